From an optimization exercise on the open Yosys and OpenROAD flow, aimed at small area; shortcuts taken in it are not production practice. At most, simulation tests tie the RTL to the original design; equivalence was not proved. Order is by start time. A run may have started before the one above it ended, and the first run may already hold edits. Some runs may be left out. An edit can pass the tests and still lose a function that they never use. The RTL of runs 4 and 5 was laid out without a check of its function. Power figures rest on the tool's default switching activity, not on a simulated workload. The clock port is modelled as an ideal driver; clocking choices that lean on that would not hold on a real chip.

==> design.v <==
module data_memory_responder #(
  parameter int DEPTH       = 32,
  parameter int WAIT_STATES = 2
) (
  input  logic        CLK,
  input  logic        RESET_N,
  input  logic        MemRead_control,
  input  logic        MemWrite_control,
  input  logic [63:0] Address,
  input  logic [63:0] Write_data,
  output logic [63:0] Read_data,
  output logic        Mem_ready,
  output logic        Mem_busy,
  output logic        Mem_error
);
  localparam int AW = $clog2(DEPTH);
  logic [1:0]    state;
  logic          idle, accept, live_mis;
  logic          cap_ld, cap_mis;
  logic [AW-1:0] cap_idx, live_idx;
  logic [DEPTH-1:0] valid;
  logic [63:0]   mem [DEPTH];
  assign live_mis = |Address[2:0];
  assign live_idx = Address[AW+2:3];
  assign idle     = (state == 2'd0);
  assign accept   = idle && (MemRead_control ^ MemWrite_control);
  always_ff @(posedge CLK or negedge RESET_N) begin
    if (!RESET_N) state <= 2'd0;
    else if (!idle || accept) state <= state + 2'd1;
  end
  always_ff @(posedge CLK) begin
    if (idle) begin
      cap_idx <= live_idx;
      cap_ld  <= MemRead_control && !live_mis;
      cap_mis <= live_mis;
    end
  end
  always_ff @(posedge CLK or negedge RESET_N) begin
    if (!RESET_N) valid <= '0;
    else if (accept && MemWrite_control && !live_mis) valid[live_idx] <= 1'b1;
  end
  always_ff @(posedge CLK) begin
    if (accept && MemWrite_control && !live_mis) mem[live_idx] <= Write_data;
  end
  always_ff @(posedge CLK or negedge RESET_N) begin
    if (!RESET_N) Read_data <= '0;
    else if (state == 2'd2 && cap_ld) Read_data <= valid[cap_idx] ? mem[cap_idx] : 64'd0;
  end
  assign Mem_busy  = !idle;
  assign Mem_ready = (state == 2'd3);
  assign Mem_error = Mem_ready && cap_mis;
endmodule
==> run.sh <==
#!/bin/bash
# synth_recipe.tcl (not shown) runs the flow's synth.tcl, then flattens the netlist and writes it again
# the make line also repeats each setting of config.mk as NAME=value (left out here)
make -C /OpenROAD-flow-scripts/flow DESIGN_CONFIG=/design/flow/config.mk WORK_HOME=/design/flow/orfs CLKGATE_MAP_FILE= SYNTH_SCRIPT=/design/flow/synth_recipe.tcl finish
==> config.mk <==
export PLATFORM = sky130hd
export DESIGN_NAME = data_memory_responder
export DESIGN_NICKNAME = data_memory_responder
export VERILOG_FILES = /design/flow/design.v
export SDC_FILE = /design/flow/constraint.sdc
export NUM_CORES = 4
export LEC_CHECK = 0
export CAP_MARGIN = 20
export CORE_MARGIN = 2
export CORE_UTILIZATION = 30
export SLEW_MARGIN = 20
==> constraint.sdc <==
create_clock -name core_clock -period 5.0 [get_ports {CLK}]
set_input_delay 1.0000 -clock core_clock [delete_from_list [all_inputs] [get_ports {CLK}]]
set_output_delay 1.0000 -clock core_clock [all_outputs]
set_load 0.01 [all_outputs]
==> impl_metrics.toml, run 1 <==
[route]
firstDrtPassIters = 5
drt_iter0_markers = 4095
vias = 39600
wirelength_um = 208000
vias_per_cell = 5.12
drc = 0
avgRoutedWirePerCell_um = 26.9
ant_nets = 0

[sta]
clock_skew_ns = 0.0255
worstMarginPinSlew_ns = 1.32
worst_slack_ns = 1.18
max_freq_mhz = 262
setup_viol = 0
hold_violations = 0
maxSlewHeadroom = 0.117
slew_violations = 0
rsz0062_at_grt = "false"
period_needed_ns = 3.82
tns_ns = 0
fin_crit_sh = 0.763

[placed_design]
dp_slack_ns = 0.796
place_hpwl_um = 112000
gp_congestion = 0.755
placed_cells = 7340
portBuffers = 142

[synthesis]
synth_nets = 3838
ys_types = 48
synth-edff-count = 2055
yosysWarnings = 1
async_flop_share = 0.0454
mappedNetlistArea_mm2 = 0.0826
syn_inst = 3699
ys_seq_area_frac = 0.778
syn_avg_cell_area_um2 = 22.3
synthFlopType = "edfxtp_1"
ys_ff_latch = 2158

[clock_tree]
root_buffer = "clkbuf_16"
cts_tree = "done"
cts_setup_buffers = 0
htree_levels = 4
clock-sinks = 2158
cts_resized = 0
path_clk_slew_ns = 0.06
clock_latency_ns = 0.83
numCtsBuffers = 204
cts_hold_buf = 0
clock_path_buffers = 3

[critical_path]
worstPathRequired_ns = 5.75
r2r_end = "Read_data[18]$_DFFE_PN0P_"
end_kind = "flop"
startpoint_type = "flop"
path_max_fanout = 54
reg2reg_slack_ns = 1.18
reg2reg_depth = 7
worstSetupPathType = "flop to flop"
arrival_ns = 4.57

[layout]
reg_top3 = "mem x2048, Read_data x64, valid x32"
nNetsFinal = 4096
instances_no_fill = 7726
top_register = "mem"
largest_reg_flops = 2048
multi_input_comb_area_mm2 = 0.0174
area_growth_pct = 15.5
fillers = 25200
drive_gt1_frac = 0.244
seqCellArea_mm2 = 0.0643

[grt]
grt_pass1_vias = 40300
grt_pass1_wl_um = 298000
grt.overflow.total = 0
grt_usage = 0.147
grt_max_degree = 100
antenna_found_initial = 24

[pwr]
powerDensity_mw_per_mm2 = 498
leakage_nw = 30.1
ir_drop_uv = 360
p_total_mw = 47.6

[die]
rows = 192
start_util = 0.302
die-area_mm2 = 0.280
ios = 199
die_width_um = 529
core-area_mm2 = 0.274
die_h_um = 529

[job]
drv_cap = 0

[run_status]
status = "timing/DRC/antenna clean"

[min_path]
hp-class = "primary input to asynchronous set/reset pin"
## layout by cell type (no fill, tap or decap), types with 5 or more instances in the layout
| cell | instances |
|---|---|
| mux2_2 | 8 |
| or2_2 | 11 |
| o221ai_1 | 12 |
| clkinvlp_4 | 8 |
| nor3_1 | 40 |
| a21oi_1 | 50 |
| nand2_1 | 68 |
| nor2_4 | 33 |
| clkdlybuf4s50_1 | 101 |
| clkinv_1 | 37 |
| clkinv_2 | 47 |
| ha_1 | 7 |
| clkbuf_1 | 50 |
| o32ai_1 | 11 |
| inv_1 | 11 |
| dfrtp_1 | 98 |
| mux4_2 | 465 |
| edfxtp_1 | 2055 |
| inv_6 | 7 |
| o21bai_1 | 31 |
| dfxtp_4 | 5 |
| buf_2 | 40 |
| nor2_1 | 9 |
| mux2i_1 | 248 |
| clkbuf_16 | 205 |
| buf_12 | 41 |
| buf_4 | 85 |
| o31ai_1 | 50 |
| a22o_1 | 64 |
| bufinv_16 | 15 |
| a211oi_1 | 11 |
| a221oi_2 | 16 |
| a221oi_1 | 106 |
| nand2b_1 | 41 |
## worst max-delay path by stage
stage                from                   endpoint  depth (start not counted)
3_3_place_gp   Address[1]      mem[12][44]$_DFFE_PP_                          7
6_report             flop  Read_data[18]$_DFFE_PN0P_                          7
2_1_floorplan  Address[1]       mem[30][0]$_DFFE_PP_                          4
5_1_grt              flop  Read_data[18]$_DFFE_PN0P_                          7
3_5_place_dp   Address[1]      mem[23][34]$_DFFE_PP_                          7
4_1_cts              flop  Read_data[18]$_DFFE_PN0P_                          7
## cell families (layout without fill, tap and decap cells)
family	Yosys count	count (layout)	share of synthesized area
AOI/OAI and AO/OA	363	363	0.0360
xor gates and xnor gates	3	3	0.000318
adders and majority gates	7	7	0.00106
buffers and inverters	229	663	0.0141
DFF	2158	2158	0.778
muxes	721	721	0.158
other	0	4	0
and+or+nand+nor	218	218	0.0126
## cell usage after synthesis (2+ instances only)
cell      instances  area, µm²
buf_2            43        215
mux4_2          465      10500
edfxtp_1       2055      61700
or2_2            11       68.8
nor3_1           40        200
a221oi_1        106        928
nor3b_1           2       15.0
nor2_1           42        158
a221oi_2         16        240
nand2b_1         41        257
a22oi_1           2       15.0
nor2b_1           2       12.5
o21bai_1         31        233
nand3_1           2       10.0
buf_6            20        225
o32ai_1          11       96.3
ha_1              7       87.6
dfxtp_1           5        100
o221ai_1         12        105
a21oi_1          50        250
a22o_1           64        561
inv_1            11       41.3
mux2_2            8       90.1
mux2i_1         248       2480
xnor2_1           2       17.5
clkbuf_1         99        372
buf_4            22        165
o22ai_1           3       18.8
a32oi_1           2       17.5
a211oi_1         11       82.6
inv_2             2       7.51
or3_1             3       18.8
nand2_1          69        259
o31ai_1          50        375
and2_1            3       18.8
dfrtp_1          98       2450
buf_1            30        113
## critical path, cell delays in order (launching register included)
cell and delay (ns):
dfxtp_4 0.93, inv_2 0.07, nor2_1 0.79, buf_4 0.32, a221oi_1 0.12, o32ai_1 1.13
buf_4 0.25, a22o_1 0.11
## routing by layer
layer,GRT usage,part of all wire,vias to the layer above
met5,0,0.00027,-
met4,0.0364,0.023,10
met3,0.0223,0.066,302
met2,0.238,0.48,1411
met1,0.206,0.43,21500
li1,-,-,16300
## cell type report
type	count	share of cell area
inverter	13	0.000590
clock inverter	124	0.0115
antenna	4	0.000105
multi-input combinational	1312	0.183
clock buffer	258	0.0562
sequential	2158	0.674
tap	3589	0.0471
timing repair buffer	268	0.0281
## report_power, final
part | leakage, nW | total (mW) | switching (mW) | internal, mW
Sequential | 19.9 | 20.2 | 0.333 | 19.9
Clock | 3.16 | 15.1 | 6.71 | 8.39
Combinational | 7.06 | 12.2 | 6.89 | 5.34
## per-stage QoR
step                       util  hold WS [ns]  cell area [µm²]
final                     0.348         0.157            95400
after global routing      0.348         0.158            95400
after CTS                 0.349         0.145            95600
after detailed placement  0.326         0.458            89200
after global placement    0.326         0.453            89200
after floorplan               -         0.432            82600
==> inputs of run 2 (changes only) <==
==> design.v (replaced) <==
module data_memory_responder #(
  parameter int DEPTH       = 32,
  parameter int WAIT_STATES = 2
) (
  input  logic        CLK,
  input  logic        RESET_N,
  input  logic        MemRead_control,
  input  logic        MemWrite_control,
  input  logic [63:0] Address,
  input  logic [63:0] Write_data,
  output logic [63:0] Read_data,
  output logic        Mem_ready,
  output logic        Mem_busy,
  output logic        Mem_error
);
  logic [1:0]  state, state_nxt;
  logic [1:0]  rot, rot_nxt;
  logic        idle, accept, live_mis;
  logic        cap_ld, cap_mis, wr_pend, wr_pend_nxt;
  logic [4:0]  cap_idx, idx_nxt;
  logic [63:0] wr_buf, rd_buf, rd_tap;
  logic [31:0] valid;
  logic [63:0] ring [8][4];
  logic [7:0]  wr_fire, wr_fire_nxt;
  logic [15:0] tap_sel, tap_sel_nxt;
  logic        rd_live, rd_buf_sel, commit_nxt;
  assign live_mis = |Address[2:0];
  assign idle      = (state == 2'd0);
  assign accept    = idle && (MemRead_control ^ MemWrite_control);
  assign state_nxt = (!idle || accept) ? state + 2'd1 : state;
  assign rot_nxt   = rot + 2'd1;
  assign idx_nxt   = idle ? Address[7:3] : cap_idx;
  always_ff @(posedge CLK or negedge RESET_N) begin
    if (!RESET_N) begin
      state <= 2'd0;
      rot   <= 2'd0;
    end else begin
      state <= state_nxt;
      rot   <= rot_nxt;
    end
  end
  always_ff @(posedge CLK) begin
    if (idle) begin
      cap_idx <= Address[7:3];
      cap_ld  <= MemRead_control && !live_mis;
      cap_mis <= live_mis;
      wr_buf  <= Write_data;
    end
  end
  always_comb begin
    wr_pend_nxt = accept ? (MemWrite_control && !live_mis) : (wr_pend && !(|wr_fire));
    for (int r = 0; r < 8; r++)
      wr_fire_nxt[r] = wr_pend_nxt && (idx_nxt[4:2] == 3'(r)) && (2'(idx_nxt[1:0] + rot_nxt) == 2'd3);
  end
  always_ff @(posedge CLK or negedge RESET_N) begin
    if (!RESET_N) begin
      wr_pend <= 1'b0;
      wr_fire <= '0;
    end else begin
      wr_pend <= wr_pend_nxt;
      wr_fire <= wr_fire_nxt;
    end
  end
  always_ff @(posedge CLK or negedge RESET_N) begin
    if (!RESET_N) valid <= '0;
    else if (|wr_fire) valid[cap_idx] <= 1'b1;
  end
  always_ff @(posedge CLK) begin
    for (int r = 0; r < 8; r++) begin
      ring[r][0] <= wr_fire[r] ? wr_buf : ring[r][3];
      ring[r][1] <= ring[r][0];
      ring[r][2] <= ring[r][1];
      ring[r][3] <= ring[r][2];
    end
  end
  always_comb begin
    for (int r = 0; r < 8; r++) begin
      tap_sel_nxt[2*r]   = (idx_nxt[4:2] == 3'(r)) && (2'(idx_nxt[1:0] + rot_nxt) == 2'd0);
      tap_sel_nxt[2*r+1] = (idx_nxt[4:2] == 3'(r)) && (2'(idx_nxt[1:0] + rot_nxt) == 2'd2);
    end
    rd_tap = '0;
    for (int r = 0; r < 8; r++)
      rd_tap = rd_tap | ({64{tap_sel[2*r]}} & ring[r][0]) | ({64{tap_sel[2*r+1]}} & ring[r][2]);
  end
  always_ff @(posedge CLK) begin
    tap_sel <= tap_sel_nxt;
    rd_buf  <= rd_tap;
  end
  assign commit_nxt = (state_nxt == 2'd2) && cap_ld && valid[cap_idx];
  always_ff @(posedge CLK or negedge RESET_N) begin
    if (!RESET_N) begin
      rd_live    <= 1'b0;
      rd_buf_sel <= 1'b0;
    end else begin
      rd_live    <= commit_nxt && !(idx_nxt[0] ^ rot_nxt[0]);
      rd_buf_sel <= commit_nxt &&  (idx_nxt[0] ^ rot_nxt[0]);
    end
  end
  always_ff @(posedge CLK or negedge RESET_N) begin
    if (!RESET_N) Read_data <= '0;
    else if (state == 2'd2 && cap_ld)
      Read_data <= ({64{rd_live}} & rd_tap) | ({64{rd_buf_sel}} & rd_buf);
  end
  assign Mem_busy  = !idle;
  assign Mem_ready = (state == 2'd3);
  assign Mem_error = Mem_ready && cap_mis;
endmodule
==> impl_metrics.toml, run 2 <==
[synthesis]
async_flop_share = 0.0481
synth_nets = 4106
synth.top_cell.area_share = 0.698
ys_top_cells_by_count = "dfxtp_1 (2133), mux2_2 (512), a221oi_1 (256), a22o_1 (256), clkbuf_1 (127)"
syn_avg_cell_area_um2 = 15.4
ys_types = 43
mappedNetlistArea_mm2 = 0.0611
synthFlopType = "dfxtp_1"
synth.largest_area_cell = "dfxtp_1"
syn_inst = 3966
synth.most_common_cell = "dfxtp_1"
ys_ff_latch = 2310
ys_seq_area_frac = 0.776
yosysWarnings = 2
synth.top_cells.by_area = "dfxtp_1 (70%), mux2_2 (9.4%), dfrtp_1 (4.5%), a221oi_1 (3.7%), a22o_1 (3.7%)"
synth-edff-count = 66

[clock_tree]
clock_latency_ns = 0.83
clock-sinks = 2310
cts_resized = 0
cts_setup_buffers = 0
cts_tree = "done"
cts_hold_buf = 0
htree_levels = 4
root_buffer = "clkbuf_16"
clock_path_buffers = 3
numCtsBuffers = 205
path_clk_slew_ns = 0.07

[layout]
largest_reg_flops = 2048
instances_no_fill = 6997
final_common_cell = "dfxtp_1"
final_util = 0.359
top_register = "ring"
nNetsFinal = 4284
drive_gt1_frac = 0.215
final_cell_mix = "dfxtp_1 (2117), mux2_2 (512), a22o_1 (256), a221oi_1 (256), clkbuf_16 (212)"
area_growth_pct = 18.7

[critical_path]
path_max_fanout = 16
worstSetupPathType = "flop to output pin"
r2r_end = "wr_fire[2]$_DFF_PN0_"
startpoint_type = "flop"
crit_path_end = "Mem_busy"
reg2reg_slack_ns = 2.16
worstPathRequired_ns = 4.00
r2r-start = "state[0]$_DFF_PN0_"
worstSetupStartpoint = "state[0]$_DFF_PN0_"
arrival_ns = 2.39
end_kind = "output pin"
reg2reg_depth = 7

[run_status]
status = "timing/DRC/antenna clean"

[sta]
hold_violations = 0
fin_crit_sh = 0.677
maxSlewHeadroom = 0.242
worstMarginPinSlew_ns = 1.14
slew_violations = 0
whs_ns = 0.248
period_needed_ns = 3.39
setup_viol = 0
rsz0062_at_grt = "false"
tns_ns = 0
clock_skew_ns = 0.0452
max_freq_mhz = 295

[die]
ios = 199
die_width_um = 455
core-area_mm2 = 0.202
rows = 165
die_h_um = 455
start_util = 0.302
die-area_mm2 = 0.207

[grt]
busiest_layer = "met2"
grt_max_degree = 74
grt_util_met2 = 0.244
grt.overflow.total = 0
grt_util_met3 = 0.0296
antenna_found_initial = 13
grt_pass1_wl_um = 233000
grt_pass1_vias = 33800
grtUsageMet1 = 0.202
grt_usage = 0.151

[pwr]
p_int_mw = 31.3
powerDensity_mw_per_mm2 = 574
p_total_mw = 41.7
leakage_nw = 28.5
switchingPower_mw = 10.4
pwr-share-comb = 0.058
swShare = 0.250
ir_drop_uv = 280
pwr-share-seq = 0.550
clockPowerShare = 0.392

[placed_design]
placed_cells = 6609
place_hpwl_um = 83700
portBuffers = 142
gp_congestion = 0.722

[job]
drv_cap = 0

[route]
avgRoutedWirePerCell_um = 22.8
firstDrtPassIters = 5
drc = 0
vias = 32100
ant_nets = 0
vias_per_cell = 4.59
wirelength_um = 160000
drt_iter0_markers = 2110

[min_path]
hp-class = "primary input to asynchronous set/reset pin"
[run 2: cell type report]
class | instances | area, µm²
Fill cell | 19100 | 130000
Sequential cell | 2310 | 47600
Multi-Input combinational cell | 1439 | 12800
Clock buffer | 306 | 6170
Tap cell | 2672 | 3340
Timing Repair Buffer | 178 | 1690
Clock inverter | 81 | 955
Inverter | 10 | 37.5
Antenna cell | 1 | 2.50
[run 2: worst min path at each step]
stage	endpoint	slack, ns	cells after the start
after floorplan	ring[10][0]$_DFF_P_	0.31	0
after global placement	ring[2][0]$_DFF_P_	0.31	0
after detailed placement	ring[26][53]$_DFF_P_	0.31	0
after CTS	Read_data[8]$_DFFE_PN0P_	0.21	1
after global routing	wr_fire[4]$_DFF_PN0_	0.26	1
final	Read_data[8]$_DFFE_PN0P_	0.25	1
[run 2: power by group through the flow]
| stage | registers, mW | clock network (mW) | logic (mW) |
|---|---|---|---|
| after floorplan | 22.0 | 0 | 1.83 |
| after global placement | 23.2 | 0 | 2.44 |
| after detailed placement | 23.3 | 0 | 2.48 |
| after CTS | 22.9 | 16.6 | 2.50 |
| after global routing | 23.2 | 17.4 | 2.62 |
| final | 22.9 | 16.3 | 2.44 |
[run 2: logic make-up after synthesis]
group,share of synthesized area
fa+ha+maj,0.00164
flops,0.776
compound gates,0.0922
simple gates,0.0165
xor+xnor,0.000860
mux,0.0983
buf+inv,0.0143
[run 2: per-stage QoR]
| stage | cell area [µm²] | setup WS [ns] |
|---|---|---|
| after floorplan | 61100 | 1.26 |
| after global routing | 72600 | 1.43 |
| after global placement | 65500 | 1.77 |
| after detailed placement | 65500 | 1.79 |
| after CTS | 72600 | 1.42 |
| final | 72600 | 1.61 |
[run 2: per-layer routing]
layer  up-vias  share of wire
li1      14700              -
met1     16400           0.46
met2       703           0.46
met3       286          0.046
met4         8          0.030
met5         -        0.00028
[run 2: critical path: stages, from the launching register on]
cell and delay, ns:
dfrtp_1 0.40, inv_1 0.16, ha_4 0.33, inv_1 0.16, clkdlybuf4s50_1 0.51
==> inputs of run 3 (changes only) <==
--- a/config.mk
+++ b/config.mk
@@ -8,4 +8,6 @@
 export CAP_MARGIN = 20
 export CORE_MARGIN = 2
 export CORE_UTILIZATION = 30
+export CTS_BUF_LIST = sky130_fd_sc_hd__clkbuf_4 sky130_fd_sc_hd__clkbuf_8
+export CTS_CLUSTER_SIZE = 30
 export SLEW_MARGIN = 20
==> impl_metrics.toml, run 3 <==
[run_status]
status = "timing/DRC/antenna clean"

[grt]
grt.overflow.total = 0
antenna_found_initial = 10
grt_usage = 0.153
grt_max_degree = 74
grt_pass1_vias = 35200
grt_pass1_wl_um = 236000

[synthesis]
synthAdderAreaFrac = 0.00164
synth_compound_area_frac = 0.0922
synth_xor_area_frac = 0.000860
yosys.area_share.simple = 0.0165
synth.largest_area_cell = "dfxtp_1"
synth-edff-count = 66
synth_comb_area_leader = "multiplexers"
ys_types = 43
synthFlopType = "dfxtp_1"
ys_ff_latch = 2310
async_flop_share = 0.0481
synth.top_cells.by_area = "dfxtp_1 (70%), mux2_2 (9.4%), dfrtp_1 (4.5%), a221oi_1 (3.7%), a22o_1 (3.7%)"
yosysWarnings = 2
ys_seq_area_frac = 0.776
synth.most_common_cell = "dfxtp_1"
ys_top_cells_by_count = "dfxtp_1 (2133), mux2_2 (512), a221oi_1 (256), a22o_1 (256), clkbuf_1 (127)"
synthMuxAreaShare = 0.0983
syn_avg_cell_area_um2 = 15.4
synth.top_cell.area_share = 0.698
synth_nets = 4106
mappedNetlistArea_mm2 = 0.0611
syn_inst = 3966

[pwr]
swShare = 0.253
ir_drop_uv = 243
leakage_nw = 28.9
powerDensity_mw_per_mm2 = 569
pwr-share-seq = 0.553
switchingPower_mw = 10.5
pwr-share-comb = 0.059
clockPowerShare = 0.388
p_int_mw = 31.0

[clock_tree]
clock_latency_ns = 1.05
numCtsBuffers = 356
htree_levels = 5
cts_tree = "done"
path_clk_slew_ns = 0.06
clock-sinks = 2310
root_buffer = "clkbuf_8"
clock_path_buffers = 4

[die]
start_util = 0.302
die_width_um = 455
die-area_mm2 = 0.207
die_h_um = 455
ios = 199
rows = 165
core-area_mm2 = 0.202

[sta]
worst_slack_ns = 1.46
slew_violations = 0
tns_ns = 0
maxSlewHeadroom = 0.259
rsz0062_at_grt = "false"
clock_skew_ns = 0.0851
fin_crit_sh = 0.709
hold_violations = 0
worstMarginPinSlew_ns = 1.11
max_freq_mhz = 282
period_needed_ns = 3.54
setup_viol = 0

[layout]
design_area_mm2 = 0.0729
top_register = "ring"
final_common_cell = "dfxtp_1"
largest_reg_flops = 2048
instances_no_fill = 7230
nNetsFinal = 4436
area_growth_pct = 19.2
drive_gt1_frac = 0.264
final_cell_mix = "dfxtp_1 (2117), mux2_2 (512), clkbuf_8 (441), a22o_1 (256), a221oi_1 (256)"
fillers = 19200

[critical_path]
worstPathCellList = "inv_1 -> ha_4 -> inv_1 -> clkdlybuf4s50_1"
max_stage_delay_ns = 0.51
worstSetupPathType = "flop to output pin"
worstSetupStartpoint = "state[0]$_DFF_PN0_"
crit_path_top_delay_cell = "clkdlybuf4s50_1"
worstPathRequired_ns = 4.00
startpoint_type = "flop"
end_kind = "output pin"
r2r-start = "state[0]$_DFF_PN0_"
arrival_ns = 2.54
path_max_fanout = 16
path_buf_inv = 3
crit_family = "buffers and inverters"
cp_common_cell = "inv_1"

[placed_design]
portBuffers = 142
placed_cell_area_mm2 = 0.0655
placed_cells = 6609
gp_congestion = 0.722
dp_slack_ns = 1.79
place_hpwl_um = 83700

[route]
vias = 33000
avgRoutedWirePerCell_um = 22.4
vias_per_cell = 4.56
wirelength_um = 162000
firstDrtPassIters = 5
ant_nets = 0
drc = 0
drt_iter0_markers = 1975

[min_path]
hp-class = "flop to flop"
worst_hold_startpoint = "ring[13][2]$_DFF_P_"

[job]
drv_cap = 0
## run 3: changes by cell type in the layout (fill, tap and decap cells not counted), moves of 2 or more
cell        change
clkinv_8        -5
clkbuf_1       -43
clkinvlp_4      +3
clkbuf_16     -212
inv_4           -3
inv_16          -2
clkbuf_8      +390
clkbuf_4      +114
clkinv_2        +7
inv_6           -6
bufinv_16       -9
## run 3: power groups by stage
stage	clock (mW)	sequential (mW)	combinational, mW
after global placement	0	23.2	2.44
after detailed placement	0	23.3	2.48
final	16.1	22.9	2.44
after global routing	17.3	23.2	2.62
after floorplan	0	22.0	1.83
after CTS	16.4	22.9	2.50
## run 3: metrics by stage
stage,utilization,power [mW],hold WS [ns]
6_report,0.360,41.5,0.254
2_1_floorplan,-,23.8,0.310
3_3_place_gp,0.324,25.7,0.310
5_1_grt,0.360,43.1,0.280
4_1_cts,0.360,41.9,0.274
3_5_place_dp,0.324,25.8,0.312
## run 3: what timing repair did
item	in CTS	in global routing
resized for setup	0	0
endpoints found under the hold margin	11	0
setup buffers	0	0
hold buffers	1	0
## run 3: layer usage
layer / global-route usage / routed length [µm]
met1: 0.200 / 74000
met2: 0.245 / 75400
met3: 0.0354 / 7640
met4: 0.0573 / 4890
met5: 0 / 34
## run 3: cells by family (layout without fill, tap and decap cells)
| logic type | Yosys count | in the layout |
|---|---|---|
| xor gates and xnor gates | 6 | 6 |
| and+or+nand+nor | 208 | 208 |
| buffers and inverters | 217 | 807 |
| muxes | 530 | 530 |
| other | 0 | 2 |
| DFF | 2310 | 2310 |
| adders and majority gates | 8 | 8 |
| AOI/OAI and AO/OA | 687 | 687 |
## run 3: final cells by class
class,instances,area [µm²],area share
sequential,2310,47600,0.652
multi-input combinational,1439,12800,0.176
clock buffer,555,6930,0.0950
tap,2672,3340,0.0459
timing repair buffer,179,1700,0.0234
clock inverter,63,499,0.00685
inverter,10,37.5,0.000515
antenna,2,5.00,0.0000687
## run 3: path summary, 6_finish.rpt
| check | endpoint | slack, ns | depth (start not counted) |
|---|---|---|---|
| min in group asynchronous | valid[14]$_DFFE_PN0P_ | 0.67 | 2 |
| hold / removal | ring[14][2]$_DFF_P_ | 0.25 | 0 |
| max in group asynchronous | Read_data[39]$_DFFE_PN0P_ | 3.38 | 3 |
| hold reg to reg | ring[14][2]$_DFF_P_ | 0.25 | 0 |
| setup / recovery | Mem_busy | 1.46 | 4 |
| setup reg to reg | wr_fire[4]$_DFF_PN0_ | 2.18 | 7 |
==> inputs of run 4 (changes only) <==
--- a/design.v
+++ b/design.v
@@ -15,13 +15,13 @@
 );
   logic [1:0]  state, state_nxt;
   logic [1:0]  rot, rot_nxt;
+  logic [2:0]  since_rst;      
   logic        idle, accept, live_mis;
   logic        cap_ld, cap_mis, wr_pend, wr_pend_nxt;
   logic [4:0]  cap_idx, idx_nxt;
   logic [63:0] wr_buf, rd_buf, rd_tap;
-  logic [31:0] valid;
   logic [63:0] ring [8][4];
-  logic [7:0]  wr_fire, wr_fire_nxt;
+  logic [7:0]  wr_fire, wr_fire_nxt, wr_keep;
   logic [15:0] tap_sel, tap_sel_nxt;
   logic        rd_live, rd_buf_sel, commit_nxt;
   assign live_mis = |Address[2:0];
@@ -32,11 +32,13 @@
   assign idx_nxt   = idle ? Address[7:3] : cap_idx;
   always_ff @(posedge CLK or negedge RESET_N) begin
     if (!RESET_N) begin
-      state <= 2'd0;
-      rot   <= 2'd0;
+      state     <= 2'd0;
+      rot       <= 2'd0;
+      since_rst <= 3'd0;
     end else begin
-      state <= state_nxt;
-      rot   <= rot_nxt;
+      state     <= state_nxt;
+      rot       <= rot_nxt;
+      since_rst <= {since_rst[1:0], 1'b1};
     end
   end
   always_ff @(posedge CLK) begin
@@ -56,18 +58,16 @@
     if (!RESET_N) begin
       wr_pend <= 1'b0;
       wr_fire <= '0;
+      wr_keep <= '0;
     end else begin
       wr_pend <= wr_pend_nxt;
       wr_fire <= wr_fire_nxt;
+      wr_keep <= ~wr_fire_nxt & {8{since_rst[2]}};
     end
-  end
-  always_ff @(posedge CLK or negedge RESET_N) begin
-    if (!RESET_N) valid <= '0;
-    else if (|wr_fire) valid[cap_idx] <= 1'b1;
   end
   always_ff @(posedge CLK) begin
     for (int r = 0; r < 8; r++) begin
-      ring[r][0] <= wr_fire[r] ? wr_buf : ring[r][3];
+      ring[r][0] <= ({64{wr_fire[r]}} & wr_buf) | ({64{wr_keep[r]}} & ring[r][3]);
       ring[r][1] <= ring[r][0];
       ring[r][2] <= ring[r][1];
       ring[r][3] <= ring[r][2];
@@ -76,7 +76,8 @@
   always_comb begin
     for (int r = 0; r < 8; r++) begin
       tap_sel_nxt[2*r]   = (idx_nxt[4:2] == 3'(r)) && (2'(idx_nxt[1:0] + rot_nxt) == 2'd0);
-      tap_sel_nxt[2*r+1] = (idx_nxt[4:2] == 3'(r)) && (2'(idx_nxt[1:0] + rot_nxt) == 2'd2);
+      tap_sel_nxt[2*r+1] = (idx_nxt[4:2] == 3'(r)) && (2'(idx_nxt[1:0] + rot_nxt) == 2'd2)
+                           && since_rst[1];
     end
     rd_tap = '0;
     for (int r = 0; r < 8; r++)
@@ -86,7 +87,7 @@
     tap_sel <= tap_sel_nxt;
     rd_buf  <= rd_tap;
   end
-  assign commit_nxt = (state_nxt == 2'd2) && cap_ld && valid[cap_idx];
+  assign commit_nxt = (state_nxt == 2'd2) && cap_ld;
   always_ff @(posedge CLK or negedge RESET_N) begin
     if (!RESET_N) begin
       rd_live    <= 1'b0;
@@ -98,7 +99,7 @@
   end
   always_ff @(posedge CLK or negedge RESET_N) begin
     if (!RESET_N) Read_data <= '0;
-    else if (state == 2'd2 && cap_ld)
+    else if (rd_live || rd_buf_sel)
       Read_data <= ({64{rd_live}} & rd_tap) | ({64{rd_buf_sel}} & rd_buf);
   end
   assign Mem_busy  = !idle;
==> flow/run.sh (new file) <==
#!/bin/bash
# Standard synthesis and layout, with plain buf_1 port buffers and a clock tree of our own settings.
set -euo pipefail
bash standard.sh synth > synth.log 2>&1
bash standard.sh finish \
  BUFFER_PORTS_ARGS="-buffer_cell sky130_fd_sc_hd__buf_1" \
  CTS_ARGS="-sink_clustering_enable -repair_clock_nets -dont_use_dummy_load -buf_list sky130_fd_sc_hd__clkbuf_16 -sink_clustering_size 30 -sink_clustering_max_diameter 80" \
  > layout.log 2>&1
==> standard.sh (new file) <==
#!/bin/bash
# synth_recipe.tcl (not shown) runs the flow's synth.tcl, then flattens the netlist and writes it again
# the make line also repeats each setting of config.mk as NAME=value (left out here)
make -C /OpenROAD-flow-scripts/flow DESIGN_CONFIG=/design/flow/config.mk WORK_HOME=/design/flow/orfs CLKGATE_MAP_FILE= SYNTH_SCRIPT=/design/flow/synth_recipe.tcl "${@:-finish}"
--- a/config.mk
+++ b/config.mk
@@ -7,7 +7,6 @@
 export LEC_CHECK = 0
 export CAP_MARGIN = 20
 export CORE_MARGIN = 2
-export CORE_UTILIZATION = 30
-export CTS_BUF_LIST = sky130_fd_sc_hd__clkbuf_4 sky130_fd_sc_hd__clkbuf_8
-export CTS_CLUSTER_SIZE = 30
+export CORE_UTILIZATION = 65
+export PLACE_DENSITY = 0.75
 export SLEW_MARGIN = 20
removed: run.sh
==> impl_metrics.toml, run 4 <==
[sta]
max_freq_mhz = 318
hold_violations = 0
clock_skew_ns = 0.0654
rsz0062_at_grt = "false"
whs_ns = 0.310
slew_violations = 0
period_needed_ns = 3.14
worst_slack_ns = 1.86
tns_ns = 0
fin_crit_sh = 0.629
maxSlewHeadroom = 0.173
worstMarginPinSlew_ns = 1.24
setup_viol = 0

[synthesis]
synthFlopType = "dfxtp_1"
synth.top_cells.by_area = "dfxtp_1 (72%), a22o_1 (12%), dfrtp_1 (3.8%), a221oi_1 (3.8%), edfxtp_1 (3.4%)"
mappedNetlistArea_mm2 = 0.0591
synth_comb_area_leader = "compound AO/OA/AOI/OAI gates"
syn_avg_cell_area_um2 = 15.1
yosys.area_share.simple = 0.0111
ys_top_cells_by_count = "dfxtp_1 (2133), a22o_1 (832), a221oi_1 (256)"
ys_ff_latch = 2289
ys_seq_area_frac = 0.795
yosysWarnings = 2
synth-edff-count = 66
ys_types = 36
async_flop_share = 0.0393
synth_compound_area_frac = 0.171
synth.largest_area_cell = "dfxtp_1"
synth_nets = 4038
syn_inst = 3902
synth_xor_area_frac = 0.000847
synthMuxAreaShare = 0.000974
synth.top_cell.area_share = 0.723
synthAdderAreaFrac = 0.000847
synth.most_common_cell = "dfxtp_1"

[route]
vias_per_cell = 6.44
drt_iter0_markers = 3564
top_layer_used = "met5"
ant_nets = 0
vias = 32500
dr_wl_met2_um = 68000
wirelength_um = 150000
wl_met3_um = 12300
drc = 0
firstDrtPassIters = 5
wl_met1_um = 64700
avgRoutedWirePerCell_um = 29.8

[layout]
final_cell_mix = "dfxtp_1 (2117), a22o_1 (832), a221oi_1 (256), buf_1 (141), clkbuf_16 (86)"
drive_gt1_frac = 0.0454
design_area_mm2 = 0.0625
seqCellArea_mm2 = 0.0471
final_util = 0.694
final_common_cell = "dfxtp_1"
largest_reg_flops = 2048
area_growth_pct = 5.78
top_register = "ring"
fillers = 6054
nNetsFinal = 3996
multi_input_comb_area_mm2 = 0.0109

[critical_path]
cp_common_cell = "inv_1"
worstSetupPathType = "flop to output pin"
startpoint_type = "flop"
worstPathCellList = "inv_1 -> ha_4 -> inv_1 -> buf_1"
end_kind = "output pin"
max_stage_delay_ns = 0.64
path_buf_inv = 3
crit_family = "adder cells"
worstPathRequired_ns = 4.00
path_max_fanout = 38
crit_path_top_delay_cell = "ha_4"
arrival_ns = 2.14

[clock_tree]
cts_setup_buffers = 0
cts_tree = "done"
cts_hold_buf = 0
htree_levels = 3
clock-sinks = 2289
root_buffer = "clkbuf_16"
clock_latency_ns = 0.70
numCtsBuffers = 86
cts_resized = 0
clock_path_buffers = 3
path_clk_slew_ns = 0.11

[die]
die_h_um = 305
die-area_mm2 = 0.0933
core-area_mm2 = 0.0900
rows = 110
die_width_um = 305
ios = 199
start_util = 0.656

[grt]
grt_pass1_wl_um = 217000
antenna_found_initial = 3
grt_usage = 0.318
grt_pass1_vias = 32200
grt.overflow.total = 0
grt_max_degree = 53

[placed_design]
place_hpwl_um = 76100
gp_congestion = 0.758
dp_slack_ns = 2.08
placed_cell_area_mm2 = 0.0603
portBuffers = 142

[pwr]
leakage_nw = 24.5
ir_drop_uv = 345
powerDensity_mw_per_mm2 = 479

[run_status]
status = "timing/DRC/antenna clean"

[job]
drv_cap = 0

[min_path]
hp-class = "flop to flop"
[run 4: cell types whose count changed after synthesis, sizes merged, moves of 64 or more]
cell and change:
a22o +576, mux2 -509, buf +83, nand2 -70, o21ai -70, a22oi -64
[run 4: cell type report]
| type | count | area share |
|---|---|---|
| Antenna cell | 1 | 0.0000400 |
| Multi-Input combinational cell | 1294 | 0.175 |
| Clock buffer | 86 | 0.0344 |
| Inverter | 8 | 0.000481 |
| Tap cell | 1176 | 0.0235 |
| Sequential cell | 2289 | 0.753 |
| Timing Repair Buffer | 181 | 0.0133 |
[run 4: cells by family after synthesis]
| group | after synthesis |
|---|---|
| AO/OA/AOI/OAI | 1163 |
| XOR/XNOR | 4 |
| adder cells (fa/ha/maj) | 4 |
| buffers and inverters | 319 |
| flip-flops | 2289 |
| multiplexers | 5 |
| other | 1 |
| AND/OR/NAND/NOR | 117 |
[run 4: layer usage]
| metal | vias to the layer above | GRT usage |
|---|---|---|
| li1 | 14100 | - |
| met1 | 16500 | 0.459 |
| met2 | 1539 | 0.499 |
| met3 | 310 | 0.0458 |
| met4 | 4 | 0.101 |
| met5 | - | 0 |
[run 4: metrics by stage]
| step | power, mW | instances |
|---|---|---|
| CTS | 29.9 | 5034 |
| finish | 30.0 | 5035 |
| global route | 30.7 | 5034 |
| global placement | 22.0 | 4948 |
| floorplan | 20.8 | 3902 |
| detailed placement | 22.1 | 4948 |
[run 4: power by group]
group | switching (mW) | internal (mW)
sequential | 1.32 | 19.0
combinational | 1.11 | 0.318
clock | 5.11 | 3.11
[run 4: worst reg2reg max path, delay by kind of cell, from the launching register on]
family | cells | cell delay, ns
xor gates and xnor gates | 1 | 0.47
DFF | 1 | 0.43
adders and majority gates | 2 | 0.82
and+or+nand+nor | 2 | 0.51
buffers and inverters | 1 | 0.11
muxes | 1 | 0.44
[run 4: worst paths after layout]
path,from,slack (ns),cells after the start,endpoint
min reg2reg,ring[13][20]$_DFF_P_,0.31,0,ring[14][20]$_DFF_P_
max,state[0]$_DFF_PN0_,1.86,4,Mem_busy
min in group asynchronous,RESET_N,0.36,1,Read_data[18]$_DFFE_PN0P_
min,ring[13][20]$_DFF_P_,0.31,0,ring[14][20]$_DFF_P_
max in group asynchronous,RESET_N,3.63,2,Read_data[19]$_DFFE_PN0P_
max reg2reg,state[0]$_DFF_PN0_,2.11,7,tap_sel[6]$_DFF_P_
==> inputs of run 5 (changes only) <==
==> flow/run.sh (replaced) <==
#!/bin/bash
# Standard synthesis and layout, with plain buf_1 port buffers and a clock tree of our own settings.
set -euo pipefail
bash standard.sh synth > synth.log 2>&1
bash standard.sh finish \
  BUFFER_PORTS_ARGS="-buffer_cell sky130_fd_sc_hd__buf_1" \
  CTS_ARGS="-sink_clustering_enable -repair_clock_nets -dont_use_dummy_load -buf_list {sky130_fd_sc_hd__clkbuf_8 sky130_fd_sc_hd__clkbuf_16} -root_buf sky130_fd_sc_hd__clkbuf_16 -tree_buf sky130_fd_sc_hd__clkbuf_16 -sink_clustering_buffer sky130_fd_sc_hd__clkbuf_8 -sink_clustering_size 20 -sink_clustering_max_diameter 60" \
  > layout.log 2>&1
==> impl_metrics.toml, run 5 <==
[layout]
design_area_mm2 = 0.0624
final_util = 0.693
multi_input_comb_area_mm2 = 0.0109
final_cell_mix = "dfxtp_1 (2117), a22o_1 (832), a221oi_1 (256), buf_1 (141), clkbuf_8 (117)"
seqCellArea_mm2 = 0.0471
top_register = "ring"
largest_reg_flops = 2048
antennaDiodeCount = 0
drive_gt1_frac = 0.0571
fillers = 6114
area_growth_pct = 5.58
nNetsFinal = 4044
final_common_cell = "dfxtp_1"

[route]
firstDrtPassIters = 5
vias = 32700
wirelength_um = 150000
avgRoutedWirePerCell_um = 29.6
ant_nets = 0
drc = 0
drt_iter0_markers = 3354
vias_per_cell = 6.44

[critical_path]
crit_path_top_delay_cell = "ha_4"
worstPathCellList = "inv_1 -> ha_4 -> inv_1 -> buf_1"
startpoint_type = "flop"
worstSetupPathType = "flop to output pin"
worstPathRequired_ns = 4.00
max_stage_delay_ns = 0.64
crit_family = "adder cells"
path_max_fanout = 38
cp_common_cell = "inv_1"
arrival_ns = 2.18
path_buf_inv = 3
end_kind = "output pin"

[sta]
tns_ns = 0
worstMarginPinSlew_ns = 1.22
period_needed_ns = 3.18
fin_crit_sh = 0.637
maxSlewHeadroom = 0.187
max_freq_mhz = 314
setup_viol = 0
hold_violations = 0
rsz0062_at_grt = "false"
whs_ns = 0.297
clock_skew_ns = 0.0525
slew_violations = 0

[die]
die_h_um = 305
core-area_mm2 = 0.0900
rows = 110
die-area_mm2 = 0.0933
start_util = 0.656
ios = 199
die_width_um = 305

[clock_tree]
path_clk_slew_ns = 0.11
clock_latency_ns = 0.73
clock_path_buffers = 3
numCtsBuffers = 134
clock-sinks = 2289
cts_hold_buf = 0
root_buffer = "clkbuf_16"
cts_tree = "done"
cts_setup_buffers = 0
cts_resized = 0
htree_levels = 4

[job]
drv_cap = 0

[placed_design]
placed_cell_area_mm2 = 0.0603
place_hpwl_um = 76100
portBuffers = 142
gp_congestion = 0.758

[synthesis]
ys_top_cells_by_count = "dfxtp_1 (2133), a22o_1 (832), a221oi_1 (256)"
synth.top_cells.by_area = "dfxtp_1 (72%), a22o_1 (12%), dfrtp_1 (3.8%), a221oi_1 (3.8%), edfxtp_1 (3.4%)"
synth.top_cell.area_share = 0.723
syn_avg_cell_area_um2 = 15.1
ys_types = 36
yosysWarnings = 2
synthFlopType = "dfxtp_1"
synth-edff-count = 66
ys_ff_latch = 2289
synth.largest_area_cell = "dfxtp_1"
mappedNetlistArea_mm2 = 0.0591
synth.most_common_cell = "dfxtp_1"
ys_seq_area_frac = 0.795
syn_inst = 3902
synth_nets = 4038
async_flop_share = 0.0393

[pwr]
ir_drop_uv = 319
powerDensity_mw_per_mm2 = 476
p_total_mw = 29.7
leakage_nw = 24.5

[run_status]
status = "timing/DRC/antenna clean"

[grt]
grt.overflow.total = 0
grt_pass1_wl_um = 219000
grt_pass1_vias = 32700
antenna_found_initial = 2
grt_usage = 0.319
grt_max_degree = 53

[min_path]
hp-class = "primary input to asynchronous set/reset pin"
-- run 5: cell counts after synthesis --
Identical to the previous run, type by type.
-- run 5: power by group --
group / switching [mW] / total, mW / internal, mW / leakage, nW
clock network: 5.20 / 7.94 / 2.74 / 1.05
registers: 1.32 / 20.3 / 19.0 / 19.0
logic: 1.11 / 1.43 / 0.318 / 4.44
-- run 5: routing by layer --
metal | GRT usage | vias to the layer above | part of all wire
li1 | - | 14200 | -
met1 | 0.460 | 16600 | 0.43
met2 | 0.502 | 1579 | 0.45
met3 | 0.0484 | 337 | 0.082
met4 | 0.103 | 2 | 0.033
met5 | 0 | - | 0.000086
-- run 5: worst paths after layout --
path,start,to,slack (ns),cells after the start
setup reg to reg,state[0]$_DFF_PN0_,tap_sel[6]$_DFF_P_,2.12,7
setup / recovery,state[0]$_DFF_PN0_,Mem_busy,1.82,4
min in group core_clock,ring[13][21]$_DFF_P_,ring[14][21]$_DFF_P_,0.31,0
hold / removal,RESET_N,Read_data[6]$_DFFE_PN0P_,0.30,1
hold reg to reg,ring[13][21]$_DFF_P_,ring[14][21]$_DFF_P_,0.31,0
max in group asynchronous,RESET_N,wr_keep[6]$_DFF_PN0_,3.61,2
-- run 5: metrics by stage --
stage | cells | worst slack [ns]
final | 5082 | 1.82
after global routing | 5082 | 1.62
after CTS | 5082 | 1.72
after detailed placement | 4948 | 2.08
after global placement | 4948 | 2.12
after floorplan | 3902 | 1.19
-- run 5: worst reg2reg max path, stage by stage (launching register included) --
cell and delay [ns]:
dfrtp_1 0.44, inv_1 0.11, ha_4 0.64, mux2_2 0.44, ha_1 0.18, xor3_1 0.46, or2_1 0.45, nor2_2 0.05
-- run 5: cell families (layout without fill, tap and decap cells) --
family,Yosys count,count (layout),synth area share
buffers and inverters,319,323,0.0206
adder cells (fa/ha/maj),4,4,0.000847
other,1,1,0.0000635
multiplexers,5,5,0.000974
XOR/XNOR,4,4,0.000847
flip-flops,2289,2289,0.795
AO/OA/AOI/OAI,1163,1163,0.171
AND/OR/NAND/NOR,117,117,0.0111
-- run 5: cell type report --
cell class,instances,area share
Inverter,8,0.000481
Timing Repair Buffer,181,0.0133
Multi-Input combinational cell,1294,0.175
Sequential cell,2289,0.755
Clock buffer,134,0.0326
Tap cell,1176,0.0236
==> inputs of run 6 (changes only) <==
--- a/design.v
+++ b/design.v
@@ -16,14 +16,14 @@
   logic [1:0]  state, state_nxt;
   logic [1:0]  rot, rot_nxt;
   logic [2:0]  since_rst;      
-  logic        idle, accept, live_mis;
-  logic        cap_ld, cap_mis, wr_pend, wr_pend_nxt;
+  logic        idle, accept, live_mis, hold_buf;
+  logic        cap_ld, cap_st, cap_mis, wr_pend, wr_pend_nxt;
   logic [4:0]  cap_idx, idx_nxt;
-  logic [63:0] wr_buf, rd_buf, rd_tap;
+  logic [63:0] dbuf, dbuf_nxt;
   logic [63:0] ring [8][4];
   logic [7:0]  wr_fire, wr_fire_nxt, wr_keep;
   logic [15:0] tap_sel, tap_sel_nxt;
-  logic        rd_live, rd_buf_sel, commit_nxt;
+  logic        rd_live, rd_buf_sel, ld_nxt, commit_nxt;
   assign live_mis = |Address[2:0];
   assign idle      = (state == 2'd0);
   assign accept    = idle && (MemRead_control ^ MemWrite_control);
@@ -45,8 +45,8 @@
     if (idle) begin
       cap_idx <= Address[7:3];
       cap_ld  <= MemRead_control && !live_mis;
+      cap_st  <= MemWrite_control && !live_mis;
       cap_mis <= live_mis;
-      wr_buf  <= Write_data;
     end
   end
   always_comb begin
@@ -67,26 +67,31 @@
   end
   always_ff @(posedge CLK) begin
     for (int r = 0; r < 8; r++) begin
-      ring[r][0] <= ({64{wr_fire[r]}} & wr_buf) | ({64{wr_keep[r]}} & ring[r][3]);
+      ring[r][0] <= ({64{wr_fire[r]}} & dbuf) | ({64{wr_keep[r]}} & ring[r][3]);
       ring[r][1] <= ring[r][0];
       ring[r][2] <= ring[r][1];
       ring[r][3] <= ring[r][2];
     end
   end
+  assign ld_nxt = (state_nxt != 2'd0) && (idle ? (MemRead_control && !live_mis) : cap_ld);
   always_comb begin
     for (int r = 0; r < 8; r++) begin
-      tap_sel_nxt[2*r]   = (idx_nxt[4:2] == 3'(r)) && (2'(idx_nxt[1:0] + rot_nxt) == 2'd0);
-      tap_sel_nxt[2*r+1] = (idx_nxt[4:2] == 3'(r)) && (2'(idx_nxt[1:0] + rot_nxt) == 2'd2)
+      tap_sel_nxt[2*r]   = ld_nxt && (idx_nxt[4:2] == 3'(r)) && (2'(idx_nxt[1:0] + rot_nxt) == 2'd0);
+      tap_sel_nxt[2*r+1] = ld_nxt && (idx_nxt[4:2] == 3'(r)) && (2'(idx_nxt[1:0] + rot_nxt) == 2'd2)
                            && since_rst[1];
     end
-    rd_tap = '0;
+  end
+  assign hold_buf = !idle && cap_st;
+  always_comb begin
+    dbuf_nxt = ({64{idle}} & Write_data) | ({64{hold_buf}} & dbuf);
     for (int r = 0; r < 8; r++)
-      rd_tap = rd_tap | ({64{tap_sel[2*r]}} & ring[r][0]) | ({64{tap_sel[2*r+1]}} & ring[r][2]);
+      dbuf_nxt = dbuf_nxt | ({64{tap_sel[2*r]}} & ring[r][0]) | ({64{tap_sel[2*r+1]}} & ring[r][2]);
   end
-  always_ff @(posedge CLK) begin
-    tap_sel <= tap_sel_nxt;
-    rd_buf  <= rd_tap;
+  always_ff @(posedge CLK or negedge RESET_N) begin
+    if (!RESET_N) tap_sel <= '0;
+    else tap_sel <= tap_sel_nxt;
   end
+  always_ff @(posedge CLK) dbuf <= dbuf_nxt;
   assign commit_nxt = (state_nxt == 2'd2) && cap_ld;
   always_ff @(posedge CLK or negedge RESET_N) begin
     if (!RESET_N) begin
@@ -99,8 +104,8 @@
   end
   always_ff @(posedge CLK or negedge RESET_N) begin
     if (!RESET_N) Read_data <= '0;
-    else if (rd_live || rd_buf_sel)
-      Read_data <= ({64{rd_live}} & rd_tap) | ({64{rd_buf_sel}} & rd_buf);
+    else if (rd_live) Read_data <= dbuf_nxt;
+    else if (rd_buf_sel) Read_data <= dbuf;
   end
   assign Mem_busy  = !idle;
   assign Mem_ready = (state == 2'd3);
==> run.sh (new file) <==
#!/bin/bash
# synth_recipe.tcl (not shown) runs the flow's synth.tcl, then flattens the netlist and writes it again
# the make line also repeats each setting of config.mk as NAME=value (left out here)
make -C /OpenROAD-flow-scripts/flow DESIGN_CONFIG=/design/flow/config.mk WORK_HOME=/design/flow/orfs CLKGATE_MAP_FILE= SYNTH_SCRIPT=/design/flow/synth_recipe.tcl finish
--- a/config.mk
+++ b/config.mk
@@ -8,5 +8,8 @@
 export CAP_MARGIN = 20
 export CORE_MARGIN = 2
 export CORE_UTILIZATION = 65
+export CTS_BUF_LIST = sky130_fd_sc_hd__clkbuf_16
+export CTS_CLUSTER_DIAMETER = 80
+export CTS_CLUSTER_SIZE = 30
 export PLACE_DENSITY = 0.75
 export SLEW_MARGIN = 20
removed: flow/run.sh
removed: standard.sh
==> impl_metrics.toml, run 6 <==
[run_status]
status = "timing/DRC/antenna clean"

[sta]
hold_violations = 0
worstMarginPinSlew_ns = 1.16
tns_ns = 0
maxSlewHeadroom = 0.224
slew_violations = 0
rsz0062_at_grt = "false"
clock_skew_ns = 0.0241
setup_viol = 0
whs_ns = 0.326
fin_crit_sh = 0.657
max_freq_mhz = 304
period_needed_ns = 3.29

[die]
die_h_um = 303
die_width_um = 303
die-area_mm2 = 0.0920
start_util = 0.657
ios = 199
core-area_mm2 = 0.0886
rows = 109

[clock_tree]
cts_resized = 0
clock-sinks = 2226
cts_tree = "done"
cts_setup_buffers = 0
cts_hold_buf = 0
numCtsBuffers = 84
clock_path_buffers = 3
root_buffer = "clkbuf_16"
path_clk_slew_ns = 0.11
htree_levels = 3
clock_latency_ns = 0.68

[critical_path]
worstSetupStartpoint = "state[0]$_DFF_PN0_"
arrival_ns = 2.29
reg2reg_slack_ns = 1.98
worstSetupPathType = "flop to output pin"
end_kind = "output pin"
worstPathRequired_ns = 4.00
startpoint_type = "flop"
reg2reg_depth = 8
crit_path_end = "Mem_busy"
path_max_fanout = 22
r2r-start = "state[0]$_DFF_PN0_"
r2r_end = "Read_data[6]$_DFFE_PN0P_"

[placed_design]
placed_cell_area_mm2 = 0.0603
place_hpwl_um = 76400
gp_congestion = 0.763
portBuffers = 142

[layout]
final_cell_mix = "dfxtp_1 (2118), a22o_1 (548), a22oi_1 (318), clkdlybuf4s50_1 (141), a222oi_1 (122)"
nNetsFinal = 4202
reg_top3 = "ring x2048, Read_data x64, dbuf x64"
design_area_mm2 = 0.0628
area_growth_pct = 7.84
top_register = "ring"
antennaDiodeCount = 0
final_common_cell = "dfxtp_1"
drive_gt1_frac = 0.0449
largest_reg_flops = 2048

[grt]
antenna_found_initial = 0
grt_max_degree = 73
grt_pass1_wl_um = 220000
grt_pass1_vias = 33500
grt.overflow.total = 0
grt_usage = 0.327

[route]
avgRoutedWirePerCell_um = 28.7
wirelength_um = 151000
vias = 34300
firstDrtPassIters = 8
drc = 0
vias_per_cell = 6.48
drt_iter0_markers = 4243
ant_nets = 0

[synthesis]
ys_ff_latch = 2226
synthFlopType = "dfxtp_1"
ys_seq_area_frac = 0.775
async_flop_share = 0.0476
synth.top_cells.by_area = "dfxtp_1 (73%), a22o_1 (8.2%), dfrtp_1 (4.6%), a22oi_1 (4.1%), a222oi_1 (2.1%)"
yosysWarnings = 2
synth-edff-count = 2
mappedNetlistArea_mm2 = 0.0582
ys_top_cells_by_count = "dfxtp_1 (2118), a22o_1 (548), a22oi_1 (318)"
synth.largest_area_cell = "dfxtp_1"
syn_inst = 4129
synth_nets = 4265
ys_types = 44
syn_avg_cell_area_um2 = 14.1
synth.most_common_cell = "dfxtp_1"
synth.top_cell.area_share = 0.728

[pwr]
p_total_mw = 31.2
powerDensity_mw_per_mm2 = 497
leakage_nw = 24.2
ir_drop_uv = 507

[min_path]
hp-class = "flop to flop"

[job]
drv_cap = 0
run 6: changes by cell type after synthesis, sizes merged, moves of 70 or more:
cell / previous run / this run
nand2: 9 / 83
clkbuf: 148 / 246
a222oi: 0 / 122
nor2b: 1 / 71
a22oi: 0 / 318
a22o: 832 / 548
nand3: 2 / 94
buf: 163 / 86
a221oi: 256 / 38
run 6: cells by family after synthesis:
logic type      share of synthesized area
other cells                     0.0000644
xor+xnor                          0.00127
buf+inv                            0.0225
compound gates                      0.166
fa+ha+maj                        0.000860
flops                               0.775
mux                               0.00140
simple gates                       0.0333
run 6: per-stage QoR:
| stage | setup slack, ns | cells | utilization |
|---|---|---|---|
| 5_1_grt | 1.62 | 5285 | 0.708 |
| 4_1_cts | 1.64 | 5285 | 0.708 |
| 2_1_floorplan | 2.06 | 4129 | - |
| 3_5_place_dp | 1.81 | 5145 | 0.681 |
| 3_3_place_gp | 1.85 | 5145 | 0.681 |
| 6_report | 1.71 | 5285 | 0.708 |
run 6: worst max-delay path, stage by stage, from the launching register on:
cell             delay [ns]
dfrtp_1                0.42
inv_1                  0.14
ha_4                   0.45
inv_2                  0.10
clkdlybuf4s50_1        0.50
run 6: layer usage:
| layer | global-route usage | wire [µm] | vias up |
|---|---|---|---|
| met4 | 0.107 | 4750 | 0 |
| met1 | 0.500 | 66900 | 17200 |
| met3 | 0.0416 | 14300 | 309 |
| met2 | 0.486 | 65600 | 1814 |
| li1 | - | - | 14900 |
| met5 | 0 | 0 | - |
run 6: where the power goes:
| part | internal [mW] | switching, mW |
|---|---|---|
| registers | 18.5 | 1.23 |
| clock network | 3.32 | 5.12 |
| logic | 1.40 | 1.68 |
| total | 23.2 | 8.03 |
run 6: layout make-up:
class | count | area [µm²]
clock buffer | 89 | 2230
clock inverter | 51 | 231
fill | 5952 | 25900
inverter | 10 | 37.5
multi-input combinational | 1561 | 11800
sequential | 2226 | 45200
tap | 1165 | 1460
timing repair buffer | 183 | 1770
run 6: worst min-delay path by stage:
stage | start | end | slack, ns | cells past startpoint
6_report | ring[29][4]$_DFF_P_ | ring[30][4]$_DFF_P_ | 0.33 | 0
5_1_grt | ring[29][4]$_DFF_P_ | ring[30][4]$_DFF_P_ | 0.33 | 0
2_1_floorplan | ring[9][0]$_DFF_P_ | ring[10][0]$_DFF_P_ | 0.31 | 0
3_5_place_dp | ring[21][21]$_DFF_P_ | ring[22][21]$_DFF_P_ | 0.31 | 0
4_1_cts | ring[21][15]$_DFF_P_ | ring[22][15]$_DFF_P_ | 0.33 | 0
3_3_place_gp | ring[29][20]$_DFF_P_ | ring[30][20]$_DFF_P_ | 0.31 | 0
==> inputs of run 7 (changes only) <==
==> flow/run.sh (new file) <==
#!/bin/bash
# Standard synthesis and layout, with plain buf_1 port buffers and a clock tree of our own settings.
set -euo pipefail
bash standard.sh synth > synth.log 2>&1
bash standard.sh finish \
  BUFFER_PORTS_ARGS="-buffer_cell sky130_fd_sc_hd__buf_1" \
  CTS_ARGS="-sink_clustering_enable -repair_clock_nets -dont_use_dummy_load -buf_list sky130_fd_sc_hd__clkbuf_16 -sink_clustering_size 30 -sink_clustering_max_diameter 80" \
  > layout.log 2>&1
==> standard.sh (new file) <==
#!/bin/bash
# synth_recipe.tcl (not shown) runs the flow's synth.tcl, then flattens the netlist and writes it again
# the make line also repeats each setting of config.mk as NAME=value (left out here)
make -C /OpenROAD-flow-scripts/flow DESIGN_CONFIG=/design/flow/config.mk WORK_HOME=/design/flow/orfs CLKGATE_MAP_FILE= SYNTH_SCRIPT=/design/flow/synth_recipe.tcl "${@:-finish}"
--- a/config.mk
+++ b/config.mk
@@ -8,8 +8,5 @@
 export CAP_MARGIN = 20
 export CORE_MARGIN = 2
 export CORE_UTILIZATION = 65
-export CTS_BUF_LIST = sky130_fd_sc_hd__clkbuf_16
-export CTS_CLUSTER_DIAMETER = 80
-export CTS_CLUSTER_SIZE = 30
 export PLACE_DENSITY = 0.75
 export SLEW_MARGIN = 20
removed: run.sh
==> impl_metrics.toml, run 7 <==
[run_status]
status = "timing/DRC/antenna clean"

[sta]
setup_viol = 0
max_freq_mhz = 301
hold_violations = 0
rsz0062_at_grt = "false"
worstMarginPinSlew_ns = 1.19
maxSlewHeadroom = 0.205
worst_slack_ns = 1.68
tns_ns = 0
slew_violations = 0
whs_ns = 0.313
clock_skew_ns = 0.0406
fin_crit_sh = 0.664
period_needed_ns = 3.32

[layout]
instances_no_fill = 5236
reg_top3 = "ring x2048, Read_data x64, dbuf x64"
largest_reg_flops = 2048
final_cell_mix = "dfxtp_1 (2118), a22o_1 (548), a22oi_1 (318), buf_1 (141), a222oi_1 (122)"
area_growth_pct = 5.85
nNetsFinal = 4206
final_common_cell = "dfxtp_1"
drive_gt1_frac = 0.0440
top_register = "ring"
fillers = 6067

[critical_path]
arrival_ns = 2.32
reg2reg_slack_ns = 2.16
startpoint_type = "flop"
reg2reg_depth = 8
worstPathRequired_ns = 4.00
path_max_fanout = 39
crit_family = "buffers and inverters"
max_stage_delay_ns = 0.65
worstSetupPathType = "flop to output pin"
worstPathCellList = "inv_1 -> ha_4 -> buf_4 -> inv_2 -> buf_1"
r2r-start = "state[0]$_DFF_PN0_"
path_buf_inv = 4
end_kind = "output pin"
r2r_end = "wr_keep[5]$_DFF_PN0_"
crit_path_top_delay_cell = "buf_4"

[min_path]
hp-class = "flop to flop"
worstHoldPathCells = 0
worst_hold_startpoint = "ring[22][41]$_DFF_P_"
holdPathEnd = "ring[23][41]$_DFF_P_"

[route]
avgRoutedWirePerCell_um = 29.0
drt_iter0_markers = 4374
wirelength_um = 152000
drc = 0
vias_per_cell = 6.51
firstDrtPassIters = 6
ant_nets = 0
vias = 34100

[synthesis]
synth.top_cell.area_share = 0.728
synth.most_common_cell = "dfxtp_1"
synthFlopType = "dfxtp_1"
syn_inst = 4129
yosysWarnings = 2
ys_ff_latch = 2226
async_flop_share = 0.0476
synth.top_cells.by_area = "dfxtp_1 (73%), a22o_1 (8.2%), dfrtp_1 (4.6%), a22oi_1 (4.1%), a222oi_1 (2.1%)"
ys_top_cells_by_count = "dfxtp_1 (2118), a22o_1 (548), a22oi_1 (318)"
mappedNetlistArea_mm2 = 0.0582
synth_nets = 4265
syn_avg_cell_area_um2 = 14.1
synth.largest_area_cell = "dfxtp_1"
synth-edff-count = 2
ys_seq_area_frac = 0.775
ys_types = 44

[clock_tree]
cts_setup_buffers = 0
htree_levels = 3
cts_tree = "done"
clock_latency_ns = 0.68
path_clk_slew_ns = 0.10
clock-sinks = 2226
clock_path_buffers = 3
root_buffer = "clkbuf_16"
numCtsBuffers = 85
cts_hold_buf = 0
cts_resized = 0

[die]
die-area_mm2 = 0.0920
start_util = 0.657
rows = 109
ios = 199
core-area_mm2 = 0.0886
die_width_um = 303
die_h_um = 303

[grt]
grt_max_degree = 81
grt_pass1_vias = 33400
grt_pass1_wl_um = 220000
grt.overflow.total = 0
grt_usage = 0.327
antenna_found_initial = 3

[placed_design]
portBuffers = 142
dp_slack_ns = 2.10
place_hpwl_um = 76600
placed_cells = 5148
gp_congestion = 0.758

[pwr]
leakage_nw = 23.6
ir_drop_uv = 603
powerDensity_mw_per_mm2 = 494

[job]
drv_cap = 0
[run 7: area by class of cell]
cell class	instances	area, µm²	area share
Inverter	10	37.5	0.000609
Clock buffer	85	2130	0.0345
Timing Repair Buffer	186	937	0.0152
Antenna cell	3	7.51	0.000122
Tap cell	1165	1460	0.0236
Sequential cell	2226	45200	0.734
Multi-Input combinational cell	1561	11800	0.192
[run 7: kinds of logic (layout without fill, tap and decap cells)]
kind of cell / count (synthesis) / count (layout) / share of synthesized area
XOR/XNOR: 6 / 6 / 0.00127
adder cells (fa/ha/maj): 4 / 4 / 0.000860
AND/OR/NAND/NOR: 385 / 385 / 0.0333
flip-flops: 2226 / 2226 / 0.775
multiplexers: 6 / 6 / 0.00140
other: 1 / 4 / 0.0000644
buffers and inverters: 342 / 281 / 0.0225
AO/OA/AOI/OAI: 1159 / 1159 / 0.166
[run 7: power breakdown]
part / switching [mW] / internal (mW)
sequential: 1.19 / 18.5
combinational: 1.72 / 1.04
clock: 4.96 / 3.08
[run 7: routing by layer]
layer,track usage,share of wire,vias to the layer above
met4,0.102,0.030,2
met5,0,0.00011,-
met3,0.0553,0.10,315
met1,0.486,0.43,17100
met2,0.492,0.44,1847
li1,-,-,14900
[run 7: worst max path at each step]
stage / to / startpoint / slack (ns) / cells after the start
3_5_place_dp: wr_keep[5]$_DFF_PN0_ / state[0]$_DFF_PN0_ / 2.10 / 8
6_report: Mem_busy / state[0]$_DFF_PN0_ / 1.68 / 5
4_1_cts: Mem_busy / state[0]$_DFF_PN0_ / 1.67 / 5
3_3_place_gp: wr_fire[5]$_DFF_PN0_ / state[0]$_DFF_PN0_ / 2.15 / 8
5_1_grt: Mem_busy / state[0]$_DFF_PN0_ / 1.57 / 5
2_1_floorplan: wr_keep[1]$_DFF_PN0_ / state[0]$_DFF_PN0_ / 2.06 / 12
[run 7: metrics by stage]
step / area (µm²) / util / power, mW
global placement: 59500 / 0.671 / 22.7
detailed placement: 59500 / 0.671 / 22.7
global route: 61600 / 0.695 / 31.5
floorplan: 58200 / - / 21.4
finish: 61600 / 0.695 / 30.5
CTS: 61600 / 0.695 / 30.4
==> inputs of run 8 (changes only) <==
==> design.v (replaced) <==
module data_memory_responder #(
  parameter int DEPTH       = 32,
  parameter int WAIT_STATES = 2
) (
  input  logic        CLK,
  input  logic        RESET_N,
  input  logic        MemRead_control,
  input  logic        MemWrite_control,
  input  logic [63:0] Address,
  input  logic [63:0] Write_data,
  output logic [63:0] Read_data,
  output logic        Mem_ready,
  output logic        Mem_busy,
  output logic        Mem_error
);
  localparam int NTAP = 12;
  function automatic int tap_pos(input int i);
    tap_pos = 8 * (i / 3) + ((i % 3 == 0) ? 0 : (i % 3 == 1) ? 2 : 5);
  endfunction
  logic [1:0]  state, state_nxt;
  logic [4:0]  rot, rot_nxt;
  logic [2:0]  since_rst;      
  logic [2:0]  since_nxt;
  logic        idle, accept, live_mis, live_ld, take_wdata;
  logic        cap_ld, cap_st, cap_mis, wr_pend, wr_pend_nxt;
  logic        ld_nxt, st_nxt, busy_nxt, hold, hold_nxt;
  logic [4:0]  cap_idx, idx_nxt, pos_nxt;
  logic [63:0] dbuf, dbuf_nxt;
  logic [63:0] ring [32];
  logic [7:0]  wr_fire, wr_fire_nxt, wr_keep;
  logic [NTAP-1:0] tap_reg, tap_reg_nxt, tap_live, tap_sel;
  logic        rd_live, rd_buf_sel, commit_nxt;
  assign live_mis = |Address[2:0];
  assign idle      = (state == 2'd0);
  assign accept    = idle && (MemRead_control ^ MemWrite_control);
  assign live_ld   = accept && MemRead_control && !live_mis;
  assign state_nxt = (!idle || accept) ? state + 2'd1 : state;
  assign rot_nxt   = rot + 5'd1;
  assign idx_nxt   = idle ? Address[7:3] : cap_idx;
  assign since_nxt = {since_rst[1:0], 1'b1};
  always_ff @(posedge CLK or negedge RESET_N) begin
    if (!RESET_N) begin
      state     <= 2'd0;
      rot       <= 5'd0;
      since_rst <= 3'd0;
    end else begin
      state     <= state_nxt;
      rot       <= rot_nxt;
      since_rst <= since_nxt;
    end
  end
  always_ff @(posedge CLK) begin
    if (idle) begin
      cap_idx <= Address[7:3];
      cap_ld  <= MemRead_control && !live_mis;
      cap_st  <= MemWrite_control && !live_mis;
      cap_mis <= live_mis;
    end
  end
  assign pos_nxt = idx_nxt + rot_nxt;
  always_comb begin
    wr_pend_nxt = accept ? (MemWrite_control && !live_mis) : (wr_pend && !(|wr_fire));
    for (int p = 0; p < 8; p++)
      wr_fire_nxt[p] = wr_pend_nxt && (pos_nxt == 5'(4*p + 31));
  end
  always_ff @(posedge CLK or negedge RESET_N) begin
    if (!RESET_N) begin
      wr_pend <= 1'b0;
      wr_fire <= '0;
      wr_keep <= '0;
    end else begin
      wr_pend <= wr_pend_nxt;
      wr_fire <= wr_fire_nxt;
      wr_keep <= ~wr_fire_nxt & {8{since_rst[2]}};
    end
  end
  always_ff @(posedge CLK) begin
    for (int q = 0; q < 32; q++) begin
      if (q % 4 == 0)
        ring[q] <= ({64{wr_fire[q/4]}} & dbuf) | ({64{wr_keep[q/4]}} & ring[(q+31)%32]);
      else
        ring[q] <= ring[q-1];
    end
  end
  assign ld_nxt   = (state_nxt != 2'd0) && (idle ? (MemRead_control && !live_mis) : cap_ld);
  assign st_nxt   = (state_nxt != 2'd0) && (idle ? (MemWrite_control && !live_mis) : cap_st);
  assign busy_nxt = (state_nxt != 2'd0);
  always_comb begin
    for (int i = 0; i < NTAP; i++) begin
      if (tap_pos(i) % 8 == 2)
        tap_live[i] = live_ld && (Address[5:3] == tgt2[2:0])
                      && (2'(Address[7:6] - tgt2[4:3]) == 2'(tap_pos(i) / 8)) && since_rst[tap_pos(i) % 4];
      else if (tap_pos(i) % 8 == 5)
        tap_live[i] = live_ld && (Address[5:3] == tgt5[2:0])
                      && (2'(Address[7:6] - tgt5[4:3]) == 2'(tap_pos(i) / 8)) && since_rst[tap_pos(i) % 4];
      else
        tap_live[i] = 1'b0;
      tap_reg_nxt[i] = ld_nxt && (state_nxt != 2'd3) && (pos_nxt == 5'(tap_pos(i)))
                       && since_nxt[tap_pos(i) % 4];
    end
    hold_nxt = busy_nxt && (st_nxt || (ld_nxt && !(|tap_reg_nxt)));
  end
  assign tap_sel    = tap_reg | tap_live;
  logic [4:0] tgt2, tgt5;
  always_ff @(posedge CLK or negedge RESET_N) begin
    if (!RESET_N) begin
      tgt2 <= 5'd2;
      tgt5 <= 5'd5;
    end else begin
      tgt2 <= 5'd2 - rot_nxt;
      tgt5 <= 5'd5 - rot_nxt;
    end
  end
  assign take_wdata = idle && !MemRead_control;
  always_comb begin
    dbuf_nxt = ({64{take_wdata}} & Write_data) | ({64{hold}} & dbuf);
    for (int i = 0; i < NTAP; i++)
      dbuf_nxt = dbuf_nxt | ({64{tap_sel[i]}} & ring[tap_pos(i)]);
  end
  always_ff @(posedge CLK or negedge RESET_N) begin
    if (!RESET_N) begin
      tap_reg <= '0;
      hold    <= 1'b0;
    end else begin
      tap_reg <= tap_reg_nxt;
      hold    <= hold_nxt;
    end
  end
  always_ff @(posedge CLK) dbuf <= dbuf_nxt;
  assign commit_nxt = (state_nxt == 2'd2) && cap_ld;
  always_ff @(posedge CLK or negedge RESET_N) begin
    if (!RESET_N) begin
      rd_live    <= 1'b0;
      rd_buf_sel <= 1'b0;
    end else begin
      rd_live    <= commit_nxt &&  (|tap_reg_nxt);
      rd_buf_sel <= commit_nxt && !(|tap_reg_nxt);
    end
  end
  always_ff @(posedge CLK or negedge RESET_N) begin
    if (!RESET_N) Read_data <= '0;
    else if (rd_live) Read_data <= dbuf_nxt;
    else if (rd_buf_sel) Read_data <= dbuf;
  end
  assign Mem_busy  = !idle;
  assign Mem_ready = (state == 2'd3);
  assign Mem_error = Mem_ready && cap_mis;
endmodule
==> flow/run.sh (replaced) <==
#!/bin/bash
# Standard synthesis with an area-oriented ABC script, then the standard layout with plain
# buf_1 port buffers and a clock tree of our own settings.
set -euo pipefail
export FLOW_WORK="$PWD"
export MY_ABC_SCRIPT="$PWD/flow/abc_area.script"
SYN="SYNTH_SCRIPT=$PWD/flow/synth.tcl"
bash standard.sh synth "$SYN" > synth.log 2>&1
bash standard.sh finish "$SYN" \
  BUFFER_PORTS_ARGS="-buffer_cell sky130_fd_sc_hd__buf_1" \
  CTS_ARGS="-sink_clustering_enable -repair_clock_nets -dont_use_dummy_load -buf_list sky130_fd_sc_hd__clkbuf_16 -sink_clustering_size 30 -sink_clustering_max_diameter 80" \
  > layout.log 2>&1
==> flow/abc_area.script (new file) <==
&get -n
&st
&dch
&nf -a -R 1000
&put
==> flow/synth.tcl (new file) <==
# The standard synthesis (synth_recipe.tcl, in the work folder), with one change: the
# combinational logic is mapped by ABC with an area-oriented script (abc_area.script here)
# in place of ORFS's speed script. Registers are mapped before ABC and are unchanged.
proc abc {args} {
  set i [lsearch -exact $args -script]
  if {$i >= 0} {
    set args [lreplace $args [expr {$i + 1}] [expr {$i + 1}] $::env(MY_ABC_SCRIPT)]
  }
  puts "abc script: [lindex $args [expr {$i + 1}]]"
  yosys abc {*}$args
}
source $::env(FLOW_WORK)/synth_recipe.tcl
==> impl_metrics.toml, run 8 <==
[clock_tree]
clock_latency_ns = 0.68
cts_resized = 0
clock-sinks = 2234
cts_setup_buffers = 0
htree_levels = 3
root_buffer = "clkbuf_16"
path_clk_slew_ns = 0.11
clock_path_buffers = 3
numCtsBuffers = 84
cts_hold_buf = 0
cts_tree = "done"

[route]
avgRoutedWirePerCell_um = 28.8
ant_nets = 0
vias = 32000
wirelength_um = 144000
firstDrtPassIters = 8
drc = 0
drt_iter0_markers = 4649
vias_per_cell = 6.40

[critical_path]
path_max_fanout = 35
startpoint_type = "flop"
crit_family = "simple AND/OR/NAND/NOR gates"
r2r-start = "state[0]$_DFF_PN0_"
reg2reg_depth = 14
worstSetupPathType = "flop to flop"
worstSetupStartpoint = "state[0]$_DFF_PN0_"
reg2reg_slack_ns = 1.05
crit_path_top_delay_cell = "nor4_1"
max_stage_delay_ns = 0.77
arrival_ns = 4.55
worstPathRequired_ns = 5.60
worstPathCellList = "clkinv_1 -> ha_1 -> buf_4 -> clkinv_1 -> nor2_1 -> nand3_1 -> nor4_1 -> nand3b_1 -> o21bai_4 -> buf_12 -> a222oi_1 -> nand3_1 -> nand2_1 -> nand2_1"
r2r_end = "Read_data[24]$_DFFE_PN0P_"
path_buf_inv = 4
end_kind = "flop"

[min_path]
worstHoldPathCells = 0
worst_hold_startpoint = "ring[4][2]$_DFF_P_"
hp-class = "flop to flop"
holdPathEnd = "ring[5][2]$_DFF_P_"

[grt]
busiest_layer = "met2"
grt_pass1_wl_um = 205000
antenna_found_initial = 5
grt_pass1_vias = 30700
grt_util_met2 = 0.500
grt_usage = 0.324
grt.overflow.total = 0
grtUsageMet1 = 0.478
grt_util_met3 = 0.0496
grt_max_degree = 57

[layout]
seqCellArea_mm2 = 0.0454
multi_input_comb_area_mm2 = 0.0103
final_cell_mix = "dfxtp_1 (2119), a22o_1 (512), a222oi_1 (256), nand2_1 (228), buf_1 (141)"
largest_reg_flops = 2048
fillers = 5590
area_growth_pct = 8.68
drive_gt1_frac = 0.0449
top_register = "ring"
final_common_cell = "dfxtp_1"
instances_no_fill = 5002
nNetsFinal = 4006
reg_top3 = "ring x2048, Read_data x64, dbuf x64"

[pwr]
leakage_nw = 23.7
powerDensity_mw_per_mm2 = 489
switchingPower_mw = 7.53
clockPowerShare = 0.270
ir_drop_uv = 358
pwr-share-seq = 0.649
p_int_mw = 22.0
swShare = 0.255
pwr-share-comb = 0.081

[synthesis]
synth-edff-count = 1
synth.most_common_cell = "dfxtp_1"
synth.top_cells.by_area = "dfxtp_1 (76%), a22o_1 (8.1%), dfrtp_1 (5.0%), a222oi_1 (4.6%), nand2_1 (1.5%)"
ys_types = 33
mappedNetlistArea_mm2 = 0.0556
synth.top_cell.area_share = 0.763
ys_seq_area_frac = 0.815
syn_inst = 3578
synth.largest_area_cell = "dfxtp_1"
ys_ff_latch = 2234
synth_nets = 3726
synthFlopType = "dfxtp_1"
ys_top_cells_by_count = "dfxtp_1 (2119), a22o_1 (512), a222oi_1 (256)"
async_flop_share = 0.0510
syn_avg_cell_area_um2 = 15.5
yosysWarnings = 2

[die]
core-area_mm2 = 0.0850
rows = 107
start_util = 0.654
die_width_um = 296
die-area_mm2 = 0.0879
die_h_um = 296
ios = 199

[sta]
rsz0062_at_grt = "false"
max_freq_mhz = 253
maxSlewHeadroom = 0.213
fin_crit_sh = 0.790
period_needed_ns = 3.95
setup_viol = 0
hold_violations = 0
tns_ns = 0
clock_skew_ns = 0.0349
slew_violations = 0
worstMarginPinSlew_ns = 1.18

[placed_design]
portBuffers = 142
placed_cells = 4915
gp_congestion = 0.798
place_hpwl_um = 74400

[job]
drv_cap = 0

[run_status]
status = "timing/DRC/antenna clean"
run 8: kinds of logic (layout without fill, tap and decap cells):
| group | count (synthesis) | count (layout) | synth area share |
|---|---|---|---|
| AOI/OAI and AO/OA | 917 | 917 | 0.147 |
| xor gates and xnor gates | 29 | 29 | 0.00457 |
| adders and majority gates | 16 | 16 | 0.00374 |
| buffers and inverters | 16 | 294 | 0.00108 |
| DFF | 2234 | 2234 | 0.815 |
| muxes | 4 | 4 | 0.000765 |
| other | 1 | 3 | 0.0000675 |
| and+or+nand+nor | 361 | 361 | 0.0275 |
run 8: through the flow:
| step | util | hold slack, ns | total power, mW | instance area (µm²) | worst slack [ns] |
|---|---|---|---|---|---|
| after floorplan | - | 0.310 | 20.4 | 55600 | 0.0604 |
| after global placement | 0.686 | 0.310 | 21.8 | 58300 | 0.897 |
| after detailed placement | 0.686 | 0.312 | 21.9 | 58300 | 0.814 |
| after CTS | 0.710 | 0.316 | 29.5 | 60400 | 1.08 |
| after global routing | 0.711 | 0.320 | 30.4 | 60400 | 0.751 |
| final | 0.711 | 0.315 | 29.6 | 60400 | 1.05 |
run 8: power groups by stage:
| stage | clock network (mW) | logic, mW | registers (mW) |
|---|---|---|---|
| 6_report | 7.99 | 2.39 | 19.2 |
| 3_5_place_dp | 0 | 2.33 | 19.5 |
| 3_3_place_gp | 0 | 2.30 | 19.5 |
| 2_1_floorplan | 0 | 1.13 | 19.3 |
| 5_1_grt | 8.62 | 2.53 | 19.2 |
| 4_1_cts | 8.03 | 2.35 | 19.1 |
run 8: layout make-up:
class | instances | area share
Timing Repair Buffer | 194 | 0.0182
Sequential cell | 2234 | 0.751
Multi-Input combinational cell | 1328 | 0.171
Clock buffer | 84 | 0.0348
Antenna cell | 2 | 0.0000828
Tap cell | 1144 | 0.0237
Inverter | 16 | 0.000994
run 8: how the worst max path moves through the flow:
| stage | end | slack (ns) | cells past startpoint |
|---|---|---|---|
| 2_1_floorplan | Read_data[10]$_DFFE_PN0P_ | 0.06 | 9 |
| 5_1_grt | Read_data[24]$_DFFE_PN0P_ | 0.75 | 14 |
| 3_3_place_gp | Read_data[38]$_DFFE_PN0P_ | 0.90 | 11 |
| 3_5_place_dp | Read_data[26]$_DFFE_PN0P_ | 0.81 | 12 |
| 6_report | Read_data[24]$_DFFE_PN0P_ | 1.05 | 14 |
| 4_1_cts | Read_data[24]$_DFFE_PN0P_ | 1.08 | 14 |
run 8: metal layers:
layer	part of all wire	vias up
li1	-	13900
met1	0.42	16100
met2	0.45	1724
met3	0.10	299
met4	0.028	4
met5	0.00015	-
==> inputs of run 9 (changes only) <==
--- a/config.mk
+++ b/config.mk
@@ -7,6 +7,6 @@
 export LEC_CHECK = 0
 export CAP_MARGIN = 20
 export CORE_MARGIN = 2
-export CORE_UTILIZATION = 65
-export PLACE_DENSITY = 0.75
+export CORE_UTILIZATION = 72
+export PLACE_DENSITY = 0.8
 export SLEW_MARGIN = 20
==> impl_metrics.toml, run 9 <==
[clock_tree]
clock-sinks = 2234
cts_hold_buf = 0
path_clk_slew_ns = 0.11
htree_levels = 3
numCtsBuffers = 84
cts_tree = "done"
cts_resized = 0
clock_path_buffers = 3
cts_setup_buffers = 0
clock_latency_ns = 0.68
root_buffer = "clkbuf_16"

[synthesis]
synthMuxAreaShare = 0.000765
synth_compound_area_frac = 0.147
synth_xor_area_frac = 0.00457
syn_inst = 3578
yosysWarnings = 2
mappedNetlistArea_mm2 = 0.0556
ys_ff_latch = 2234
synthFlopType = "dfxtp_1"
ys_top_cells_by_count = "dfxtp_1 (2119), a22o_1 (512), a222oi_1 (256)"
synth.most_common_cell = "dfxtp_1"
async_flop_share = 0.0510
synth.top_cell.area_share = 0.763
ys_seq_area_frac = 0.815
synth_nets = 3726
ys_types = 33
synth.top_cells.by_area = "dfxtp_1 (76%), a22o_1 (8.1%), dfrtp_1 (5.0%), a222oi_1 (4.6%), nand2_1 (1.5%)"
synth.largest_area_cell = "dfxtp_1"
syn_avg_cell_area_um2 = 15.5
synth-edff-count = 1
synth_comb_area_leader = "compound AO/OA/AOI/OAI gates"
yosys.area_share.simple = 0.0275
synthAdderAreaFrac = 0.00374

[layout]
drive_gt1_frac = 0.0451
largest_reg_flops = 2048
final_common_cell = "dfxtp_1"
nNetsFinal = 4007
multi_input_comb_area_mm2 = 0.0103
reg_top3 = "ring x2048, Read_data x64, dbuf x64"
area_growth_pct = 8.33
seqCellArea_mm2 = 0.0454
final_cell_mix = "dfxtp_1 (2119), a22o_1 (512), a222oi_1 (256), nand2_1 (228), buf_1 (141)"
fillers = 4228
top_register = "ring"

[sta]
hold_violations = 0
setup_viol = 0
worstMarginPinSlew_ns = 1.10
maxSlewHeadroom = 0.269
tns_ns = 0
whs_ns = 0.302
fin_crit_sh = 0.864
period_needed_ns = 4.32
max_freq_mhz = 231
rsz0062_at_grt = "false"
clock_skew_ns = 0.0379
slew_violations = 0

[die]
die_width_um = 282
die_h_um = 282
ios = 199
start_util = 0.730
rows = 101
core-area_mm2 = 0.0762
die-area_mm2 = 0.0794

[pwr]
p_int_mw = 22.0
clockPowerShare = 0.270
leakage_nw = 23.7
ir_drop_uv = 476
swShare = 0.255
pwr-share-comb = 0.083
powerDensity_mw_per_mm2 = 491
pwr-share-seq = 0.647
switchingPower_mw = 7.55

[route]
top_layer_used = "met5"
vias_per_cell = 6.73
drt_iter0_markers = 4804
ant_nets = 0
wirelength_um = 149000
dr_wl_met2_um = 68100
vias = 32900
drc = 0
firstDrtPassIters = 8
wl_met3_um = 17800
wl_met1_um = 57900
avgRoutedWirePerCell_um = 30.4

[grt]
grt.overflow.total = 0
grt_max_degree = 65
grt_usage = 0.371
grt_pass1_vias = 33300
grt_pass1_wl_um = 216000
antenna_found_initial = 4

[critical_path]
arrival_ns = 4.93
r2r_end = "Read_data[49]$_DFFE_PN0P_"
worstPathRequired_ns = 5.61
startpoint_type = "flop"
reg2reg_depth = 13
worstSetupPathType = "flop to flop"
end_kind = "flop"
worstSetupStartpoint = "state[0]$_DFF_PN0_"
reg2reg_slack_ns = 0.68
path_max_fanout = 31
r2r-start = "state[0]$_DFF_PN0_"

[min_path]
holdPathEnd = "ring[31][63]$_DFF_P_"
hp-class = "flop to flop"
worstHoldPathCells = 0
worst_hold_startpoint = "ring[30][63]$_DFF_P_"

[run_status]
status = "timing/DRC/antenna clean"

[job]
drv_cap = 0

[placed_design]
place_hpwl_um = 76500
portBuffers = 142
gp_congestion = 0.835
==> run 9: cell types whose count changed in the layout (fill, tap and decap cells not counted), sizes merged <==
| cell | previous run | this run |
|---|---|---|
| buf | 193 | 194 |
==> run 9: cell type report <==
class	instances	area share
sequential	2234	0.754
multi-input combinational	1328	0.172
clock buffer	84	0.0349
tap	1030	0.0214
timing repair buffer	195	0.0174
inverter	16	0.000997
antenna	2	0.0000831
==> run 9: stage by stage <==
stage	util	total power, mW	instances	worst slack, ns	area [µm²]
after global routing	0.790	30.3	4888	0.389	60200
after CTS	0.790	29.4	4887	0.749	60200
after detailed placement	0.763	21.9	4803	0.718	58100
after global placement	0.763	21.8	4803	0.831	58100
after floorplan	-	20.4	3578	0.0604	55600
final	0.790	29.6	4889	0.680	60200
==> run 9: kinds of logic (layout without fill, tap and decap cells) <==
group / after synthesis / count (layout)
muxes: 4 / 4
DFF: 2234 / 2234
buffers and inverters: 16 / 295
and+or+nand+nor: 361 / 361
xor gates and xnor gates: 29 / 29
AOI/OAI and AO/OA: 917 / 917
other: 1 / 3
adders and majority gates: 16 / 16
==> run 9: power groups by stage <==
| stage | registers, mW | logic (mW) | clock network, mW |
|---|---|---|---|
| 5_1_grt | 19.2 | 2.58 | 8.54 |
| 3_5_place_dp | 19.5 | 2.37 | 0 |
| 4_1_cts | 19.1 | 2.40 | 7.96 |
| 3_3_place_gp | 19.5 | 2.32 | 0 |
| 2_1_floorplan | 19.3 | 1.13 | 0 |
| 6_report | 19.1 | 2.46 | 7.99 |
==> run 9: worst max-delay path, stage by stage, from the launching register on <==
cell      delay, ns
dfrtp_1        0.41
clkinv_1       0.10
ha_1           0.49
clkinv_1       0.29
nor2_1         0.21
nand3_1        0.14
nor4_1         0.85
nand3b_1       0.36
o21bai_4       0.25
buf_4          0.58
a222oi_1       0.20
nand3_1        0.17
nand2_1        0.07
nand2_1        0.12
==> run 9: worst max path at each step <==
stage	end	slack (ns)	cells after the start
floorplan	Read_data[10]$_DFFE_PN0P_	0.06	9
global placement	Read_data[34]$_DFFE_PN0P_	0.83	11
detailed placement	Read_data[47]$_DFFE_PN0P_	0.72	11
CTS	Read_data[10]$_DFFE_PN0P_	0.75	13
global route	Read_data[34]$_DFFE_PN0P_	0.39	13
finish	Read_data[49]$_DFFE_PN0P_	0.68	13
==> run 9: layer usage <==
layer	GRT usage	vias to the layer above
li1	-	13900
met1	0.518	16400
met2	0.577	2209
met3	0.0814	386
met4	0.137	4
met5	0	-
==> inputs of run 10 (changes only) <==
--- a/design.v
+++ b/design.v
@@ -29,7 +29,7 @@
   logic [63:0] ring [32];
   logic [7:0]  wr_fire, wr_fire_nxt, wr_keep;
   logic [NTAP-1:0] tap_reg, tap_reg_nxt, tap_live, tap_sel;
-  logic        rd_live, rd_buf_sel, commit_nxt;
+  logic        rd_commit, rd_hold, commit_nxt;
   assign live_mis = |Address[2:0];
   assign idle      = (state == 2'd0);
   assign accept    = idle && (MemRead_control ^ MemWrite_control);
@@ -130,17 +130,16 @@
   assign commit_nxt = (state_nxt == 2'd2) && cap_ld;
   always_ff @(posedge CLK or negedge RESET_N) begin
     if (!RESET_N) begin
-      rd_live    <= 1'b0;
-      rd_buf_sel <= 1'b0;
+      rd_commit <= 1'b0;
+      rd_hold   <= 1'b1;
     end else begin
-      rd_live    <= commit_nxt &&  (|tap_reg_nxt);
-      rd_buf_sel <= commit_nxt && !(|tap_reg_nxt);
+      rd_commit <= commit_nxt;
+      rd_hold   <= !commit_nxt;
     end
   end
   always_ff @(posedge CLK or negedge RESET_N) begin
     if (!RESET_N) Read_data <= '0;
-    else if (rd_live) Read_data <= dbuf_nxt;
-    else if (rd_buf_sel) Read_data <= dbuf;
+    else Read_data <= ({64{rd_commit}} & dbuf_nxt) | ({64{rd_hold}} & Read_data);
   end
   assign Mem_busy  = !idle;
   assign Mem_ready = (state == 2'd3);
==> impl_metrics.toml, run 10 <==
[critical_path]
crit_family = "simple AND/OR/NAND/NOR gates"
max_stage_delay_ns = 0.71
worstSetupPathType = "flop to flop"
worstPathRequired_ns = 5.59
arrival_ns = 4.32
startpoint_type = "flop"
path_buf_inv = 3
path_max_fanout = 33
worstSetupStartpoint = "state[0]$_DFF_PN0_"
crit_path_top_delay_cell = "a41o_4"
worstPathCellList = "clkinv_1 -> ha_1 -> nand4_1 -> nor4_1 -> buf_4 -> a41o_4 -> buf_4 -> nand2_1 -> nand4_1 -> a221oi_1 -> nand2_1 -> a22o_1"
r2r-start = "state[0]$_DFF_PN0_"
end_kind = "flop"

[route]
drc = 0
vias_per_cell = 6.68
wirelength_um = 142000
ant_nets = 0
avgRoutedWirePerCell_um = 29.7
drt_iter0_markers = 4192
firstDrtPassIters = 6
vias = 32000

[pwr]
pwr-share-seq = 0.661
switchingPower_mw = 6.72
swShare = 0.235
clockPowerShare = 0.279
powerDensity_mw_per_mm2 = 478
pwr-share-comb = 0.060
p_total_mw = 28.6
leakage_nw = 23.3
p_int_mw = 21.9
ir_drop_uv = 394

[sta]
rsz0062_at_grt = "false"
tns_ns = 0
period_needed_ns = 3.73
worstMarginPinSlew_ns = 1.18
slew_violations = 0
fin_crit_sh = 0.746
clock_skew_ns = 0.0333
maxSlewHeadroom = 0.211
hold_violations = 0
worst_slack_ns = 1.27
max_freq_mhz = 268
setup_viol = 0

[layout]
final_common_cell = "dfxtp_1"
nNetsFinal = 3909
top_register = "ring"
largest_reg_flops = 2048
area_growth_pct = 8.23
fillers = 4212
final_cell_mix = "dfxtp_1 (2119), a22o_1 (576), a222oi_1 (192), nand2_1 (143), buf_1 (141)"
instances_no_fill = 4793
drive_gt1_frac = 0.0436
final_util = 0.788
reg_top3 = "ring x2048, Read_data x64, dbuf x64"

[synthesis]
synth.largest_area_cell = "dfxtp_1"
synth.top_cells.by_area = "dfxtp_1 (77%), a22o_1 (9.1%), dfrtp_1 (5.0%), a222oi_1 (3.5%), a221oi_1 (1.0%)"
synth.top_cell.area_share = 0.767
yosysWarnings = 2
syn_inst = 3489
synthFlopType = "dfxtp_1"
syn_avg_cell_area_um2 = 15.8
ys_top_cells_by_count = "dfxtp_1 (2119), a22o_1 (576), a222oi_1 (192)"
async_flop_share = 0.0510
synth-edff-count = 1
ys_types = 32
ys_seq_area_frac = 0.820
mappedNetlistArea_mm2 = 0.0553
synth_nets = 3637
synth.most_common_cell = "dfxtp_1"
ys_ff_latch = 2234

[placed_design]
dp_slack_ns = 0.869
gp_congestion = 0.853
placed_cells = 4705
place_hpwl_um = 73200
portBuffers = 142

[clock_tree]
cts_tree = "done"
cts_resized = 0
htree_levels = 3
clock_path_buffers = 3
numCtsBuffers = 84
clock_latency_ns = 0.68
path_clk_slew_ns = 0.10
cts_hold_buf = 0
clock-sinks = 2234
root_buffer = "clkbuf_16"
cts_setup_buffers = 0

[min_path]
worst_hold_startpoint = "ring[30][47]$_DFF_P_"
hp-class = "flop to flop"

[grt]
grt_usage = 0.358
grt_max_degree = 115
antenna_found_initial = 6
grt.overflow.total = 0
grt_pass1_wl_um = 208000
grt_pass1_vias = 32300

[job]
drv_cap = 0

[die]
ios = 199
core-area_mm2 = 0.0759
die-area_mm2 = 0.0790
rows = 101
die_width_um = 281
die_h_um = 281
start_util = 0.728

[run_status]
status = "timing/DRC/antenna clean"
## run 10: cell types whose count changed after synthesis, moves of 3 or more
| cell | before | now |
|---|---|---|
| a21oi_1 | 16 | 5 |
| a221oi_1 | 53 | 64 |
| a222oi_1 | 256 | 192 |
| a22o_1 | 512 | 576 |
| and3_1 | 12 | 2 |
| clkinv_1 | 16 | 19 |
| nand2_1 | 228 | 143 |
| nand3_1 | 63 | 8 |
| nand4_1 | 2 | 67 |
| nor2_1 | 32 | 25 |
## run 10: worst paths after layout
path	endpoint	slack [ns]	depth (start not counted)
hold / removal	ring[31][47]$_DFF_P_	0.31	0
setup / recovery	Read_data[5]$_DFF_PN0_	1.27	12
setup reg to reg	Read_data[5]$_DFF_PN0_	1.27	12
min in group asynchronous	Read_data[27]$_DFF_PN0_	0.51	2
hold reg to reg	ring[31][47]$_DFF_P_	0.31	0
max in group asynchronous	wr_keep[7]$_DFF_PN0_	3.75	2
## run 10: per-layer routing
metal  vias up  GRT usage  wire (µm)
met5         -          0         39
met4         6      0.125       4600
met3       336     0.0672      15000
met2      1878      0.554      64900
met1     16200      0.512      57500
li1      13600          -          -
## run 10: stage by stage
stage	hold slack, ns	area (µm²)
2_1_floorplan	0.310	55300
3_3_place_gp	0.310	57700
3_5_place_dp	0.312	57700
4_1_cts	0.312	59800
5_1_grt	0.319	59800
6_report	0.310	59800
## run 10: cells by family (layout without fill, tap and decap cells)
| kind of cell | Yosys count | after routing | share of synthesized area |
|---|---|---|---|
| buffers and inverters | 19 | 289 | 0.00129 |
| AO/OA/AOI/OAI | 919 | 919 | 0.148 |
| other | 1 | 5 | 0.0000678 |
| XOR/XNOR | 27 | 27 | 0.00428 |
| AND/OR/NAND/NOR | 269 | 269 | 0.0226 |
| multiplexers | 4 | 4 | 0.000769 |
| adder cells (fa/ha/maj) | 16 | 16 | 0.00376 |
| flip-flops | 2234 | 2234 | 0.820 |
## run 10: final cells by class
class	count	area [µm²]	share of cell area
Sequential cell	2234	45400	0.759
Clock buffer	84	2100	0.0351
Multi-Input combinational cell	1236	9990	0.167
Timing Repair Buffer	186	980	0.0164
Tap cell	1030	1290	0.0215
Antenna cell	4	10.0	0.000167
Inverter	19	71.3	0.00119
## run 10: worst reg2reg max path, cell delays in order, from the launching register on
cell and delay [ns]:
dfrtp_1 0.46, clkinv_1 0.10, ha_1 0.50, nand4_1 0.24, nor4_1 0.51, buf_4 0.23, a41o_4 0.71, buf_4 0.38
nand2_1 0.08, nand4_1 0.08, a221oi_1 0.07, nand2_1 0.15, a22o_1 0.15
## run 10: power by group through the flow
stage / clock network [mW] / logic, mW / registers (mW)
2_1_floorplan: 0 / 0.808 / 19.1
3_3_place_gp: 0 / 1.63 / 19.2
3_5_place_dp: 0 / 1.67 / 19.3
4_1_cts: 7.98 / 1.68 / 18.9
5_1_grt: 8.59 / 1.81 / 18.9
6_report: 7.97 / 1.71 / 18.9
==> inputs of run 11 (changes only) <==
--- a/flow/run.sh
+++ b/flow/run.sh
@@ -8,5 +8,5 @@
 bash standard.sh synth "$SYN" > synth.log 2>&1
 bash standard.sh finish "$SYN" \
   BUFFER_PORTS_ARGS="-buffer_cell sky130_fd_sc_hd__buf_1" \
-  CTS_ARGS="-sink_clustering_enable -repair_clock_nets -dont_use_dummy_load -buf_list sky130_fd_sc_hd__clkbuf_16 -sink_clustering_size 30 -sink_clustering_max_diameter 80" \
+  CTS_ARGS="-sink_clustering_enable -repair_clock_nets -dont_use_dummy_load -buf_list sky130_fd_sc_hd__clkbuf_16 -sink_clustering_size 33 -sink_clustering_max_diameter 70" \
   > layout.log 2>&1
--- a/config.mk
+++ b/config.mk
@@ -7,6 +7,6 @@
 export LEC_CHECK = 0
 export CAP_MARGIN = 20
 export CORE_MARGIN = 2
-export CORE_UTILIZATION = 72
-export PLACE_DENSITY = 0.8
+export CORE_UTILIZATION = 75
+export PLACE_DENSITY = 0.82
 export SLEW_MARGIN = 20
==> impl_metrics.toml, run 11 <==
[synthesis]
ys_types = 32
synth.top_cells.by_area = "dfxtp_1 (77%), a22o_1 (9.1%), dfrtp_1 (5.0%), a222oi_1 (3.5%), a221oi_1 (1.0%)"
yosysWarnings = 2
synthFlopType = "dfxtp_1"
synth.largest_area_cell = "dfxtp_1"
ys_ff_latch = 2234
synth-edff-count = 1
synth_xor_area_frac = 0.00428
ys_seq_area_frac = 0.820
synth_compound_area_frac = 0.148
synthAdderAreaFrac = 0.00376
synth_comb_area_leader = "compound AO/OA/AOI/OAI gates"
async_flop_share = 0.0510
synth.most_common_cell = "dfxtp_1"
yosys.area_share.simple = 0.0226
synth.top_cell.area_share = 0.767
syn_avg_cell_area_um2 = 15.8
ys_top_cells_by_count = "dfxtp_1 (2119), a22o_1 (576), a222oi_1 (192)"
mappedNetlistArea_mm2 = 0.0553
syn_inst = 3489
synth_nets = 3637
synthMuxAreaShare = 0.000770

[clock_tree]
clock-sinks = 2234
path_clk_slew_ns = 0.12
htree_levels = 3
clock_path_buffers = 3
clock_latency_ns = 0.68
cts_resized = 0
cts_setup_buffers = 0
root_buffer = "clkbuf_16"
cts_hold_buf = 0
cts_tree = "done"
numCtsBuffers = 78

[layout]
instances_no_fill = 4715
nNetsFinal = 3902
final_util = 0.817
reg_top3 = "ring x2048, Read_data x64, dbuf x64"
top_register = "ring"
final_common_cell = "dfxtp_1"
final_cell_mix = "dfxtp_1 (2119), a22o_1 (576), a222oi_1 (192), nand2_1 (143), buf_1 (141)"
drive_gt1_frac = 0.0418
multi_input_comb_area_mm2 = 0.00999
fillers = 3753
largest_reg_flops = 2048
seqCellArea_mm2 = 0.0454
area_growth_pct = 7.79

[route]
drc = 0
drt_iter0_markers = 4853
ant_nets = 0
wirelength_um = 145000
firstDrtPassIters = 9
vias_per_cell = 6.82
avgRoutedWirePerCell_um = 30.7
vias = 32100

[sta]
worstMarginPinSlew_ns = 1.20
fin_crit_sh = 0.740
period_needed_ns = 3.70
tns_ns = 0
whs_ns = 0.294
maxSlewHeadroom = 0.201
rsz0062_at_grt = "false"
hold_violations = 0
clock_skew_ns = 0.0505
max_freq_mhz = 270
slew_violations = 0
setup_viol = 0

[min_path]
hp-class = "flop to flop"

[pwr]
p_total_mw = 28.4
ir_drop_uv = 471
leakage_nw = 23.2
powerDensity_mw_per_mm2 = 476

[grt]
grt_pass1_wl_um = 212000
antenna_found_initial = 10
grt_usage = 0.381
grt_max_degree = 65
grt.overflow.total = 0
grt_pass1_vias = 33000

[die]
ios = 199
rows = 99
die_width_um = 275
die_h_um = 275
core-area_mm2 = 0.0730
start_util = 0.758
die-area_mm2 = 0.0759

[critical_path]
arrival_ns = 4.29
end_kind = "flop"
worstPathRequired_ns = 5.59
crit_path_top_delay_cell = "a41o_4"
startpoint_type = "flop"
path_max_fanout = 31
max_stage_delay_ns = 0.68
worstSetupPathType = "flop to flop"
worstPathCellList = "clkinv_1 -> ha_1 -> nand4_1 -> nor4_1 -> buf_4 -> a41o_4 -> buf_4 -> a22oi_1 -> nand4_1 -> a221oi_1 -> nand2_1 -> a22o_1"

[placed_design]
portBuffers = 142
place_hpwl_um = 73700
placed_cells = 4633
gp_congestion = 0.886

[job]
drv_cap = 0

[run_status]
status = "timing/DRC/antenna clean"
[run 11: changes by cell type in the layout (fill, tap and decap cells not counted)]
cell and change:
buf_4 -1, clkbuf_16 -6
[run 11: metrics by stage]
stage,setup WS [ns],area [µm²]
final,1.30,59600
after global routing,1.17,59600
after CTS,1.38,59600
after detailed placement,0.940,57600
after global placement,1.05,57600
after floorplan,1.11,55300
[run 11: kinds of logic (layout without fill, tap and decap cells)]
kind of cell    after synthesis  count (layout)
fa+ha+maj                    16              16
other cells                   1               5
xor+xnor                     27              27
simple gates                269             269
buf+inv                      19             282
mux                           4               4
compound gates              919             919
flops                      2234            2234
[run 11: path summary, 6_finish.rpt]
check                                           from                      end  slack, ns  cells past startpoint
worst max-delay path              state[0]$_DFF_PN0_  Read_data[39]$_DFF_PN0_       1.30                     12
worst min-delay path            ring[29][22]$_DFF_P_     ring[30][22]$_DFF_P_       0.29                      0
worst max register to register    state[0]$_DFF_PN0_  Read_data[39]$_DFF_PN0_       1.30                     12
worst min register to register  ring[29][22]$_DFF_P_     ring[30][22]$_DFF_P_       0.29                      0
max in group asynchronous                    RESET_N           hold$_DFF_PN0_       3.55                      2
min in group asynchronous                    RESET_N  Read_data[56]$_DFF_PN0_       0.50                      1
[run 11: layout make-up]
| class | instances | area share |
|---|---|---|
| antenna | 4 | 0.000168 |
| clock buffer | 78 | 0.0328 |
| inverter | 19 | 0.00120 |
| multi-input combinational | 1236 | 0.168 |
| sequential | 2234 | 0.762 |
| tap | 959 | 0.0201 |
| timing repair buffer | 185 | 0.0163 |
[run 11: metal layers]
metal,part of all wire,global-route usage,vias to the layer above
met3,0.11,0.0715,417
met4,0.040,0.165,10
met1,0.39,0.529,16100
met2,0.46,0.593,2102
met5,0.00041,0,-
li1,-,-,13500
[run 11: power breakdown]
| part | internal (mW) | switching [mW] | total [mW] |
|---|---|---|---|
| sequential | 18.2 | 0.679 | 18.9 |
| combinational | 0.599 | 1.13 | 1.73 |
| clock | 2.84 | 4.89 | 7.73 |
| total | 21.7 | 6.70 | 28.4 |
[run 11: worst max-delay path: cells and delay by family (launching register included)]
family,cells,cell delay [ns]
DFF,1,0.43
adders and majority gates,1,0.50
buffers and inverters,3,0.68
AOI/OAI and AO/OA,4,0.99
and+or+nand+nor,4,1.01
==> inputs of run 12 (changes only) <==
--- a/design.v
+++ b/design.v
@@ -19,8 +19,8 @@
   endfunction
   logic [1:0]  state, state_nxt;
   logic [4:0]  rot, rot_nxt;
-  logic [2:0]  since_rst;      
-  logic [2:0]  since_nxt;
+  logic [3:0]  since_rst;      
+  logic [3:0]  since_nxt;
   logic        idle, accept, live_mis, live_ld, take_wdata;
   logic        cap_ld, cap_st, cap_mis, wr_pend, wr_pend_nxt;
   logic        ld_nxt, st_nxt, busy_nxt, hold, hold_nxt;
@@ -37,12 +37,12 @@
   assign state_nxt = (!idle || accept) ? state + 2'd1 : state;
   assign rot_nxt   = rot + 5'd1;
   assign idx_nxt   = idle ? Address[7:3] : cap_idx;
-  assign since_nxt = {since_rst[1:0], 1'b1};
+  assign since_nxt = {since_rst[2:0], 1'b1};
   always_ff @(posedge CLK or negedge RESET_N) begin
     if (!RESET_N) begin
       state     <= 2'd0;
       rot       <= 5'd0;
-      since_rst <= 3'd0;
+      since_rst <= 4'd0;
     end else begin
       state     <= state_nxt;
       rot       <= rot_nxt;
@@ -67,13 +67,12 @@
     if (!RESET_N) begin
       wr_pend <= 1'b0;
       wr_fire <= '0;
-      wr_keep <= '0;
     end else begin
       wr_pend <= wr_pend_nxt;
       wr_fire <= wr_fire_nxt;
-      wr_keep <= ~wr_fire_nxt & {8{since_rst[2]}};
     end
   end
+  assign wr_keep = ~wr_fire & {8{since_rst[3]}};
   always_ff @(posedge CLK) begin
     for (int q = 0; q < 32; q++) begin
       if (q % 4 == 0)
@@ -102,15 +101,8 @@
   end
   assign tap_sel    = tap_reg | tap_live;
   logic [4:0] tgt2, tgt5;
-  always_ff @(posedge CLK or negedge RESET_N) begin
-    if (!RESET_N) begin
-      tgt2 <= 5'd2;
-      tgt5 <= 5'd5;
-    end else begin
-      tgt2 <= 5'd2 - rot_nxt;
-      tgt5 <= 5'd5 - rot_nxt;
-    end
-  end
+  assign tgt2 = 5'd2 - rot;
+  assign tgt5 = 5'd5 - rot;
   assign take_wdata = idle && !MemRead_control;
   always_comb begin
     dbuf_nxt = ({64{take_wdata}} & Write_data) | ({64{hold}} & dbuf);
==> flow/abc_area.script (replaced) <==
&get -n
&st
&dch
&nf -a -R 1000
&st
&dch
&nf -a -R 1000
&put
==> impl_metrics.toml, run 12 <==
[critical_path]
reg2reg_slack_ns = 1.20
max_stage_delay_ns = 0.63
arrival_ns = 4.41
startpoint_type = "flop"
crit_path_top_delay_cell = "a21o_4"
reg2reg_depth = 13
path_buf_inv = 2
path_max_fanout = 30
r2r_end = "Read_data[4]$_DFF_PN0_"
r2r-start = "state[0]$_DFF_PN0_"
cp_common_cell = "nand2_1"
crit_family = "simple AND/OR/NAND/NOR gates"
end_kind = "flop"
worstPathCellList = "clkinv_1 -> ha_1 -> nand2_1 -> nor3b_1 -> nand3_1 -> nor2_1 -> a21o_4 -> buf_4 -> a22oi_1 -> nand4_1 -> a221oi_1 -> nand2_1 -> a22o_1"
worstPathRequired_ns = 5.61
worstSetupPathType = "flop to flop"

[route]
wirelength_um = 144000
vias_per_cell = 6.85
drt_iter0_markers = 4938
firstDrtPassIters = 10
ant_nets = 0
vias = 32100
drc = 0
avgRoutedWirePerCell_um = 30.7

[clock_tree]
cts_setup_buffers = 0
root_buffer = "clkbuf_16"
clock_latency_ns = 0.67
path_clk_slew_ns = 0.12
cts_hold_buf = 0
clock-sinks = 2219
htree_levels = 3
clock_path_buffers = 3
cts_resized = 0
cts_tree = "done"
numCtsBuffers = 77

[synthesis]
ys_top_cells_by_count = "dfxtp_1 (2119), a22o_1 (576), a222oi_1 (221)"
mappedNetlistArea_mm2 = 0.0549
async_flop_share = 0.0446
synthFlopType = "dfxtp_1"
synth.largest_area_cell = "dfxtp_1"
synth.most_common_cell = "dfxtp_1"
synth.top_cells.by_area = "dfxtp_1 (77%), a22o_1 (9.2%), dfrtp_1 (4.5%), a222oi_1 (4.0%), a221oi_1 (1.0%)"
yosysWarnings = 2
ys_types = 37
synth_nets = 3595
synth.top_cell.area_share = 0.773
ys_seq_area_frac = 0.819
syn_inst = 3446
ys_ff_latch = 2219
synth-edff-count = 1
syn_avg_cell_area_um2 = 15.9

[placed_design]
portBuffers = 142
dp_slack_ns = 0.805
place_hpwl_um = 73900
placed_cells = 4603
gp_congestion = 0.866

[grt]
grt_max_degree = 65
antenna_found_initial = 6
grt_usage = 0.380
grt_pass1_vias = 32500
grt.overflow.total = 0
grt_pass1_wl_um = 209000

[die]
start_util = 0.754
rows = 99
die-area_mm2 = 0.0753
die_h_um = 274
ios = 199
die_width_um = 274
core-area_mm2 = 0.0727

[layout]
reg_top3 = "ring x2048, Read_data x64, dbuf x64"
area_growth_pct = 8.06
final_common_cell = "dfxtp_1"
fillers = 3716
instances_no_fill = 4684
nNetsFinal = 3872
top_register = "ring"
largest_reg_flops = 2048
drive_gt1_frac = 0.0446
multi_input_comb_area_mm2 = 0.00999
seqCellArea_mm2 = 0.0450
final_cell_mix = "dfxtp_1 (2119), a22o_1 (576), a222oi_1 (221), buf_1 (141), nand2_1 (114)"

[sta]
period_needed_ns = 3.80
worstMarginPinSlew_ns = 1.18
tns_ns = 0
clock_skew_ns = 0.0468
slew_violations = 0
hold_violations = 0
maxSlewHeadroom = 0.214
rsz0062_at_grt = "false"
worst_slack_ns = 1.20
max_freq_mhz = 263
setup_viol = 0
fin_crit_sh = 0.760

[min_path]
worst_hold_startpoint = "ring[17][61]$_DFF_P_"
hp-class = "flop to flop"
worstHoldPathCells = 0
holdPathEnd = "ring[18][61]$_DFF_P_"

[job]
drv_cap = 0

[pwr]
powerDensity_mw_per_mm2 = 480
leakage_nw = 23.2
ir_drop_uv = 470
p_total_mw = 28.4

[run_status]
status = "timing/DRC/antenna clean"
==> run 12: power breakdown <==
group          switching (mW)  internal (mW)  total, mW
Combinational            1.37          0.659       2.03
Sequential              0.592           18.1       18.7
Clock                    4.89           2.81       7.70
Total                    6.85           21.6       28.4
==> run 12: cell type report <==
cell class,count,share of cell area
well taps,959,0.0202
clock buffers,77,0.0325
flip-flops and latches,2219,0.759
multi-input cells,1210,0.169
repair buffers,198,0.0185
diodes,4,0.000169
inverters,17,0.00108
==> run 12: worst max-delay path by stage <==
stage	slack, ns	to	cells past startpoint	start
floorplan	0.13	Read_data[0]$_DFF_PN0_	9	Address[1]
global placement	1.04	Read_data[13]$_DFF_PN0_	11	Address[1]
detailed placement	0.81	Read_data[4]$_DFF_PN0_	13	Address[1]
CTS	1.27	Read_data[4]$_DFF_PN0_	13	state[0]$_DFF_PN0_
global route	0.93	Read_data[4]$_DFF_PN0_	13	state[0]$_DFF_PN0_
finish	1.20	Read_data[4]$_DFF_PN0_	13	state[0]$_DFF_PN0_
==> run 12: logic make-up (layout without fill, tap and decap cells) <==
logic type                 count (synthesis)  in the layout  synth area share
DFF                                     2219           2219             0.819
AOI/OAI and AO/OA                        920            920             0.150
and+or+nand+nor                          244            244            0.0208
xor gates and xnor gates                  25             25           0.00399
adders and majority gates                 17             17           0.00401
buffers and inverters                     17            292           0.00116
muxes                                      3              3          0.000616
other                                      1              5         0.0000684
==> run 12: layer usage <==
metal  vias to the layer above  part of all wire  routed length (µm)  GRT usage
met5                         -           0.00017                  24          0
met2                      2209              0.46               66300      0.591
met4                         4             0.034                4850      0.135
met3                       381              0.11               16300     0.0846
met1                     16000              0.39               56500      0.532
li1                      13500                 -                   -          -
==> run 12: through the flow <==
| step | utilization | area (µm²) | hold WS [ns] |
|---|---|---|---|
| 6_report | 0.815 | 59300 | 0.311 |
| 3_3_place_gp | 0.789 | 57300 | 0.310 |
| 4_1_cts | 0.815 | 59300 | 0.306 |
| 3_5_place_dp | 0.789 | 57300 | 0.312 |
| 5_1_grt | 0.815 | 59300 | 0.321 |
| 2_1_floorplan | - | 54900 | 0.310 |
==> inputs of run 13 (changes only) <==
--- a/flow/run.sh
+++ b/flow/run.sh
@@ -8,5 +8,5 @@
 bash standard.sh synth "$SYN" > synth.log 2>&1
 bash standard.sh finish "$SYN" \
   BUFFER_PORTS_ARGS="-buffer_cell sky130_fd_sc_hd__buf_1" \
-  CTS_ARGS="-sink_clustering_enable -repair_clock_nets -dont_use_dummy_load -buf_list sky130_fd_sc_hd__clkbuf_16 -sink_clustering_size 33 -sink_clustering_max_diameter 70" \
+  CTS_ARGS="-sink_clustering_enable -repair_clock_nets -dont_use_dummy_load -buf_list sky130_fd_sc_hd__clkbuf_16 -sink_clustering_size 35 -sink_clustering_max_diameter 60" \
   > layout.log 2>&1
--- a/config.mk
+++ b/config.mk
@@ -5,8 +5,8 @@
 export SDC_FILE = /design/flow/constraint.sdc
 export NUM_CORES = 4
 export LEC_CHECK = 0
-export CAP_MARGIN = 20
+export CAP_MARGIN = 0
 export CORE_MARGIN = 2
 export CORE_UTILIZATION = 75
 export PLACE_DENSITY = 0.82
-export SLEW_MARGIN = 20
+export SLEW_MARGIN = 0
==> impl_metrics.toml, run 13 <==
[run_status]
status = "timing/DRC/antenna clean"

[synthesis]
yosysWarnings = 2
ys_seq_area_frac = 0.819
async_flop_share = 0.0446
synth.most_common_cell = "dfxtp_1"
ys_ff_latch = 2219
syn_avg_cell_area_um2 = 15.9
synth.top_cells.by_area = "dfxtp_1 (77%), a22o_1 (9.2%), dfrtp_1 (4.5%), a222oi_1 (4.0%), a221oi_1 (1.0%)"
synth_nets = 3595
ys_top_cells_by_count = "dfxtp_1 (2119), a22o_1 (576), a222oi_1 (221)"
ys_types = 37
synth.top_cell.area_share = 0.773
synthFlopType = "dfxtp_1"
syn_inst = 3446
synth-edff-count = 1
synth.largest_area_cell = "dfxtp_1"
mappedNetlistArea_mm2 = 0.0549

[layout]
area_growth_pct = 8.52
nNetsFinal = 3882
reg_top3 = "ring x2048, Read_data x64, dbuf x64"
drive_gt1_frac = 0.0472
final_cell_mix = "dfxtp_1 (2119), a22o_1 (576), a222oi_1 (221), buf_1 (141), nand2_1 (114)"
largest_reg_flops = 2048
top_register = "ring"
final_common_cell = "dfxtp_1"
design_area_mm2 = 0.0595

[die]
ios = 199
start_util = 0.754
rows = 99
core-area_mm2 = 0.0727
die_h_um = 274
die-area_mm2 = 0.0753
die_width_um = 274

[critical_path]
crit_path_top_delay_cell = "a21o_4"
path_buf_inv = 2
end_kind = "flop"
worstSetupPathType = "flop to flop"
cp_common_cell = "nand2_1"
worstPathRequired_ns = 5.63
crit_family = "simple AND/OR/NAND/NOR gates"
path_max_fanout = 30
max_stage_delay_ns = 0.65
worstPathCellList = "clkinv_1 -> ha_1 -> nand2_1 -> nor3b_1 -> nand3_1 -> nor2_1 -> a21o_4 -> buf_4 -> a22oi_1 -> nand4_1 -> a221oi_1 -> nand2_1 -> a22o_1"
startpoint_type = "flop"
arrival_ns = 4.41

[grt]
grt_max_degree = 65
grt.overflow.total = 0
grt_pass1_wl_um = 211000
antenna_found_initial = 9
grt_pass1_vias = 32800
grt_usage = 0.382

[clock_tree]
cts_hold_buf = 0
clock_latency_ns = 0.69
root_buffer = "clkbuf_16"
clock-sinks = 2219
path_clk_slew_ns = 0.12
htree_levels = 3
numCtsBuffers = 87
cts_tree = "done"
cts_resized = 0
cts_setup_buffers = 0
clock_path_buffers = 3

[sta]
period_needed_ns = 3.78
setup_viol = 0
fin_crit_sh = 0.756
max_freq_mhz = 264
tns_ns = 0
slew_violations = 0
hold_violations = 0
clock_skew_ns = 0.0615
maxSlewHeadroom = 0.182
rsz0062_at_grt = "false"
worstMarginPinSlew_ns = 1.22

[route]
ant_nets = 0
wirelength_um = 144000
firstDrtPassIters = 9
avgRoutedWirePerCell_um = 30.7
vias = 32000
vias_per_cell = 6.82
drt_iter0_markers = 4848
drc = 0

[placed_design]
place_hpwl_um = 73900
gp_congestion = 0.866
placed_cell_area_mm2 = 0.0573
portBuffers = 142

[pwr]
powerDensity_mw_per_mm2 = 484
ir_drop_uv = 444
leakage_nw = 23.4
p_total_mw = 28.8

[job]
drv_cap = 0

[min_path]
hp-class = "flop to flop"
run 13: cells by family after synthesis:
kind of cell,share of synthesized area
compound gates,0.150
xor+xnor,0.00399
fa+ha+maj,0.00401
buf+inv,0.00116
flops,0.819
mux,0.000616
other cells,0.0000684
simple gates,0.0208
run 13: worst paths after layout:
kind                                           from                       to  slack (ns)  cells past startpoint
worst min register to register  ring[6][26]$_DFF_P_      ring[7][26]$_DFF_P_        0.27                      0
worst max register to register   state[0]$_DFF_PN0_   Read_data[4]$_DFF_PN0_        1.22                     13
worst max-delay path             state[0]$_DFF_PN0_   Read_data[4]$_DFF_PN0_        1.22                     13
max in group asynchronous                   RESET_N  Read_data[13]$_DFF_PN0_        3.54                      2
worst min-delay path            ring[6][26]$_DFF_P_      ring[7][26]$_DFF_P_        0.27                      0
min in group asynchronous                   RESET_N   Read_data[8]$_DFF_PN0_        0.37                      1
run 13: area by class of cell:
cell class              instances  area, µm²
multi-input cells            1210       9990
clock buffers                  87       2180
flip-flops and latches       2219      45000
well taps                     959       1200
repair buffers                198       1090
inverters                      17       63.8
diodes                          6       15.0
fillers                      3624      13200
run 13: layer usage:
metal / wire (µm) / track usage
met2: 66600 / 0.594
met1: 56400 / 0.532
met5: 32 / 0
met3: 15800 / 0.0818
met4: 5510 / 0.147
run 13: where the power goes:
group,switching (mW),leakage [nW],internal [mW]
Sequential,0.586,18.4,18.1
Combinational,1.37,3.89,0.659
Clock,4.94,1.07,3.14
run 13: through the flow:
stage | worst slack, ns | utilization | hold WS, ns | cells
3_3_place_gp | 1.04 | 0.789 | 0.310 | 4603
6_report | 1.22 | 0.819 | 0.271 | 4696
3_5_place_dp | 0.805 | 0.789 | 0.312 | 4603
2_1_floorplan | 0.132 | - | 0.310 | 3446
5_1_grt | 0.973 | 0.819 | 0.270 | 4695
4_1_cts | 1.32 | 0.818 | 0.274 | 4690
==> inputs of run 14 (changes only) <==
--- a/design.v
+++ b/design.v
@@ -29,6 +29,7 @@
   logic [63:0] ring [32];
   logic [7:0]  wr_fire, wr_fire_nxt, wr_keep;
   logic [NTAP-1:0] tap_reg, tap_reg_nxt, tap_live, tap_sel;
+  logic [4:0]  tgt2, tgt5;
   logic        rd_commit, rd_hold, commit_nxt;
   assign live_mis = |Address[2:0];
   assign idle      = (state == 2'd0);
@@ -81,6 +82,8 @@
         ring[q] <= ring[q-1];
     end
   end
+  assign tgt2     = 5'd2 - rot;
+  assign tgt5     = 5'd5 - rot;
   assign ld_nxt   = (state_nxt != 2'd0) && (idle ? (MemRead_control && !live_mis) : cap_ld);
   assign st_nxt   = (state_nxt != 2'd0) && (idle ? (MemWrite_control && !live_mis) : cap_st);
   assign busy_nxt = (state_nxt != 2'd0);
@@ -100,9 +103,6 @@
     hold_nxt = busy_nxt && (st_nxt || (ld_nxt && !(|tap_reg_nxt)));
   end
   assign tap_sel    = tap_reg | tap_live;
-  logic [4:0] tgt2, tgt5;
-  assign tgt2 = 5'd2 - rot;
-  assign tgt5 = 5'd5 - rot;
   assign take_wdata = idle && !MemRead_control;
   always_comb begin
     dbuf_nxt = ({64{take_wdata}} & Write_data) | ({64{hold}} & dbuf);
--- a/flow/run.sh
+++ b/flow/run.sh
@@ -8,5 +8,5 @@
 bash standard.sh synth "$SYN" > synth.log 2>&1
 bash standard.sh finish "$SYN" \
   BUFFER_PORTS_ARGS="-buffer_cell sky130_fd_sc_hd__buf_1" \
-  CTS_ARGS="-sink_clustering_enable -repair_clock_nets -dont_use_dummy_load -buf_list sky130_fd_sc_hd__clkbuf_16 -sink_clustering_size 35 -sink_clustering_max_diameter 60" \
+  CTS_ARGS="-sink_clustering_enable -repair_clock_nets -dont_use_dummy_load -buf_list sky130_fd_sc_hd__clkbuf_16 -sink_clustering_size 33 -sink_clustering_max_diameter 70" \
   > layout.log 2>&1
--- a/config.mk
+++ b/config.mk
@@ -5,8 +5,8 @@
 export SDC_FILE = /design/flow/constraint.sdc
 export NUM_CORES = 4
 export LEC_CHECK = 0
-export CAP_MARGIN = 0
+export CAP_MARGIN = 20
 export CORE_MARGIN = 2
 export CORE_UTILIZATION = 75
 export PLACE_DENSITY = 0.82
-export SLEW_MARGIN = 0
+export SLEW_MARGIN = 20
==> impl_metrics.toml, run 14 <==
[synthesis]
synth_nets = 3595
async_flop_share = 0.0446
synth.top_cells.by_area = "dfxtp_1 (77%), a22o_1 (9.2%), dfrtp_1 (4.5%), a222oi_1 (4.0%), a221oi_1 (1.0%)"
synth.largest_area_cell = "dfxtp_1"
syn_avg_cell_area_um2 = 15.9
synth-edff-count = 1
yosysWarnings = 2
synthFlopType = "dfxtp_1"
ys_top_cells_by_count = "dfxtp_1 (2119), a22o_1 (576), a222oi_1 (221)"
syn_inst = 3446
ys_types = 37
synth.top_cell.area_share = 0.773
ys_ff_latch = 2219
ys_seq_area_frac = 0.819
mappedNetlistArea_mm2 = 0.0549
synth.most_common_cell = "dfxtp_1"

[critical_path]
end_kind = "flop"
startpoint_type = "flop"
worstPathRequired_ns = 5.61
worstSetupPathType = "flop to flop"
path_max_fanout = 30
arrival_ns = 4.41

[placed_design]
portBuffers = 142
place_hpwl_um = 73900
dp_slack_ns = 0.805
placed_cell_area_mm2 = 0.0573
gp_congestion = 0.866

[die]
start_util = 0.754
die-area_mm2 = 0.0753
die_width_um = 274
die_h_um = 274
ios = 199
rows = 99
core-area_mm2 = 0.0727

[grt]
grt_pass1_wl_um = 209000
grt_usage = 0.380
antenna_found_initial = 6
grt_pass1_vias = 32500
grt.overflow.total = 0
grt_max_degree = 65

[sta]
maxSlewHeadroom = 0.214
hold_violations = 0
fin_crit_sh = 0.760
setup_viol = 0
tns_ns = 0
max_freq_mhz = 263
slew_violations = 0
worst_slack_ns = 1.20
period_needed_ns = 3.80
worstMarginPinSlew_ns = 1.18
rsz0062_at_grt = "false"
clock_skew_ns = 0.0468

[pwr]
p_total_mw = 28.4
leakage_nw = 23.2
powerDensity_mw_per_mm2 = 480
ir_drop_uv = 470

[clock_tree]
clock_latency_ns = 0.67
numCtsBuffers = 77
path_clk_slew_ns = 0.12
cts_tree = "done"
cts_hold_buf = 0
clock_path_buffers = 3
clock-sinks = 2219
htree_levels = 3
cts_setup_buffers = 0
cts_resized = 0
root_buffer = "clkbuf_16"

[route]
ant_nets = 0
drt_iter0_markers = 4938
wirelength_um = 144000
vias_per_cell = 6.85
drc = 0
avgRoutedWirePerCell_um = 30.7
firstDrtPassIters = 10
vias = 32100

[layout]
multi_input_comb_area_mm2 = 0.00999
final_cell_mix = "dfxtp_1 (2119), a22o_1 (576), a222oi_1 (221), buf_1 (141), nand2_1 (114)"
design_area_mm2 = 0.0593
top_register = "ring"
fillers = 3716
area_growth_pct = 8.06
final_common_cell = "dfxtp_1"
seqCellArea_mm2 = 0.0450
nNetsFinal = 3872
drive_gt1_frac = 0.0446
largest_reg_flops = 2048
reg_top3 = "ring x2048, Read_data x64, dbuf x64"

[min_path]
hp-class = "flop to flop"

[job]
drv_cap = 0

[run_status]
status = "timing/DRC/antenna clean"
run 14: cell counts after synthesis:
No cell type changed its count.
run 14: cell type report:
class	count	share of cell area
diodes	4	0.000169
clock buffers	77	0.0325
inverters	17	0.00108
multi-input cells	1210	0.169
flip-flops and latches	2219	0.759
well taps	959	0.0202
repair buffers	198	0.0185
run 14: cell families after synthesis:
logic type,share of synthesized area
buffers and inverters,0.00116
AND/OR/NAND/NOR,0.0208
flip-flops,0.819
AO/OA/AOI/OAI,0.150
adder cells (fa/ha/maj),0.00401
XOR/XNOR,0.00399
multiplexers,0.000616
other,0.0000684
run 14: through the flow:
step	cells	util	hold WS, ns
after detailed placement	4603	0.789	0.312
final	4684	0.815	0.311
after global placement	4603	0.789	0.310
after global routing	4683	0.815	0.321
after CTS	4680	0.815	0.306
after floorplan	3446	-	0.310
run 14: worst max-delay path, cell delays in order (launching register included):
cell	delay, ns
dfrtp_1	0.42
clkinv_1	0.10
ha_1	0.47
nand2_1	0.14
nor3b_1	0.50
nand3_1	0.20
nor2_1	0.27
a21o_4	0.63
buf_4	0.41
a22oi_1	0.15
nand4_1	0.11
a221oi_1	0.06
nand2_1	0.15
a22o_1	0.14
run 14: report_power, final:
| group | internal [mW] | switching (mW) | total (mW) | leakage (nW) |
|---|---|---|---|---|
| clock | 2.81 | 4.89 | 7.70 | 0.949 |
| combinational | 0.659 | 1.37 | 2.03 | 3.89 |
| sequential | 18.1 | 0.592 | 18.7 | 18.4 |
run 14: worst paths after layout:
check	startpoint	to	slack, ns	cells past startpoint
setup / recovery	state[0]$_DFF_PN0_	Read_data[4]$_DFF_PN0_	1.20	13
hold / removal	ring[17][61]$_DFF_P_	ring[18][61]$_DFF_P_	0.31	0
setup reg to reg	state[0]$_DFF_PN0_	Read_data[4]$_DFF_PN0_	1.20	13
hold reg to reg	ring[17][61]$_DFF_P_	ring[18][61]$_DFF_P_	0.31	0
max in group asynchronous	RESET_N	Read_data[27]$_DFF_PN0_	3.60	2
min in group asynchronous	RESET_N	Read_data[8]$_DFF_PN0_	0.38	1
run 14: routing by layer:
| layer | part of all wire | global-route usage | wire, µm |
|---|---|---|---|
| met2 | 0.46 | 0.591 | 66300 |
| met3 | 0.11 | 0.0846 | 16300 |
| met4 | 0.034 | 0.135 | 4850 |
| met5 | 0.00017 | 0 | 24 |
| met1 | 0.39 | 0.532 | 56500 |
==> inputs of run 15 (changes only) <==
--- a/config.mk
+++ b/config.mk
@@ -7,6 +7,6 @@
 export LEC_CHECK = 0
 export CAP_MARGIN = 20
 export CORE_MARGIN = 2
-export CORE_UTILIZATION = 75
-export PLACE_DENSITY = 0.82
+export CORE_UTILIZATION = 80
+export PLACE_DENSITY = 0.86
 export SLEW_MARGIN = 20
==> impl_metrics.toml, run 15 <==
[synthesis]
synth.top_cell.area_share = 0.773
ys_ff_latch = 2219
ys_top_cells_by_count = "dfxtp_1 (2119), a22o_1 (576), a222oi_1 (221)"
synth_nets = 3595
async_flop_share = 0.0446
yosysWarnings = 2
syn_avg_cell_area_um2 = 15.9
synthFlopType = "dfxtp_1"
ys_types = 37
ys_seq_area_frac = 0.819
mappedNetlistArea_mm2 = 0.0549
synth.largest_area_cell = "dfxtp_1"
synth.most_common_cell = "dfxtp_1"
syn_inst = 3446
synth-edff-count = 1
synth.top_cells.by_area = "dfxtp_1 (77%), a22o_1 (9.2%), dfrtp_1 (4.5%), a222oi_1 (4.0%), a221oi_1 (1.0%)"

[pwr]
leakage_nw = 23.2
powerDensity_mw_per_mm2 = 482
ir_drop_uv = 450

[placed_design]
portBuffers = 142
place_hpwl_um = 78000
gp_congestion = 0.857
dp_slack_ns = 1.04
placed_cells = 4524

[critical_path]
path_max_fanout = 29
startpoint_type = "flop"
path_buf_inv = 2
arrival_ns = 4.35
worstSetupPathType = "flop to flop"
crit_family = "simple AND/OR/NAND/NOR gates"
end_kind = "flop"
worstPathRequired_ns = 5.59
crit_path_top_delay_cell = "a21o_4"
worstPathCellList = "clkinv_1 -> ha_1 -> nand2_1 -> nor3b_1 -> and3_1 -> and3b_1 -> a21o_4 -> buf_4 -> a221oi_1 -> nand3_1 -> a22o_1"
max_stage_delay_ns = 0.65

[clock_tree]
root_buffer = "clkbuf_16"
htree_levels = 3
clock-sinks = 2219
cts_resized = 0
clock_latency_ns = 0.67
cts_hold_buf = 0
clock_path_buffers = 3
numCtsBuffers = 77
cts_tree = "done"
path_clk_slew_ns = 0.12
cts_setup_buffers = 0

[die]
die_width_um = 266
start_util = 0.804
die-area_mm2 = 0.0707
ios = 199
rows = 96
die_h_um = 266
core-area_mm2 = 0.0682

[sta]
max_freq_mhz = 266
period_needed_ns = 3.76
maxSlewHeadroom = 0.216
worst_slack_ns = 1.24
whs_ns = 0.279
hold_violations = 0
setup_viol = 0
rsz0062_at_grt = "false"
worstMarginPinSlew_ns = 1.18
slew_violations = 0
tns_ns = 0
fin_crit_sh = 0.751
clock_skew_ns = 0.0486

[grt]
grt_usage = 0.431
grt_max_degree = 83
grt.overflow.total = 0
antenna_found_initial = 7
grt_pass1_vias = 33800
grt_pass1_wl_um = 222000

[route]
vias = 33200
drc = 0
avgRoutedWirePerCell_um = 33.3
firstDrtPassIters = 6
ant_nets = 0
wirelength_um = 154000
drt_iter0_markers = 5432
vias_per_cell = 7.21

[layout]
instances_no_fill = 4609
reg_top3 = "ring x2048, Read_data x64, dbuf x64"
final_util = 0.868
final_cell_mix = "dfxtp_1 (2119), a22o_1 (576), a222oi_1 (221), buf_1 (141), nand2_1 (114)"
area_growth_pct = 7.93
final_common_cell = "dfxtp_1"
largest_reg_flops = 2048
nNetsFinal = 3870
drive_gt1_frac = 0.0441
top_register = "ring"

[job]
drv_cap = 0

[min_path]
hp-class = "flop to flop"

[run_status]
status = "timing/DRC/antenna clean"
[run 15: cell counts after synthesis]
No cell type changed its count.
[run 15: area by class of cell]
| class | count | area [µm²] |
|---|---|---|
| sequential | 2219 | 45000 |
| multi-input combinational | 1210 | 9990 |
| antenna | 8 | 20.0 |
| tap | 882 | 1100 |
| timing repair buffer | 196 | 1110 |
| fill | 2831 | 9020 |
| clock buffer | 77 | 1930 |
| inverter | 17 | 63.8 |
[run 15: path summary, 6_finish.rpt]
check                                          start                       to  slack, ns  depth (start not counted)
worst max register to register    state[0]$_DFF_PN0_  Read_data[32]$_DFF_PN0_       1.24                         11
min in group asynchronous                    RESET_N  Read_data[39]$_DFF_PN0_       0.31                          1
worst min register to register  ring[20][16]$_DFF_P_     ring[21][16]$_DFF_P_       0.28                          0
worst max-delay path              state[0]$_DFF_PN0_  Read_data[32]$_DFF_PN0_       1.24                         11
worst min-delay path            ring[20][16]$_DFF_P_     ring[21][16]$_DFF_P_       0.28                          0
max in group asynchronous                    RESET_N     tap_reg[3]$_DFF_PN0_       3.68                          2
[run 15: per-layer routing]
metal  track usage  up-vias  part of all wire
li1              -    13500                 -
met1         0.587    16600              0.37
met2         0.668     2665              0.47
met3        0.0942      526              0.12
met4         0.203        2             0.046
met5             0        -          0.000085
[run 15: worst register-to-register path, cell delays in order (launching register included)]
cell,delay [ns]
dfrtp_1,0.43
clkinv_1,0.10
ha_1,0.48
nand2_1,0.13
nor3b_1,0.43
and3_1,0.35
and3b_1,0.26
a21o_4,0.65
buf_4,0.38
a221oi_1,0.14
nand3_1,0.17
a22o_1,0.18
[run 15: kinds of logic (layout without fill, tap and decap cells)]
logic type / after synthesis / after routing / synth area share
mux: 3 / 3 / 0.000616
buf+inv: 17 / 290 / 0.00116
simple gates: 244 / 244 / 0.0208
fa+ha+maj: 17 / 17 / 0.00401
other cells: 1 / 9 / 0.0000684
compound gates: 920 / 920 / 0.150
flops: 2219 / 2219 / 0.819
xor+xnor: 25 / 25 / 0.00399
[run 15: metrics by stage]
stage	cell area [µm²]	power [mW]
floorplan	54900	20.0
global placement	57200	21.0
detailed placement	57300	21.1
CTS	59200	28.3
global route	59200	29.1
finish	59200	28.5
[run 15: report_power, final]
part | switching [mW] | internal, mW | total (mW)
Clock | 4.90 | 2.81 | 7.71
Sequential | 0.673 | 18.1 | 18.8
Combinational | 1.35 | 0.661 | 2.01
Total | 6.92 | 21.6 | 28.5

## re-timing with driven ports
In the flow no input, the clock included, has a driving cell. The finished layouts below were timed again as built, in two steps.
Step 1: set_driving_cell puts a clkbuf_16 on CLK and a buf_2 on each other input, an assumption about the parent block.
Step 2 also shifts input and output timing later by t, the mid clock arrival at the registers, as if the neighbouring blocks saw the same clock.
Three values: ideal, step 1, step 2; two values: the first two.
| run | t (ns) | setup WS [ns] | worst slew at a driven data input, ns | pins driven straight from the clock port |
|---|---|---|---|---|
| run 1 | 0.918 | 1.184 / 1.184 / 0.778 | 0.17 | 1 |
| run 2 | 0.895 | 1.613 / 1.534 / 1.812 | 0.11 | 1 |
| run 3 | 1.076 | 1.456 / 1.379 / 1.824 | 0.11 | 1 |
| run 4 | 0.732 | 1.857 / 1.789 / 2.115 | 0.08 | 1 |
| run 5 | 0.776 | 1.817 / 1.744 / 2.123 | 0.09 | 1 |
| run 6 | 0.744 | 1.713 / 1.639 / 1.830 | 0.06 | 1 |
| run 7 | 0.716 | 1.679 / 1.615 / 2.160 | 0.10 | 1 |
| run 8 | 0.722 | 1.052 / 1.052 / 0.728 | 0.09 | 1 |
| run 9 | 0.728 | 0.680 / 0.680 / 0.626 | 0.12 | 1 |
| run 10 | 0.724 | 1.268 / 1.268 / 0.775 | 0.13 | 1 |
| run 11 | 0.722 | 1.302 / 1.302 / 0.821 | 0.12 | 1 |
| run 12 | 0.722 | 1.200 / 1.200 / 0.729 | 0.14 | 1 |
| run 13 | 0.722 | 1.219 / 1.219 / 0.713 | 0.14 | 1 |
| run 14 | 0.722 | 1.200 / 1.200 / 0.729 | 0.14 | 1 |
| run 15 | 0.714 | 1.243 / 1.243 / 0.827 | 0.11 | 1 |
After both steps every run listed still meets setup and hold. For run 13, which loses most, drivers alone change the setup slack by 0.000 ns; drivers and shift together by -0.506 ns.
